What follows belongs to an exercise in optimizing a design on an open flow for small area, a short achievable clock period and few clock cycles per item; a production flow would make more cautious choices. RTL that was checked went through simulation tests only; none was proved equivalent to the original. Runs are listed by start time; runs that overlapped did not see each other's results, and the first one shown may already differ from the original design. Not every run is shown, and edits may drop behaviour that the tests do not exercise. The RTL of runs 2 and 3 was laid out without a check of its function.

<file path="design/flow/run.sh">
#!/bin/bash
# synth_recipe.tcl (not shown) runs the flow's synth.tcl, then flattens the netlist and writes it again
# the make line also repeats each setting of config.mk as NAME=value (left out here)
make -C /OpenROAD-flow-scripts/flow DESIGN_CONFIG=/design/flow/config.mk WORK_HOME=/design/flow/orfs CLKGATE_MAP_FILE= SYNTH_SCRIPT=/design/flow/synth_recipe.tcl finish
</file>
<file path="design/flow/config.mk">
export PLATFORM = sky130hd
export DESIGN_NAME = md5_accel_top
export DESIGN_NICKNAME = md5_accel_top
export VERILOG_FILES = /design/flow/design.v
export SDC_FILE = /design/flow/constraint.sdc
export NUM_CORES = 4
export LEC_CHECK = 0
export CAP_MARGIN = 20
export CORE_MARGIN = 2
export CORE_UTILIZATION = 40
export SLEW_MARGIN = 20
</file>
<file path="design/flow/constraint.sdc">
create_clock -name core_clock -period 11.5 [get_ports {clk}]
set_input_delay 2.3000 -clock core_clock [delete_from_list [all_inputs] [get_ports {clk}]]
set_output_delay 2.3000 -clock core_clock [all_outputs]
set_load 0.01 [all_outputs]
</file>
<file path="design/flow/design.v">
package md5_pkg;
  typedef logic [31:0] word_t;
  typedef logic [512-1:0] block_t;
  typedef logic [128-1:0] digest_t;  
  typedef enum logic [1:0] {
    ROUND_F,
    ROUND_G,
    ROUND_H,
    ROUND_I
  } round_e;
  typedef enum logic {
    STAGE_IDLE,
    STAGE_BUSY
  } stage_state_e;
  localparam digest_t md5_init = {32'h10325476, 32'h98badcfe, 32'hefcdab89, 32'h67452301};
  function automatic word_t md5_k(logic [5:0] step);
    case (step)
      6'd0: md5_k = 32'hd76aa478;
      6'd1: md5_k = 32'he8c7b756;
      6'd2: md5_k = 32'h242070db;
      6'd3: md5_k = 32'hc1bdceee;
      6'd4: md5_k = 32'hf57c0faf;
      6'd5: md5_k = 32'h4787c62a;
      6'd6: md5_k = 32'ha8304613;
      6'd7: md5_k = 32'hfd469501;
      6'd8: md5_k = 32'h698098d8;
      6'd9: md5_k = 32'h8b44f7af;
      6'd10: md5_k = 32'hffff5bb1;
      6'd11: md5_k = 32'h895cd7be;
      6'd12: md5_k = 32'h6b901122;
      6'd13: md5_k = 32'hfd987193;
      6'd14: md5_k = 32'ha679438e;
      6'd15: md5_k = 32'h49b40821;
      6'd16: md5_k = 32'hf61e2562;
      6'd17: md5_k = 32'hc040b340;
      6'd18: md5_k = 32'h265e5a51;
      6'd19: md5_k = 32'he9b6c7aa;
      6'd20: md5_k = 32'hd62f105d;
      6'd21: md5_k = 32'h02441453;
      6'd22: md5_k = 32'hd8a1e681;
      6'd23: md5_k = 32'he7d3fbc8;
      6'd24: md5_k = 32'h21e1cde6;
      6'd25: md5_k = 32'hc33707d6;
      6'd26: md5_k = 32'hf4d50d87;
      6'd27: md5_k = 32'h455a14ed;
      6'd28: md5_k = 32'ha9e3e905;
      6'd29: md5_k = 32'hfcefa3f8;
      6'd30: md5_k = 32'h676f02d9;
      6'd31: md5_k = 32'h8d2a4c8a;
      6'd32: md5_k = 32'hfffa3942;
      6'd33: md5_k = 32'h8771f681;
      6'd34: md5_k = 32'h6d9d6122;
      6'd35: md5_k = 32'hfde5380c;
      6'd36: md5_k = 32'ha4beea44;
      6'd37: md5_k = 32'h4bdecfa9;
      6'd38: md5_k = 32'hf6bb4b60;
      6'd39: md5_k = 32'hbebfbc70;
      6'd40: md5_k = 32'h289b7ec6;
      6'd41: md5_k = 32'heaa127fa;
      6'd42: md5_k = 32'hd4ef3085;
      6'd43: md5_k = 32'h04881d05;
      6'd44: md5_k = 32'hd9d4d039;
      6'd45: md5_k = 32'he6db99e5;
      6'd46: md5_k = 32'h1fa27cf8;
      6'd47: md5_k = 32'hc4ac5665;
      6'd48: md5_k = 32'hf4292244;
      6'd49: md5_k = 32'h432aff97;
      6'd50: md5_k = 32'hab9423a7;
      6'd51: md5_k = 32'hfc93a039;
      6'd52: md5_k = 32'h655b59c3;
      6'd53: md5_k = 32'h8f0ccc92;
      6'd54: md5_k = 32'hffeff47d;
      6'd55: md5_k = 32'h85845dd1;
      6'd56: md5_k = 32'h6fa87e4f;
      6'd57: md5_k = 32'hfe2ce6e0;
      6'd58: md5_k = 32'ha3014314;
      6'd59: md5_k = 32'h4e0811a1;
      6'd60: md5_k = 32'hf7537e82;
      6'd61: md5_k = 32'hbd3af235;
      6'd62: md5_k = 32'h2ad7d2bb;
      default: md5_k = 32'heb86d391;
    endcase
  endfunction
  function automatic logic [4:0] md5_shift(round_e round, logic [5:0] step);
    case ({round, step[1:0]})
      4'd0: md5_shift = 5'd7;
      4'd1: md5_shift = 5'd12;
      4'd2: md5_shift = 5'd17;
      4'd3: md5_shift = 5'd22;
      4'd4: md5_shift = 5'd5;
      4'd5: md5_shift = 5'd9;
      4'd6: md5_shift = 5'd14;
      4'd7: md5_shift = 5'd20;
      4'd8: md5_shift = 5'd4;
      4'd9: md5_shift = 5'd11;
      4'd10: md5_shift = 5'd16;
      4'd11: md5_shift = 5'd23;
      4'd12: md5_shift = 5'd6;
      4'd13: md5_shift = 5'd10;
      4'd14: md5_shift = 5'd15;
      default: md5_shift = 5'd21;
    endcase
  endfunction
endpackage
`timescale 1ns/1ps
module md5_block_loader #(
  parameter int NCORE = 4
) (
  input  logic   clk,
  input  logic   arst_n,
  input  logic   start,
  input  logic   available_read,
  input  logic   available_write,
  input  logic   read_data_valid,
  input  logic   done_rd_data,
  input  logic   done_wr_data,
  input  logic [NCORE-1:0] core_ok,
  output logic   request_read,
  output logic [NCORE-1:0] core_load,
  output logic   done
);
  logic       pending_q;  
  logic [1:0] ans_q;      
  logic [1:0] nxt;
  logic       issue;
  assign nxt   = read_data_valid ? (ans_q + 2'd1) : ans_q;
  assign issue = start && available_read && available_write
                 && (!pending_q || read_data_valid) && core_ok[nxt];
  always_comb begin
    core_load = '0;
    core_load[ans_q] = read_data_valid;
  end
  always_ff @(posedge clk or negedge arst_n) begin
    if (!arst_n) begin
      request_read <= 1'b0;
      pending_q    <= 1'b0;
      ans_q        <= '0;
      done         <= 1'b0;
    end else begin
      request_read <= issue;
      done         <= done_rd_data & done_wr_data;
      if (issue) begin
        pending_q <= 1'b1;
      end else if (read_data_valid) begin
        pending_q <= 1'b0;
      end
      if (read_data_valid) begin
        ans_q <= ans_q + 2'd1;
      end
    end
  end
endmodule
`timescale 1ns/1ps
module md5_round_stage (
  input  logic    clk,
  input  logic    arst_n,
  input  logic    load,       
  input  md5_pkg::block_t  load_data,
  output logic    req_ok,     
  output logic    fin,        
  output md5_pkg::digest_t digest  
);
  localparam md5_pkg::digest_t IV = md5_pkg::md5_init;
  md5_pkg::block_t m_q;
  logic            full_q;    
  logic            run_q;
  logic [5:0]      cnt_q;
  md5_pkg::word_t  a_q, b_q, c_q, d_q, p_q;
  logic           go;
  logic [5:0]     idx_n;
  logic [3:0]     g_n;
  md5_pkg::word_t a_n, p_n;
  md5_pkg::word_t f, sum_w, rot_w, b_new;
  logic [4:0]     sh;
  assign go     = full_q && !run_q;
  assign req_ok = !full_q && (!run_q || (cnt_q >= 6'd60));
  always_comb begin
    idx_n = run_q ? (cnt_q + 6'd1) : 6'd0;
    a_n   = run_q ? d_q : IV[31:0];
    case (idx_n[5:4])
      2'd0: g_n = idx_n[3:0];
      2'd1: g_n = idx_n[3:0] * 4'd5 + 4'd1;
      2'd2: g_n = idx_n[3:0] * 4'd3 + 4'd5;
      default: g_n = idx_n[3:0] * 4'd7;
    endcase
    p_n = a_n + md5_pkg::md5_k(idx_n) + m_q[32*g_n +: 32];
  end
  always_comb begin
    case (cnt_q[5:4])
      2'd0: f = (b_q & c_q) | (~b_q & d_q);
      2'd1: f = (b_q & d_q) | (c_q & ~d_q);
      2'd2: f = b_q ^ c_q ^ d_q;
      default: f = c_q ^ (b_q | ~d_q);
    endcase
    sh    = md5_pkg::md5_shift(md5_pkg::round_e'(cnt_q[5:4]), cnt_q);
    sum_w = p_q + f;
    rot_w = (sum_w << sh) | (sum_w >> (6'd32 - {1'b0, sh}));
    b_new = b_q + rot_w;
  end
  always_ff @(posedge clk or negedge arst_n) begin
    if (!arst_n) begin
      full_q <= 1'b0;
      run_q  <= 1'b0;
      cnt_q  <= '0;
      fin    <= 1'b0;
    end else begin
      fin <= run_q && (cnt_q == 6'd63);
      if (load) begin
        full_q <= 1'b1;
      end else if (go) begin
        full_q <= 1'b0;
      end
      if (go) begin
        run_q <= 1'b1;
        cnt_q <= '0;
      end else if (run_q) begin
        cnt_q <= cnt_q + 6'd1;
        if (cnt_q == 6'd63) run_q <= 1'b0;
      end
    end
  end
  always_ff @(posedge clk) begin
    if (load) begin
      m_q <= load_data;
    end
    p_q <= p_n;
    if (go) begin
      {d_q, c_q, b_q, a_q} <= IV;
    end else if (run_q) begin
      a_q <= d_q;
      b_q <= b_new;
      c_q <= b_q;
      d_q <= c_q;
    end
  end
  always_comb begin
    digest[31:0]   = a_q + IV[31:0];
    digest[63:32]  = b_q + IV[63:32];
    digest[95:64]  = c_q + IV[95:64];
    digest[127:96] = d_q + IV[127:96];
  end
endmodule
`timescale 1ns/1ps
module md5_digest_packer (
  input  logic    clk,
  input  logic    [3:0] fin,
  input  md5_pkg::digest_t dig0,
  input  md5_pkg::digest_t dig1,
  input  md5_pkg::digest_t dig2,
  input  md5_pkg::digest_t dig3,
  output logic    request_write,
  output md5_pkg::block_t  write_data
);
  md5_pkg::digest_t slot0_q, slot1_q, slot2_q;
  always_ff @(posedge clk) begin
    if (fin[0]) slot0_q <= dig0;
    if (fin[1]) slot1_q <= dig1;
    if (fin[2]) slot2_q <= dig2;
  end
  assign request_write = fin[3];
  assign write_data    = {dig3, slot2_q, slot1_q, slot0_q};
endmodule
`timescale 1ns/1ps
module md5_accel_top (
  input  logic   clk,
  input  logic   arst_n,
  input  logic   start,
  input  logic   available_read,
  input  logic   available_write,
  input  logic   read_data_valid,
  input  md5_pkg::block_t read_data,
  input  logic   done_rd_data,
  input  logic   done_wr_data,
  output logic   request_read,
  output logic   request_write,
  output md5_pkg::block_t write_data,
  output logic   done
);
  localparam int NCORE = 4;
  logic [NCORE-1:0] core_ok;
  logic [NCORE-1:0] core_load;
  logic [NCORE-1:0] core_fin;
  md5_pkg::digest_t core_dig [NCORE];
  md5_block_loader #(
    .NCORE (NCORE)
  ) u_loader (
    .clk             (clk),
    .arst_n          (arst_n),
    .start           (start),
    .available_read  (available_read),
    .available_write (available_write),
    .read_data_valid (read_data_valid),
    .done_rd_data    (done_rd_data),
    .done_wr_data    (done_wr_data),
    .core_ok         (core_ok),
    .request_read    (request_read),
    .core_load       (core_load),
    .done            (done)
  );
  for (genvar i = 0; i < NCORE; i++) begin : g_core
    md5_round_stage u_core (
      .clk       (clk),
      .arst_n    (arst_n),
      .load      (core_load[i]),
      .load_data (read_data),
      .req_ok    (core_ok[i]),
      .fin       (core_fin[i]),
      .digest    (core_dig[i])
    );
  end
  md5_digest_packer u_packer (
    .clk           (clk),
    .fin           (core_fin),
    .dig0          (core_dig[0]),
    .dig1          (core_dig[1]),
    .dig2          (core_dig[2]),
    .dig3          (core_dig[3]),
    .request_write (request_write),
    .write_data    (write_data)
  );
endmodule
</file>
==> out/results.txt, run 1 <==
Netlist cell types = 99
CTS resizes = 0
Sink Count = 3113
Synth Instances = 16700
Iteration-0 DRC Markers = 17000
First-pass GRT wire length = 971000 um
Yosys Warn Count = 5
Met3 Use GR = 5.91%
Chip height = 667 um
Post-route ant nets = 0
Synth Cell Area = 176000 sq um
Hold Crit Class = reg -> reg
WP data arrival = 11.19 ns
Fmax = 97.3 MHz
RSZ-0062 raised after global routing = no
Final nets = 18400
Share of cells above drive strength 1 = 9.15%
Clock buffer depth = 4
Post-synth EDFFs = 2432
Initial antenna violation count = 153
Die area = 445000 sq um
Outcome = no timing/DRC/antenna violations
I/O Buffers = 1034
Grt met1 use = 39.9%
Residual DRC = 0
RePlAce Congestion = 1.01
Yosys reg bits = 3113
Type of origin of the critical path = flop
Grt ovf = 0
Max-slew violations = 0
CTS HTree Levels = 5
CTS tree = built
Critical path class = reg -> reg
Hold buffer count at cts = 0
Tot GR Track Use = 30.0%
Max_cap viols = 0
Final hold vios = 0
Post-synthesis sequential area ratio = 49.4%
Final WL = 692000 um
Worst Hold Depth = 2
Syn nets = 17900
Layout fillers = 40200
Relative slew slack = 16.6%
Starting density of the core = 40.2%
Site Rows = 243
Clk slew on worst S/H paths = 0.07 ns
Setup Buffers After CTS = 0
Largest net degree at the start of global routing = 183
Post-route minimum period = 10.28 ns
Vias after detailed routing = 140000
DIE WIDTH = 667 um
Final Core Density = 46.5%
GRT Max-Usage Layer = met2
Met2 GRT Util = 46.9%
Ys flop type = edfxtp_1
Ranking of synthesized cells by area = edfxtp_1 (42%), dfxtp_1 (7.3%), mux4_2 (5.2%), nand2_1 (4.2%), a21oi_1 (4.0%)
Fin crit share = 89.4%
Root Driver = clkbuf_16
Non-filler cells in the finished layout = 23400
Cells after DPL = 22700
Top fanout value on the critical path = 36
Layout Skew = 0.0818 ns
Worst Tran Pin Value = 1.25 ns
Total iterations of the first detailed-routing run = 9
Worst Reg-to-Reg Cells = 27
I/O Pins = 1035
Post-DP HPWL = 517000 um
Mean area per synthesized cell = 10.5 sq um
FFs w/ async S/R, synth = 1.32%
Vias in the first global route = 130000
Cell taking the most area after synthesis = edfxtp_1
CP Capture Type = flop
Clock latency on the worst-skew pair = 1.00 ns
Area growth from synthesis to layout = 15.9%
Final setup viols = 0
Post-synth top area share = 41.5%
Vias/cell = 5.98
Number of buffers created by CTS = 342
Drt wl/cell = 29.6 um
Core Area = 438000 sq um
CP required = 12.41 ns
## per-stage QoR
step	TNS [ns]	cell area [sq um]	hold slack, ns	worst slack (ns)
finish	0	204000	0.453	1.22
global placement	0	192000	0.447	1.37
floorplan	-9472.80	176000	0.406	-7.53
global route	0	204000	0.485	0.729
detailed placement	0	192000	0.449	1.28
CTS	0	204000	0.458	1.28
## sequential cells by signal (all words and copies together) (netlist names), 24 cells and up
signal,cells
g_core.u_core.a_q,128
g_core.u_core.b_q,128
g_core.u_core.c_q,128
g_core.u_core.cnt_q,24
g_core.u_core.d_q,128
g_core.u_core.m_q,2048
g_core.u_core.p_q,128
u_packer.slot0_q,128
u_packer.slot1_q,128
u_packer.slot2_q,128
## final cells by class
| cell class | count | area, sq um | share of cell area, % |
|---|---|---|---|
| flip-flops and latches | 3113 | 86900 | 42.6 |
| clock inverters | 204 | 1970 | 0.966 |
| diodes | 99 | 248 | 0.121 |
| clock buffers | 426 | 9180 | 4.50 |
| well taps | 5880 | 7360 | 3.61 |
| repair buffers | 1366 | 13300 | 6.50 |
| multi-input cells | 11800 | 83100 | 40.7 |
| inverters | 500 | 1880 | 0.920 |
## synth_stat cells (all sizes together), types with 124 or more instances
library cell,instances
o21ai,913
buf,267
edfxtp,2432
xnor2,712
fa,148
dfxtp,640
nand2,1953
a211oi,369
nor2,1209
a21o,217
clkbuf,992
mux2i,324
nor3,320
xor2,380
and2,192
a21oi,1405
o22ai,277
ha,528
mux4,408
inv,492
a31oi,326
o211ai,160
o21a,145
nand2b,127
mux2,124
nand3,290
## worst paths after layout
check	slack, ns	to	start
worst max-delay path	1.22	g_core[2].u_core.p_q[30]	g_core[2].u_core.cnt_q[0]
worst min-delay path	0.45	g_core[0].u_core.a_q[31]	g_core[0].u_core.a_q[31]
worst max register to register	1.22	g_core[2].u_core.p_q[30]	g_core[2].u_core.cnt_q[0]
worst min register to register	0.45	g_core[0].u_core.a_q[31]	g_core[0].u_core.a_q[31]
max in group asynchronous	9.09	g_core[3].u_core.run_q	arst_n
min in group asynchronous	1.15	u_loader.request_read	arst_n
## cell families after synthesis
| kind of cell | count (synthesis) | share of synthesized area (%) |
|---|---|---|
| adder cells (fa/ha/maj) | 676 | 5.44 |
| AND/OR/NAND/NOR | 4520 | 11.2 |
| XOR/XNOR | 1095 | 5.47 |
| flip-flops | 3113 | 49.4 |
| AO/OA/AOI/OAI | 4684 | 16.8 |
| multiplexers | 856 | 7.86 |
| buffers and inverters | 1759 | 3.79 |
## worst max-delay path, cell delays in order (launching register included)
cell and delay (ns):
dfrtp_1 0.83, clkinv_1 0.50, ha_1 0.43, nand2_1 0.14, buf_4 0.30, clkinv_1 0.45
ha_1 0.39, inv_1 0.18, fa_1 0.43, inv_1 0.06, mux4_4 0.94, buf_4 0.57
mux2_2 0.39, o21ai_0 0.39, fa_1 0.49, inv_1 0.06, ha_1 0.25, a21o_1 0.19
a21oi_1 0.23, o21ai_0 0.17, a31oi_1 0.38, o311ai_0 0.32, a221oi_1 0.62, o21ai_0 0.33
or4_1 0.49, a31o_2 0.26, a21oi_1 0.17, xnor2_1 0.13
## layout by cell type, fill, tap and decap left out, drive strengths merged, types with 324 or more instances in the layout
cell | netlist | routed
ha | 528 | 528
a31oi | 326 | 326
nand2 | 1953 | 1953
dfxtp | 640 | 640
mux2i | 324 | 324
a211oi | 369 | 369
clkdlybuf4s50 | 0 | 1033
xnor2 | 712 | 712
mux4 | 408 | 408
inv | 492 | 510
clkbuf | 992 | 426
buf | 267 | 332
edfxtp | 2432 | 2432
a21oi | 1405 | 1405
xor2 | 380 | 380
nor2 | 1209 | 1209
o21ai | 913 | 913
## metal layers
metal | vias up | share of wire [%]
li1 | 63000 | -
met1 | 69400 | 41
met2 | 6351 | 46
met3 | 1172 | 8.2
met4 | 80 | 5.3
met5 | - | 0.072
Testbench counts, summed over its fixed seeds: cycles 8,798, items 512.
Power of run 1 is not shown: default switching activity piles up to over one toggle a cycle in this logic, so the estimate is an artifact.
==> inputs of run 2 (changes only) <==
--- a/design/flow/design.v
+++ b/design/flow/design.v
@@ -159,5 +159,5 @@
   output logic    req_ok,     
   output logic    fin,        
-  output md5_pkg::digest_t digest  
+  output md5_pkg::digest_t state  
 );
   localparam md5_pkg::digest_t IV = md5_pkg::md5_init;
@@ -165,24 +165,51 @@
   logic            full_q;    
   logic            run_q;
-  logic [5:0]      cnt_q;
+  logic [5:0]      cnt_q;     
+  logic [5:0]      pidx_q;    
+  logic [3:0]      g_q;       
   md5_pkg::word_t  a_q, b_q, c_q, d_q, p_q;
   logic           go;
-  logic [5:0]     idx_n;
+  logic           run_n;
+  logic [5:0]     pidx_n;
   logic [3:0]     g_n;
   md5_pkg::word_t a_n, p_n;
-  md5_pkg::word_t f, sum_w, rot_w, b_new;
-  logic [4:0]     sh;
+  md5_pkg::word_t f, sum_w, rot1, rot_w, b_new;
+  logic [1:0]     sh_lo;
+  logic [2:0]     sh_hi;
   assign go     = full_q && !run_q;
+  assign run_n  = go || (run_q && (cnt_q != 6'd63));
   assign req_ok = !full_q && (!run_q || (cnt_q >= 6'd60));
   always_comb begin
-    idx_n = run_q ? (cnt_q + 6'd1) : 6'd0;
-    a_n   = run_q ? d_q : IV[31:0];
-    case (idx_n[5:4])
-      2'd0: g_n = idx_n[3:0];
-      2'd1: g_n = idx_n[3:0] * 4'd5 + 4'd1;
-      2'd2: g_n = idx_n[3:0] * 4'd3 + 4'd5;
-      default: g_n = idx_n[3:0] * 4'd7;
+    pidx_n = go ? 6'd1 : ((run_q && (cnt_q != 6'd63)) ? (cnt_q + 6'd2) : 6'd0);
+    case (pidx_n[5:4])
+      2'd0: g_n = pidx_n[3:0];
+      2'd1: g_n = pidx_n[3:0] * 4'd5 + 4'd1;
+      2'd2: g_n = pidx_n[3:0] * 4'd3 + 4'd5;
+      default: g_n = pidx_n[3:0] * 4'd7;
+    endcase
+  end
+  always_comb begin
+    a_n = run_q ? d_q : IV[31:0];
+    p_n = a_n + md5_pkg::md5_k(pidx_q) + m_q[32*g_q +: 32];
+  end
+  always_comb begin
+    case ({cnt_q[5:4], cnt_q[1:0]})
+      4'd0:  {sh_hi, sh_lo} = {3'd1, 2'd3};  
+      4'd1:  {sh_hi, sh_lo} = {3'd3, 2'd0};  
+      4'd2:  {sh_hi, sh_lo} = {3'd4, 2'd1};  
+      4'd3:  {sh_hi, sh_lo} = {3'd5, 2'd2};  
+      4'd4:  {sh_hi, sh_lo} = {3'd1, 2'd1};  
+      4'd5:  {sh_hi, sh_lo} = {3'd2, 2'd1};  
+      4'd6:  {sh_hi, sh_lo} = {3'd3, 2'd2};  
+      4'd7:  {sh_hi, sh_lo} = {3'd5, 2'd0};  
+      4'd8:  {sh_hi, sh_lo} = {3'd1, 2'd0};  
+      4'd9:  {sh_hi, sh_lo} = {3'd2, 2'd3};  
+      4'd10: {sh_hi, sh_lo} = {3'd4, 2'd0};  
+      4'd11: {sh_hi, sh_lo} = {3'd5, 2'd3};  
+      4'd12: {sh_hi, sh_lo} = {3'd1, 2'd2};  
+      4'd13: {sh_hi, sh_lo} = {3'd2, 2'd2};  
+      4'd14: {sh_hi, sh_lo} = {3'd3, 2'd3};  
+      default: {sh_hi, sh_lo} = {3'd5, 2'd1};  
     endcase
-    p_n = a_n + md5_pkg::md5_k(idx_n) + m_q[32*g_n +: 32];
   end
   always_comb begin
@@ -193,7 +220,18 @@
       default: f = c_q ^ (b_q | ~d_q);
     endcase
-    sh    = md5_pkg::md5_shift(md5_pkg::round_e'(cnt_q[5:4]), cnt_q);
     sum_w = p_q + f;
-    rot_w = (sum_w << sh) | (sum_w >> (6'd32 - {1'b0, sh}));
+    case (sh_lo)
+      2'd0: rot1 = sum_w;
+      2'd1: rot1 = {sum_w[30:0], sum_w[31]};
+      2'd2: rot1 = {sum_w[29:0], sum_w[31:30]};
+      default: rot1 = {sum_w[28:0], sum_w[31:29]};
+    endcase
+    case (sh_hi)
+      3'd1: rot_w = {rot1[27:0], rot1[31:28]};
+      3'd2: rot_w = {rot1[23:0], rot1[31:24]};
+      3'd3: rot_w = {rot1[19:0], rot1[31:20]};
+      3'd4: rot_w = {rot1[15:0], rot1[31:16]};
+      default: rot_w = {rot1[11:0], rot1[31:12]};
+    endcase
     b_new = b_q + rot_w;
   end
@@ -205,5 +243,6 @@
       fin    <= 1'b0;
     end else begin
-      fin <= run_q && (cnt_q == 6'd63);
+      fin   <= run_q && (cnt_q == 6'd63);
+      run_q <= run_n;
       if (load) begin
         full_q <= 1'b1;
@@ -212,9 +251,7 @@
       end
       if (go) begin
-        run_q <= 1'b1;
         cnt_q <= '0;
       end else if (run_q) begin
         cnt_q <= cnt_q + 6'd1;
-        if (cnt_q == 6'd63) run_q <= 1'b0;
       end
     end
@@ -224,8 +261,10 @@
       m_q <= load_data;
     end
-    p_q <= p_n;
+    pidx_q <= pidx_n;
+    g_q    <= g_n;
+    p_q    <= p_n;
     if (go) begin
       {d_q, c_q, b_q, a_q} <= IV;
-    end else if (run_q) begin
+    end else begin
       a_q <= d_q;
       b_q <= b_new;
@@ -234,10 +273,5 @@
     end
   end
-  always_comb begin
-    digest[31:0]   = a_q + IV[31:0];
-    digest[63:32]  = b_q + IV[63:32];
-    digest[95:64]  = c_q + IV[95:64];
-    digest[127:96] = d_q + IV[127:96];
-  end
+  assign state = {d_q, c_q, b_q, a_q};
 endmodule
 `timescale 1ns/1ps
@@ -245,19 +279,28 @@
   input  logic    clk,
   input  logic    [3:0] fin,
-  input  md5_pkg::digest_t dig0,
-  input  md5_pkg::digest_t dig1,
-  input  md5_pkg::digest_t dig2,
-  input  md5_pkg::digest_t dig3,
+  input  md5_pkg::digest_t st0,
+  input  md5_pkg::digest_t st1,
+  input  md5_pkg::digest_t st2,
+  input  md5_pkg::digest_t st3,
   output logic    request_write,
   output md5_pkg::block_t  write_data
 );
+  localparam md5_pkg::digest_t IV = md5_pkg::md5_init;
   md5_pkg::digest_t slot0_q, slot1_q, slot2_q;
+  md5_pkg::digest_t st, dig;
+  always_comb begin
+    st = ({128{fin[0]}} & st0) | ({128{fin[1]}} & st1)
+       | ({128{fin[2]}} & st2) | ({128{fin[3]}} & st3);
+    for (int w = 0; w < 4; w++) begin
+      dig[32*w +: 32] = st[32*w +: 32] + IV[32*w +: 32];
+    end
+  end
   always_ff @(posedge clk) begin
-    if (fin[0]) slot0_q <= dig0;
-    if (fin[1]) slot1_q <= dig1;
-    if (fin[2]) slot2_q <= dig2;
+    if (fin[0]) slot0_q <= dig;
+    if (fin[1]) slot1_q <= dig;
+    if (fin[2]) slot2_q <= dig;
   end
   assign request_write = fin[3];
-  assign write_data    = {dig3, slot2_q, slot1_q, slot0_q};
+  assign write_data    = {dig, slot2_q, slot1_q, slot0_q};
 endmodule
 `timescale 1ns/1ps
@@ -306,5 +349,5 @@
       .req_ok    (core_ok[i]),
       .fin       (core_fin[i]),
-      .digest    (core_dig[i])
+      .state     (core_dig[i])
     );
   end
@@ -312,8 +355,8 @@
     .clk           (clk),
     .fin           (core_fin),
-    .dig0          (core_dig[0]),
-    .dig1          (core_dig[1]),
-    .dig2          (core_dig[2]),
-    .dig3          (core_dig[3]),
+    .st0           (core_dig[0]),
+    .st1           (core_dig[1]),
+    .st2           (core_dig[2]),
+    .st3           (core_dig[3]),
     .request_write (request_write),
     .write_data    (write_data)
--- a/design/flow/config.mk
+++ b/design/flow/config.mk
@@ -9,3 +9,4 @@
 export CORE_MARGIN = 2
 export CORE_UTILIZATION = 40
+export SETUP_SLACK_MARGIN = 5
 export SLEW_MARGIN = 20
==> run 2 against run 1 <==
Effect of this change:
- via count decreased by 6.3%
- fmax increased by 40%
- design area grew 2.8%
- clock skew is 0.014 ns higher
- highest routed layer unchanged
- critical path type unchanged
- critical endpoint is now g_core[3].u_core.b_q[31]
- die area fell by 5.8%
==> out/results.txt, run 2 <==
Outcome = no timing/DRC/antenna violations
Worst stage delay on the critical path = 0.59 ns
Final setup viols = 0
Die area = 419000 sq um
RePlAce Congestion = 1.01
Area growth from synthesis to layout = 26.5%
Largest family of logic cells by synthesized area = compound AO/OA/AOI/OAI gates
DIE WIDTH = 648 um
Relative slew slack = 16.8%
Max-slew violations = 0
Root Driver = clkbuf_16
Mux cell area share after synthesis = 9.95%
Final TNS setup = 0 ns
Mean area per synthesized cell = 12.0 sq um
Critical path class = reg -> reg
Vias in the first global route = 122000
Total iterations of the first detailed-routing run = 7
Post-synth top area share = 44.1%
Post-synthesis sequential area ratio = 54.2%
Simple-gate portion of the synthesized area = 9.67%
Share of cells above drive strength 1 = 23.9%
Vias after detailed routing = 131000
Cells after DPL = 19800
Post-route ant nets = 0
Sink Count = 3257
CP Capture Type = flop
FFs w/ async S/R, synth = 1.26%
RSZ-0062 raised after global routing = yes
CP required = 12.38 ns
Netlist cell types = 111
Worst setup endpoint = g_core[3].u_core.b_q[31]
Iteration-0 DRC Markers = 18000
Complex-gate fraction of the synthesized area = 14.6%
Grt ovf = 0
Final Core Density = 50.8%
Layout Skew = 0.0962 ns
Syn nets = 14900
Worst flop-to-flop path startpoint = g_core[3].u_core.cnt_q[5]
Number of buffers created by CTS = 351
Layout fillers = 35700
Cell taking the most area after synthesis = edfxtp_1
Fmax = 136 MHz
Min Hold Slack = 0.489 ns
Final WL = 718000 um
Buf+Inv Stages, Crit Path = 3
CTS HTree Levels = 5
Reg2reg end = g_core[3].u_core.b_q[31]
Hold Crit Class = reg -> reg
Chip height = 648 um
Max_cap viols = 0
Yosys reg bits = 3257
Post-synthesis xor/xnor area fraction = 3.37%
Synth Instances = 13800
Type of origin of the critical path = flop
Crit path from = g_core[3].u_core.cnt_q[5]
Drt wl/cell = 33.8 um
Clock buffer depth = 4
Worst Tran Pin Value = 1.24 ns
Yosys Warn Count = 5
CTS tree = built
Crit path max-delay family = compound AO/OA/AOI/OAI gates
Clk slew on worst S/H paths = 0.06 ns
Adder-Cell Fraction of Synth Area = 5.65%
Post-synth EDFFs = 2432
Vias/cell = 6.17
I/O Buffers = 1034
Starting density of the core = 40.1%
Final hold vios = 0
Most common cell after layout, fill and taps aside = edfxtp_1
Clock latency on the worst-skew pair = 1.02 ns
Non-filler cells in the finished layout = 21200
Site Rows = 236
Max FFs per register = 2048
Worst Reg-to-Reg Cells = 32
Post-DP HPWL = 505000 um
Residual DRC = 0
Core Area = 413000 sq um
R2r setup slk = 4.17 ns
Most frequent cell after synthesis = edfxtp_1
Hold buffer count at cts = 0
Final nets = 16600
Most flops, register = g_core.u_core.m_q
Post-route minimum period = 7.33 ns
Top fanout value on the critical path = 8
Commonest cells after routing, fill and taps aside = edfxtp_1 (2432), nand2_1 (1046), clkdlybuf4s50_1 (948)
I/O Pins = 1035
Fin crit share = 63.7%
Initial antenna violation count = 146
Critical path depth = 32
Synth Cell Area = 166000 sq um
Largest net degree at the start of global routing = 169
Tot GR Track Use = 33.0%
Slowest-stage cell, CP = dfrtp_4
First-pass GRT wire length = 974000 um
Ranking of synthesized cells by area = edfxtp_1 (44%), dfxtp_1 (9.5%), mux4_2 (9.0%), ha_1 (3.9%), o21ai_0 (2.9%)
Most common library cells after synthesis = edfxtp_1 (2432), nand2_1 (1142), nor2_1 (977), o21ai_0 (975), a21oi_1 (880)
Ys flop type = edfxtp_1
WP data arrival = 8.20 ns
## run 2: cell count changes in the layout (fill, tap and decap cells not counted), moves of 168 or more
cell and delta:
a211oi_1 -178, a21oi_1 -643, a22oi_1 +169, buf_4 +497, buf_6 +191, mux2i_1 -227, mux4_2 +253, nand2_1 -899
nor2_1 -311, nor3_1 -168, o22ai_1 -188, or2_2 +230, xnor2_1 -340, xor2_1 -214
## run 2: worst min-delay path by stage
stage,from,slack (ns),end,cells past startpoint
5_1_grt,u_loader.pending_q,0.52,u_loader.pending_q,1
3_3_place_gp,u_loader.pending_q,0.46,u_loader.pending_q,1
2_1_floorplan,g_core[2].u_core.c_q[31],0.44,g_core[2].u_core.d_q[31],2
4_1_cts,u_loader.pending_q,0.49,u_loader.pending_q,1
3_5_place_dp,u_loader.pending_q,0.47,u_loader.pending_q,1
6_report,u_loader.pending_q,0.49,u_loader.pending_q,1
## run 2: cell type report
type | instances | area (sq um) | share of cell area (%)
Clock inverter | 190 | 2090 | 0.996
Sequential cell | 3257 | 89900 | 42.9
Clock buffer | 452 | 9380 | 4.47
Multi-Input combinational cell | 9366 | 79000 | 37.7
Antenna cell | 60 | 150 | 0.0716
Timing Repair Buffer | 2105 | 20900 | 9.99
Tap cell | 5474 | 6850 | 3.27
Inverter | 344 | 1300 | 0.621
## run 2: worst reg2reg max path: cells and delay by family (launching register included)
kind	cells	cell delay (ns)
multiplexers	2	0.22
adder cells (fa/ha/maj)	2	0.72
flip-flops	1	0.59
AO/OA/AOI/OAI	21	4.37
buffers and inverters	3	0.56
AND/OR/NAND/NOR	3	0.57
XOR/XNOR	1	0.16
## run 2: repair_timing
item                        CTS  global route
cloned                       25             7
pin swaps                   460           367
setup endpoints to repair   258           191
resized for setup          1390           709
setup buffers               500           214
## run 2: routing by layer
metal | vias to the layer above | global-route usage [%] | routed length [um]
li1 | 55800 | - | -
met1 | 65800 | 42.8 | 274000
met2 | 7808 | 50.2 | 319000
met3 | 1669 | 7.97 | 73000
met4 | 132 | 19.3 | 51700
met5 | - | 0 | 820
## run 2: stage by stage
step | instance area, sq um | worst slack, ns
after global routing | 210000 | 3.95
after detailed placement | 183000 | 2.07
final | 210000 | 4.17
after floorplan | 166000 | -7.56
after CTS | 205000 | 4.32
after global placement | 183000 | 2.24
## run 2: cell families (layout without fill, tap and decap cells)
logic type,after synthesis,count (layout)
compound gates,3781,3781
simple gates,3468,3469
flops,3257,3257
buf+inv,1131,3091
mux,818,818
fa+ha+maj,662,662
xor+xnor,636,636
other cells,0,60
Power of run 2 is left out for the same reason.
==> inputs of run 3 (changes only) <==
--- a/design/flow/design.v
+++ b/design/flow/design.v
@@ -175,6 +175,4 @@
   md5_pkg::word_t a_n, p_n;
   md5_pkg::word_t f, sum_w, rot1, rot_w, b_new;
-  logic [1:0]     sh_lo;
-  logic [2:0]     sh_hi;
   assign go     = full_q && !run_q;
   assign run_n  = go || (run_q && (cnt_q != 6'd63));
@@ -193,45 +191,54 @@
     p_n = a_n + md5_pkg::md5_k(pidx_q) + m_q[32*g_q +: 32];
   end
+  logic [5:0] cnt_n;
+  logic [3:0] rnd_n, rnd_q;
+  logic [3:0] lo_n, lo_q;
+  logic [4:0] hi_n, hi_q;
+  logic [1:0] sh_lo_n;
+  logic [2:0] sh_hi_n;
   always_comb begin
-    case ({cnt_q[5:4], cnt_q[1:0]})
-      4'd0:  {sh_hi, sh_lo} = {3'd1, 2'd3};  
-      4'd1:  {sh_hi, sh_lo} = {3'd3, 2'd0};  
-      4'd2:  {sh_hi, sh_lo} = {3'd4, 2'd1};  
-      4'd3:  {sh_hi, sh_lo} = {3'd5, 2'd2};  
-      4'd4:  {sh_hi, sh_lo} = {3'd1, 2'd1};  
-      4'd5:  {sh_hi, sh_lo} = {3'd2, 2'd1};  
-      4'd6:  {sh_hi, sh_lo} = {3'd3, 2'd2};  
-      4'd7:  {sh_hi, sh_lo} = {3'd5, 2'd0};  
-      4'd8:  {sh_hi, sh_lo} = {3'd1, 2'd0};  
-      4'd9:  {sh_hi, sh_lo} = {3'd2, 2'd3};  
-      4'd10: {sh_hi, sh_lo} = {3'd4, 2'd0};  
-      4'd11: {sh_hi, sh_lo} = {3'd5, 2'd3};  
-      4'd12: {sh_hi, sh_lo} = {3'd1, 2'd2};  
-      4'd13: {sh_hi, sh_lo} = {3'd2, 2'd2};  
-      4'd14: {sh_hi, sh_lo} = {3'd3, 2'd3};  
-      default: {sh_hi, sh_lo} = {3'd5, 2'd1};  
+    cnt_n = go ? 6'd0 : (run_q ? (cnt_q + 6'd1) : cnt_q);
+    case ({cnt_n[5:4], cnt_n[1:0]})
+      4'd0:  {sh_hi_n, sh_lo_n} = {3'd1, 2'd3};  
+      4'd1:  {sh_hi_n, sh_lo_n} = {3'd3, 2'd0};  
+      4'd2:  {sh_hi_n, sh_lo_n} = {3'd4, 2'd1};  
+      4'd3:  {sh_hi_n, sh_lo_n} = {3'd5, 2'd2};  
+      4'd4:  {sh_hi_n, sh_lo_n} = {3'd1, 2'd1};  
+      4'd5:  {sh_hi_n, sh_lo_n} = {3'd2, 2'd1};  
+      4'd6:  {sh_hi_n, sh_lo_n} = {3'd3, 2'd2};  
+      4'd7:  {sh_hi_n, sh_lo_n} = {3'd5, 2'd0};  
+      4'd8:  {sh_hi_n, sh_lo_n} = {3'd1, 2'd0};  
+      4'd9:  {sh_hi_n, sh_lo_n} = {3'd2, 2'd3};  
+      4'd10: {sh_hi_n, sh_lo_n} = {3'd4, 2'd0};  
+      4'd11: {sh_hi_n, sh_lo_n} = {3'd5, 2'd3};  
+      4'd12: {sh_hi_n, sh_lo_n} = {3'd1, 2'd2};  
+      4'd13: {sh_hi_n, sh_lo_n} = {3'd2, 2'd2};  
+      4'd14: {sh_hi_n, sh_lo_n} = {3'd3, 2'd3};  
+      default: {sh_hi_n, sh_lo_n} = {3'd5, 2'd1};  
     endcase
+    rnd_n = 4'b0001 << cnt_n[5:4];
+    lo_n  = 4'b0001 << sh_lo_n;
+    hi_n  = 5'b00001 << (sh_hi_n - 3'd1);
+  end
+  always_ff @(posedge clk) begin
+    rnd_q <= rnd_n;
+    lo_q  <= lo_n;
+    hi_q  <= hi_n;
   end
   always_comb begin
-    case (cnt_q[5:4])
-      2'd0: f = (b_q & c_q) | (~b_q & d_q);
-      2'd1: f = (b_q & d_q) | (c_q & ~d_q);
-      2'd2: f = b_q ^ c_q ^ d_q;
-      default: f = c_q ^ (b_q | ~d_q);
-    endcase
+    f = ({32{rnd_q[0]}} & ((b_q & c_q) | (~b_q & d_q)))
+      | ({32{rnd_q[1]}} & ((b_q & d_q) | (c_q & ~d_q)))
+      | ({32{rnd_q[2]}} & (b_q ^ c_q ^ d_q))
+      | ({32{rnd_q[3]}} & (c_q ^ (b_q | ~d_q)));
     sum_w = p_q + f;
-    case (sh_lo)
-      2'd0: rot1 = sum_w;
-      2'd1: rot1 = {sum_w[30:0], sum_w[31]};
-      2'd2: rot1 = {sum_w[29:0], sum_w[31:30]};
-      default: rot1 = {sum_w[28:0], sum_w[31:29]};
-    endcase
-    case (sh_hi)
-      3'd1: rot_w = {rot1[27:0], rot1[31:28]};
-      3'd2: rot_w = {rot1[23:0], rot1[31:24]};
-      3'd3: rot_w = {rot1[19:0], rot1[31:20]};
-      3'd4: rot_w = {rot1[15:0], rot1[31:16]};
-      default: rot_w = {rot1[11:0], rot1[31:12]};
-    endcase
+    rot1 = ({32{lo_q[0]}} & sum_w)
+         | ({32{lo_q[1]}} & {sum_w[30:0], sum_w[31]})
+         | ({32{lo_q[2]}} & {sum_w[29:0], sum_w[31:30]})
+         | ({32{lo_q[3]}} & {sum_w[28:0], sum_w[31:29]});
+    rot_w = ({32{hi_q[0]}} & {rot1[27:0], rot1[31:28]})
+          | ({32{hi_q[1]}} & {rot1[23:0], rot1[31:24]})
+          | ({32{hi_q[2]}} & {rot1[19:0], rot1[31:20]})
+          | ({32{hi_q[3]}} & {rot1[15:0], rot1[31:16]})
+          | ({32{hi_q[4]}} & {rot1[11:0], rot1[31:12]});
     b_new = b_q + rot_w;
   end
@@ -250,9 +257,5 @@
         full_q <= 1'b0;
       end
-      if (go) begin
-        cnt_q <= '0;
-      end else if (run_q) begin
-        cnt_q <= cnt_q + 6'd1;
-      end
+      cnt_q <= cnt_n;
     end
   end
--- a/design/flow/config.mk
+++ b/design/flow/config.mk
@@ -11,2 +11,3 @@
 export SETUP_SLACK_MARGIN = 5
 export SLEW_MARGIN = 20
+export TNS_END_PERCENT = 5
==> run 3 against run 2 <==
Effect of this change:
- via count shrank 4.3%
- flip-flop and latch count rose by 52
- critical path depth down 21
- non-clock buffer count shrank 482
- die area is essentially flat
- sequential share of layout area is 2.3 points higher
- still clean on timing, DRC and antenna
- count of clock-buffer cells in the layout is 9 lower
- clock skew rose by 0.0055 ns
- final cell count fell by 3.2%
==> out/results.txt, run 3 <==
Outcome = no timing/DRC/antenna violations
Yosys reg bits = 3309
Top fanout value on the critical path = 6
Share of cells above drive strength 1 = 17.1%
Clock latency on the worst-skew pair = 1.01 ns
Worst Reg-to-Reg Cells = 33
Worst Hold Depth = 1
CTS tree = built
Post-synthesis sequential area ratio = 54.9%
Max FFs per register = 2048
Post-DP HPWL = 481000 um
Critical path class = reg -> out
Sink Count = 3309
Iteration-0 DRC Markers = 18800
Initial antenna violation count = 168
Fin area = 202000 sq um
Post-synth EDFFs = 2432
R2r setup slk = 4.44 ns
Synth Cell Area = 166000 sq um
Mean area per synthesized cell = 12.2 sq um
Final setup viols = 0
Worst Tran Pin Value = 1.29 ns
WP data arrival = 5.05 ns
I/O Pins = 1035
Largest net degree at the start of global routing = 157
Final Worst Setup Slack = 4.15 ns
Post-route ant nets = 0
Core Area = 413000 sq um
Most common cell after layout, fill and taps aside = edfxtp_1
Yosys Warn Count = 5
Number of buffers created by CTS = 359
Area growth from synthesis to layout = 21.8%
Fmax = 136 MHz
Vias after detailed routing = 126000
Buf+Inv Stages, Crit Path = 3
Syn nets = 14800
DIE WIDTH = 647 um
Ranking of synthesized cells by area = edfxtp_1 (44%), dfxtp_1 (10%), mux4_2 (8.7%), ha_1 (4.0%), nand2_1 (3.1%)
Non-filler cells in the finished layout = 20600
Drt wl/cell = 32.5 um
Tot GR Track Use = 30.7%
First-pass GRT wire length = 908000 um
Most used cell along the critical path = a21oi_2
Cell taking the most area after synthesis = edfxtp_1
CP required = 9.20 ns
Post-route minimum period = 7.35 ns
Vias/cell = 6.10
Ys flop type = edfxtp_1
Hold Startpoint = u_loader.pending_q
Post-synth top area share = 44.1%
Worst flop-to-flop path startpoint = g_core[3].u_core.d_q[5]
Most flops, register = g_core.u_core.m_q
Clock buffer depth = 4
CTS HTree Levels = 5
Hold buffer count at cts = 0
Placed Area = 182000 sq um
Reg2reg end = g_core[3].u_core.b_q[31]
Type of origin of the critical path = flop
Layout Skew = 0.102 ns
CP Capture Type = output pin
Total iterations of the first detailed-routing run = 15
Residual DRC = 0
Grt ovf = 0
Vias in the first global route = 114000
Relative slew slack = 14.3%
Max-slew violations = 0
Chip height = 647 um
Hold Path Sink = u_loader.request_read
Final nets = 15900
FFs w/ async S/R, synth = 1.24%
RePlAce Congestion = 1.02
Final hold vios = 0
Crit path max-delay family = buffers and inverters
Slowest-stage cell, CP = clkdlybuf4s50_1
Synth Instances = 13600
Worst stage delay on the critical path = 1.01 ns
Site Rows = 236
Netlist cell types = 108
Root Driver = clkbuf_16
Hold Crit Class = reg -> reg
Die area = 419000 sq um
I/O Buffers = 1034
Most common library cells after synthesis = edfxtp_1 (2432), nand2_1 (1375), dfxtp_1 (836), nor2_1 (759), clkbuf_1 (745)
Cells after DPL = 19500
RSZ-0062 raised after global routing = yes
Final TNS setup = 0 ns
Placement Setup Slack = 2.37 ns
Commonest cells after routing, fill and taps aside = edfxtp_1 (2432), nand2_1 (1329), clkdlybuf4s50_1 (1015)
Most frequent cell after synthesis = edfxtp_1
Fin crit share = 63.9%
Max_cap viols = 0
Starting density of the core = 40.1%
Clk slew on worst S/H paths = 0.06 ns
Final WL = 669000 um
Cells along the critical path = buf_12, buf_4, a22oi_1, nand2_1, nand3_1, a21oi_2, o21ai_4, a21oi_4, or2_2, a21oi_2, clkdlybuf4s50_1
==> run 3: changes by cell type in the layout (fill, tap and decap cells not counted), sizes merged, moves of 91 or more <==
cell,before,now
buf,1110,576
o21ai,1023,616
nor2,978,759
nor3,166,257
a211oi,247,100
nor2b,211,105
xnor2,431,571
or2,280,24
nand2,1142,1375
inv,352,504
and2,177,296
a21oi,886,683
a222oi,15,214
==> run 3: what timing repair did <==
| action | 4_1_cts | 5_1_grt |
|---|---|---|
| resized for setup | 426 | 585 |
| gates cloned | 13 | 13 |
| setup buffers | 117 | 158 |
| pin swaps | 81 | 331 |
| endpoints found under the setup margin | 245 | 225 |
==> run 3: worst register-to-register path, delay by kind of cell (launching register included) <==
family / cells / cell delay [ns]
fa+ha+maj: 2 / 0.73
flops: 1 / 0.62
compound gates: 21 / 4.08
buf+inv: 3 / 0.47
simple gates: 5 / 0.75
xor+xnor: 2 / 0.34
==> run 3: metal layers <==
layer / global-route usage [%] / up-vias / wire length [um]
met1: 39.7 / 62600 / 255000
met4: 19.6 / 96 / 49900
li1: - / 53900 / -
met3: 8.05 / 1521 / 73200
met2: 45.7 / 7384 / 290000
met5: 0 / - / 654
==> run 3: cell type report <==
cell class | count | area, sq um
antenna | 83 | 208
clock buffer | 443 | 9630
clock inverter | 225 | 2540
fill | 36200 | 211000
inverter | 492 | 1880
multi-input combinational | 8926 | 73300
sequential | 3309 | 91000
tap | 5474 | 6850
timing repair buffer | 1623 | 16000
==> run 3: cell families (layout without fill, tap and decap cells) <==
logic type                 Yosys count  count (layout)  synth area share [%]
other                                0              83                     0
AOI/OAI and AO/OA                 3213            3213                  13.1
buffers and inverters             1386            2783                  3.16
DFF                               3309            3309                  54.9
and+or+nand+nor                   3582            3584                  10.0
xor gates and xnor gates           751             751                  3.99
adders and majority gates          674             674                  5.75
muxes                              704             704                  9.12
==> run 3: stage by stage <==
stage          hold slack, ns  util (%)
4_1_cts                 0.480      47.8
2_1_floorplan           0.441         -
5_1_grt                 0.500      48.8
3_5_place_dp            0.470      44.2
3_3_place_gp            0.467      44.2
6_report                0.478      48.9
==> run 3: worst max-delay path by stage <==
stage                                   start                        to  cells after the start
finish                   g_core[2].u_core.fin           write_data[496]                     11
global route        g_core[0].u_core.rnd_q[3]  g_core[0].u_core.b_q[27]                     31
CTS                      g_core[0].u_core.fin           write_data[511]                     15
detailed placement  g_core[3].u_core.rnd_q[3]  g_core[3].u_core.b_q[30]                     27
global placement    g_core[3].u_core.rnd_q[1]  g_core[3].u_core.b_q[30]                     31
floorplan                     read_data_valid   g_core[0].u_core.m_q[0]                      2
Power of run 3 is left out for the same reason.
==> inputs of run 4 (changes only) <==
==> design/flow/design.v (replaced) <==
package md5_pkg;
  typedef logic [31:0] word_t;
  typedef logic [512-1:0] block_t;
  typedef logic [128-1:0] digest_t;  
  typedef enum logic [1:0] {
    ROUND_F,
    ROUND_G,
    ROUND_H,
    ROUND_I
  } round_e;
  typedef enum logic {
    STAGE_IDLE,
    STAGE_BUSY
  } stage_state_e;
  localparam digest_t md5_init = {32'h10325476, 32'h98badcfe, 32'hefcdab89, 32'h67452301};
  function automatic word_t md5_k(logic [5:0] step);
    case (step)
      6'd0: md5_k = 32'hd76aa478;
      6'd1: md5_k = 32'he8c7b756;
      6'd2: md5_k = 32'h242070db;
      6'd3: md5_k = 32'hc1bdceee;
      6'd4: md5_k = 32'hf57c0faf;
      6'd5: md5_k = 32'h4787c62a;
      6'd6: md5_k = 32'ha8304613;
      6'd7: md5_k = 32'hfd469501;
      6'd8: md5_k = 32'h698098d8;
      6'd9: md5_k = 32'h8b44f7af;
      6'd10: md5_k = 32'hffff5bb1;
      6'd11: md5_k = 32'h895cd7be;
      6'd12: md5_k = 32'h6b901122;
      6'd13: md5_k = 32'hfd987193;
      6'd14: md5_k = 32'ha679438e;
      6'd15: md5_k = 32'h49b40821;
      6'd16: md5_k = 32'hf61e2562;
      6'd17: md5_k = 32'hc040b340;
      6'd18: md5_k = 32'h265e5a51;
      6'd19: md5_k = 32'he9b6c7aa;
      6'd20: md5_k = 32'hd62f105d;
      6'd21: md5_k = 32'h02441453;
      6'd22: md5_k = 32'hd8a1e681;
      6'd23: md5_k = 32'he7d3fbc8;
      6'd24: md5_k = 32'h21e1cde6;
      6'd25: md5_k = 32'hc33707d6;
      6'd26: md5_k = 32'hf4d50d87;
      6'd27: md5_k = 32'h455a14ed;
      6'd28: md5_k = 32'ha9e3e905;
      6'd29: md5_k = 32'hfcefa3f8;
      6'd30: md5_k = 32'h676f02d9;
      6'd31: md5_k = 32'h8d2a4c8a;
      6'd32: md5_k = 32'hfffa3942;
      6'd33: md5_k = 32'h8771f681;
      6'd34: md5_k = 32'h6d9d6122;
      6'd35: md5_k = 32'hfde5380c;
      6'd36: md5_k = 32'ha4beea44;
      6'd37: md5_k = 32'h4bdecfa9;
      6'd38: md5_k = 32'hf6bb4b60;
      6'd39: md5_k = 32'hbebfbc70;
      6'd40: md5_k = 32'h289b7ec6;
      6'd41: md5_k = 32'heaa127fa;
      6'd42: md5_k = 32'hd4ef3085;
      6'd43: md5_k = 32'h04881d05;
      6'd44: md5_k = 32'hd9d4d039;
      6'd45: md5_k = 32'he6db99e5;
      6'd46: md5_k = 32'h1fa27cf8;
      6'd47: md5_k = 32'hc4ac5665;
      6'd48: md5_k = 32'hf4292244;
      6'd49: md5_k = 32'h432aff97;
      6'd50: md5_k = 32'hab9423a7;
      6'd51: md5_k = 32'hfc93a039;
      6'd52: md5_k = 32'h655b59c3;
      6'd53: md5_k = 32'h8f0ccc92;
      6'd54: md5_k = 32'hffeff47d;
      6'd55: md5_k = 32'h85845dd1;
      6'd56: md5_k = 32'h6fa87e4f;
      6'd57: md5_k = 32'hfe2ce6e0;
      6'd58: md5_k = 32'ha3014314;
      6'd59: md5_k = 32'h4e0811a1;
      6'd60: md5_k = 32'hf7537e82;
      6'd61: md5_k = 32'hbd3af235;
      6'd62: md5_k = 32'h2ad7d2bb;
      default: md5_k = 32'heb86d391;
    endcase
  endfunction
  function automatic logic [4:0] md5_shift(round_e round, logic [5:0] step);
    case ({round, step[1:0]})
      4'd0: md5_shift = 5'd7;
      4'd1: md5_shift = 5'd12;
      4'd2: md5_shift = 5'd17;
      4'd3: md5_shift = 5'd22;
      4'd4: md5_shift = 5'd5;
      4'd5: md5_shift = 5'd9;
      4'd6: md5_shift = 5'd14;
      4'd7: md5_shift = 5'd20;
      4'd8: md5_shift = 5'd4;
      4'd9: md5_shift = 5'd11;
      4'd10: md5_shift = 5'd16;
      4'd11: md5_shift = 5'd23;
      4'd12: md5_shift = 5'd6;
      4'd13: md5_shift = 5'd10;
      4'd14: md5_shift = 5'd15;
      default: md5_shift = 5'd21;
    endcase
  endfunction
endpackage
`timescale 1ns/1ps
module md5_block_loader #(
  parameter int NSLOT = 6
) (
  input  logic   clk,
  input  logic   arst_n,
  input  logic   start,
  input  logic   available_read,
  input  logic   available_write,
  input  logic   read_data_valid,
  input  logic   done_rd_data,
  input  logic   done_wr_data,
  input  logic [NSLOT-1:0] slot_ok,
  output logic   request_read,
  output logic [NSLOT-1:0] load_en,
  output logic [NSLOT-1:0] loaded,
  output logic   done
);
  logic [NSLOT-1:0] tgt_q;   
  logic [NSLOT-1:0] ans_q;   
  logic [NSLOT-1:0] nxt;
  logic             issue;
  assign nxt   = read_data_valid ? {ans_q[NSLOT-2:0], ans_q[NSLOT-1]} : ans_q;
  assign issue = start && available_read && available_write
                 && (!(|tgt_q) || read_data_valid) && (|(slot_ok & nxt));
  assign load_en = tgt_q;
  assign loaded  = tgt_q & {NSLOT{read_data_valid}};
  always_ff @(posedge clk or negedge arst_n) begin
    if (!arst_n) begin
      request_read <= 1'b0;
      tgt_q        <= '0;
      ans_q        <= NSLOT'(1);
      done         <= 1'b0;
    end else begin
      request_read <= issue;
      done         <= done_rd_data & done_wr_data;
      if (issue) begin
        tgt_q <= nxt;
      end else if (read_data_valid) begin
        tgt_q <= '0;
      end
      ans_q <= nxt;
    end
  end
endmodule
`timescale 1ns/1ps
module md5_round_stage (
  input  logic    clk,
  input  logic    arst_n,
  input  logic    [1:0] load_en,   
  input  logic    [1:0] loaded,    
  input  md5_pkg::block_t  load_data,
  output logic    [1:0] req_ok,    
  output logic    fin,          
  output md5_pkg::digest_t state  
);
  localparam md5_pkg::digest_t IV = md5_pkg::md5_init;
  logic            ph;        
  md5_pkg::block_t m0_q, m1_q;
  logic [1:0]      full_q;    
  logic [1:0]      armed_q;   
  logic            run1_q;
  logic [5:0]      cnt1_q;
  logic [3:0]      rnd1_q;    
  logic [5:0]      kidx1_q;   
  logic [3:0]      g1_q;
  logic            msel1_q;   
  md5_pkg::word_t  a1_q, b1_q, c1_q, d1_q, p1_q;
  logic            run2_q;
  logic [5:0]      cnt2_q;
  logic [3:0]      lo2_q;     
  logic [4:0]      hi2_q;     
  md5_pkg::word_t  x2_q, b2_q, c2_q, d2_q, k2_q, w2_q;
  logic [5:0]      kidx2_q;   
  logic [3:0]      g2_q;
  logic           go;
  logic           run1_n;
  logic [5:0]     cnt1_n, kidx1_n;
  logic [3:0]     g1_n, rnd1_n, lo2_n, g2_n;
  logic [5:0]     kidx2_n;
  logic [4:0]     hi2_n;
  logic [1:0]     sh_lo;
  logic [2:0]     sh_hi;
  md5_pkg::word_t f, x, rot1, rot_w, b_new, w;
  assign go = armed_q[!ph] && !run2_q;
  always_comb begin
    for (int s = 0; s < 2; s++) begin
      if (ph == s[0]) begin
        req_ok[s] = !full_q[s] && (!run1_q || (cnt1_q >= 6'd62));
      end else begin
        req_ok[s] = !full_q[s] && (!run2_q || (cnt2_q >= 6'd61));
      end
    end
  end
  always_ff @(posedge clk) begin
    if (load_en[0]) m0_q <= load_data;
    if (load_en[1]) m1_q <= load_data;
  end
  always_comb begin
    f = ({32{rnd1_q[0]}} & ((b1_q & c1_q) | (~b1_q & d1_q)))
      | ({32{rnd1_q[1]}} & ((b1_q & d1_q) | (c1_q & ~d1_q)))
      | ({32{rnd1_q[2]}} & (b1_q ^ c1_q ^ d1_q))
      | ({32{rnd1_q[3]}} & (c1_q ^ (b1_q | ~d1_q)));
    w = msel1_q ? m1_q[32*g1_q +: 32] : m0_q[32*g1_q +: 32];
    kidx2_n = cnt1_q + 6'd2;
    case (kidx2_n[5:4])
      2'd0: g2_n = kidx2_n[3:0];
      2'd1: g2_n = kidx2_n[3:0] * 4'd5 + 4'd1;
      2'd2: g2_n = kidx2_n[3:0] * 4'd3 + 4'd5;
      default: g2_n = kidx2_n[3:0] * 4'd7;
    endcase
    case ({cnt1_q[5:4], cnt1_q[1:0]})
      4'd0:  {sh_hi, sh_lo} = {3'd1, 2'd3};  
      4'd1:  {sh_hi, sh_lo} = {3'd3, 2'd0};  
      4'd2:  {sh_hi, sh_lo} = {3'd4, 2'd1};  
      4'd3:  {sh_hi, sh_lo} = {3'd5, 2'd2};  
      4'd4:  {sh_hi, sh_lo} = {3'd1, 2'd1};  
      4'd5:  {sh_hi, sh_lo} = {3'd2, 2'd1};  
      4'd6:  {sh_hi, sh_lo} = {3'd3, 2'd2};  
      4'd7:  {sh_hi, sh_lo} = {3'd5, 2'd0};  
      4'd8:  {sh_hi, sh_lo} = {3'd1, 2'd0};  
      4'd9:  {sh_hi, sh_lo} = {3'd2, 2'd3};  
      4'd10: {sh_hi, sh_lo} = {3'd4, 2'd0};  
      4'd11: {sh_hi, sh_lo} = {3'd5, 2'd3};  
      4'd12: {sh_hi, sh_lo} = {3'd1, 2'd2};  
      4'd13: {sh_hi, sh_lo} = {3'd2, 2'd2};  
      4'd14: {sh_hi, sh_lo} = {3'd3, 2'd3};  
      default: {sh_hi, sh_lo} = {3'd5, 2'd1};  
    endcase
    lo2_n = 4'b0001 << sh_lo;
    hi2_n = 5'b00001 << (sh_hi - 3'd1);
  end
  md5_add32 u_add_f (.a(p1_q), .b(f), .s(x));
  always_ff @(posedge clk or negedge arst_n) begin
    if (!arst_n) begin
      run2_q <= 1'b0;
      cnt2_q <= '0;
    end else begin
      run2_q <= run1_q;
      cnt2_q <= cnt1_q;
    end
  end
  always_ff @(posedge clk) begin
    lo2_q <= lo2_n;
    hi2_q <= hi2_n;
    x2_q  <= x;
    b2_q  <= b1_q;
    c2_q  <= c1_q;
    d2_q  <= d1_q;
    k2_q  <= md5_pkg::md5_k(kidx1_q);
    kidx2_q <= kidx2_n;
    g2_q  <= g2_n;
    w2_q  <= w;
  end
  always_comb begin
    rot1 = ({32{lo2_q[0]}} & x2_q)
         | ({32{lo2_q[1]}} & {x2_q[30:0], x2_q[31]})
         | ({32{lo2_q[2]}} & {x2_q[29:0], x2_q[31:30]})
         | ({32{lo2_q[3]}} & {x2_q[28:0], x2_q[31:29]});
    rot_w = ({32{hi2_q[0]}} & {rot1[27:0], rot1[31:28]})
          | ({32{hi2_q[1]}} & {rot1[23:0], rot1[31:24]})
          | ({32{hi2_q[2]}} & {rot1[19:0], rot1[31:20]})
          | ({32{hi2_q[3]}} & {rot1[15:0], rot1[31:16]})
          | ({32{hi2_q[4]}} & {rot1[11:0], rot1[31:12]});
  end
  md5_add32 u_add_b (.a(b2_q), .b(rot_w), .s(b_new));
  always_comb begin
    run1_n  = go || (run2_q && (cnt2_q != 6'd63));
    cnt1_n  = go ? 6'd0 : (cnt2_q + 6'd1);
    if (go) begin
      kidx1_n = 6'd1;
      g1_n    = 4'd1;
    end else if (run1_n) begin
      kidx1_n = kidx2_q;
      g1_n    = g2_q;
    end else begin
      kidx1_n = 6'd0;
      g1_n    = 4'd0;
    end
    rnd1_n = 4'b0001 << cnt1_n[5:4];
  end
  always_ff @(posedge clk or negedge arst_n) begin
    if (!arst_n) begin
      full_q <= '0;
      armed_q <= '0;
      ph     <= 1'b0;
      run1_q <= 1'b0;
      cnt1_q <= '0;
      fin    <= 1'b0;
    end else begin
      ph     <= !ph;
      run1_q <= run1_n;
      cnt1_q <= cnt1_n;
      fin    <= run2_q && (cnt2_q == 6'd63);
      for (int s = 0; s < 2; s++) begin
        if (go && (ph != s[0])) begin
          full_q[s]  <= 1'b0;
          armed_q[s] <= 1'b0;
        end else begin
          if (loaded[s]) full_q[s] <= 1'b1;
          armed_q[s] <= full_q[s];
        end
      end
    end
  end
  always_ff @(posedge clk) begin
    kidx1_q <= kidx1_n;
    g1_q    <= g1_n;
    msel1_q <= !ph;
    rnd1_q  <= rnd1_n;
    if (go) begin
      {d1_q, c1_q, b1_q, a1_q} <= IV;
      p1_q <= IV[31:0] + k2_q + w2_q;
    end else begin
      a1_q <= d2_q;
      b1_q <= b_new;
      c1_q <= b2_q;
      d1_q <= c2_q;
      p1_q <= d2_q + k2_q + w2_q;
    end
  end
  assign state = {d1_q, c1_q, b1_q, a1_q};
endmodule
module md5_add32 (
  input  md5_pkg::word_t a,
  input  md5_pkg::word_t b,
  output md5_pkg::word_t s
);
  assign s = a + b;
endmodule
`timescale 1ns/1ps
module md5_digest_packer #(
  parameter int NCORE = 3
) (
  input  logic    clk,
  input  logic    arst_n,
  input  logic    [NCORE-1:0] fin,    
  input  logic [128*NCORE-1:0] st,   
  output logic    request_write,
  output md5_pkg::block_t  write_data
);
  localparam md5_pkg::digest_t IV = md5_pkg::md5_init;
  md5_pkg::digest_t slot0_q, slot1_q, slot2_q, dig_q;
  md5_pkg::digest_t bus;
  logic [1:0]       pos_q;   
  logic [2:0]       sv_q;    
  always_comb begin
    bus = '0;
    for (int c = 0; c < NCORE; c++) begin
      bus = bus | ({128{fin[c]}} & st[128*c +: 128]);
    end
  end
  always_ff @(posedge clk) begin
    for (int w = 0; w < 4; w++) begin
      dig_q[32*w +: 32] <= bus[32*w +: 32] + IV[32*w +: 32];
    end
    if (sv_q[0]) slot0_q <= dig_q;
    if (sv_q[1]) slot1_q <= dig_q;
    if (sv_q[2]) slot2_q <= dig_q;
  end
  always_ff @(posedge clk or negedge arst_n) begin
    if (!arst_n) begin
      pos_q         <= '0;
      sv_q          <= '0;
      request_write <= 1'b0;
    end else begin
      sv_q          <= '0;
      request_write <= 1'b0;
      if (|fin) begin
        pos_q <= pos_q + 2'd1;
        if (pos_q == 2'd3) request_write <= 1'b1;
        else               sv_q[pos_q]   <= 1'b1;
      end
    end
  end
  assign write_data = {dig_q, slot2_q, slot1_q, slot0_q};
endmodule
`timescale 1ns/1ps
module md5_accel_top (
  input  logic   clk,
  input  logic   arst_n,
  input  logic   start,
  input  logic   available_read,
  input  logic   available_write,
  input  logic   read_data_valid,
  input  md5_pkg::block_t read_data,
  input  logic   done_rd_data,
  input  logic   done_wr_data,
  output logic   request_read,
  output logic   request_write,
  output md5_pkg::block_t write_data,
  output logic   done
);
  localparam int NCORE = 4;
  logic [2*NCORE-1:0] slot_ok, load_en, loaded;
  logic [NCORE-1:0]   fin;
  logic [128*NCORE-1:0] st;
  md5_block_loader #(
    .NSLOT (2*NCORE)
  ) u_loader (
    .clk             (clk),
    .arst_n          (arst_n),
    .start           (start),
    .available_read  (available_read),
    .available_write (available_write),
    .read_data_valid (read_data_valid),
    .done_rd_data    (done_rd_data),
    .done_wr_data    (done_wr_data),
    .slot_ok         (slot_ok),
    .request_read    (request_read),
    .load_en         (load_en),
    .loaded          (loaded),
    .done            (done)
  );
  for (genvar c = 0; c < NCORE; c++) begin : g_core
    md5_round_stage u_core (
      .clk       (clk),
      .arst_n    (arst_n),
      .load_en   (load_en[2*c +: 2]),
      .loaded    (loaded[2*c +: 2]),
      .load_data (read_data),
      .req_ok    (slot_ok[2*c +: 2]),
      .fin       (fin[c]),
      .state     (st[128*c +: 128])
    );
  end
  md5_digest_packer #(
    .NCORE (NCORE)
  ) u_packer (
    .clk           (clk),
    .arst_n        (arst_n),
    .fin           (fin),
    .st            (st),
    .request_write (request_write),
    .write_data    (write_data)
  );
endmodule
==> design/flow/flow/run.sh (new file) <==
#!/bin/bash
set -euo pipefail
export SETUP_SLACK_MARGIN=7.5
bash standard.sh finish > orfs_make.log 2>&1
==> design/flow/standard.sh (new file) <==
#!/bin/bash
# synth_recipe.tcl (not shown) runs the flow's synth.tcl, then flattens the netlist and writes it again
# the make line also repeats each setting of config.mk as NAME=value (left out here)
make -C /OpenROAD-flow-scripts/flow DESIGN_CONFIG=/design/flow/config.mk WORK_HOME=/design/flow/orfs CLKGATE_MAP_FILE= SYNTH_SCRIPT=/design/flow/synth_recipe.tcl "${@:-finish}"
--- a/design/flow/config.mk
+++ b/design/flow/config.mk
@@ -8,6 +8,5 @@
 export CAP_MARGIN = 20
 export CORE_MARGIN = 2
-export CORE_UTILIZATION = 40
-export SETUP_SLACK_MARGIN = 5
+export CORE_UTILIZATION = 55
 export SLEW_MARGIN = 20
 export TNS_END_PERCENT = 5
removed: design/flow/run.sh
==> run 4 against run 3 <==
Effect of this change:
- worst setup slack improved by 3.1 ns
- die area increased by 19%
- non-clock buffer count decreased by 145
- routed wire length increased by 36%
- first-iteration DRC count increased by 27%
- critical path depth decreased by 9
- fmax increased by 73%
==> out/results.txt, run 4 <==
Outcome = no timing/DRC/antenna violations
Reg2reg end = g_core[1].u_core.w2_q[19]
Worst Reg-to-Reg Cells = 5
Most common cell after layout, fill and taps aside = edfxtp_1
Final hold vios = 0
Post-DP HPWL = 647000 um
I/O Pins = 1035
Chip height = 706 um
Drt wl/cell = 33.7 um
CTS HTree Levels = 6
Die area = 499000 sq um
Sink Count = 6256
Yosys reg bits = 6256
Max_cap viols = 0
Layout fillers = 36300
Clock buffer depth = 4
RSZ-0062 raised after global routing = yes
Root Driver = clkbuf_16
Final setup viols = 0
First-pass GRT wire length = 1250000 um
I/O Buffers = 1034
Number of buffers created by CTS = 645
Residual DRC = 0
Area growth from synthesis to layout = 15.6%
Syn nets = 19900
R2r setup slk = 7.30 ns
Placed Area = 288000 sq um
Final Core Density = 63.9%
Iteration-0 DRC Markers = 23800
Starting density of the core = 55.3%
Relative slew slack = 9.51%
DIE WIDTH = 706 um
Hold Path Sink = g_core[3].u_core.run2_q
Yosys Warn Count = 3
Site Rows = 257
Post-synthesis sequential area ratio = 62.9%
Vias/cell = 6.39
Hold Startpoint = g_core[3].u_core.run1_q
Netlist cell types = 115
Clk slew on worst S/H paths = 0.06 ns
Largest net degree at the start of global routing = 162
Worst Tran Pin Value = 1.34 ns
CP Capture Type = output pin
Total iterations of the first detailed-routing run = 14
Clock latency on the worst-skew pair = 1.12 ns
Tot GR Track Use = 35.7%
Share of cells above drive strength 1 = 17.1%
Post-route ant nets = 0
Final WL = 912000 um
Max-slew violations = 0
Layout Skew = 0.0936 ns
Ys flop type = edfxtp_1
Post-synth EDFFs = 4480
Biggest regs = g_core.u_core.m0_q (2048), g_core.u_core.m1_q (2048)
Fmax = 235 MHz
Initial antenna violation count = 247
Post-route minimum period = 4.25 ns
Final TNS setup = 0 ns
Grt ovf = 0
Cell taking the most area after synthesis = edfxtp_1
Top fanout value on the critical path = 2
Core Area = 490000 sq um
Mean area per synthesized cell = 14.7 sq um
Synth Cell Area = 271000 sq um
Type of origin of the critical path = flop
Post-synth top area share = 49.6%
Critical path class = reg -> out
Worst Hold Depth = 0
Vias in the first global route = 161000
Fin crit share = 37.0%
Vias after detailed routing = 173000
RePlAce Congestion = 1.01
Crit path from = u_packer.dig_q[75]
Commonest cells after routing, fill and taps aside = edfxtp_1 (4480), dfxtp_1 (1494), mux4_2 (1314)
Hold Crit Class = reg -> reg
Worst flop-to-flop path startpoint = g_core[1].u_core.g1_q[0]
Ranking of synthesized cells by area = edfxtp_1 (50%), dfxtp_1 (12%), mux4_2 (11%), ha_1 (3.5%), xnor2_1 (2.0%)
FFs w/ async S/R, synth = 1.66%
CP required = 9.20 ns
Synth Instances = 18500
Final nets = 21000
WP data arrival = 1.95 ns
Most common library cells after synthesis = edfxtp_1 (4480), dfxtp_1 (1672), mux4_2 (1314), nand2_1 (1284), a21oi_1 (922)
Fin area = 313000 sq um
Min Hold Slack = 0.375 ns
CTS tree = built
Most frequent cell after synthesis = edfxtp_1
run 4: metrics by stage:
stage	instances	setup WS (ns)
2_1_floorplan	18500	6.86
3_3_place_gp	25200	6.42
3_5_place_dp	25200	6.45
4_1_cts	26500	7.27
5_1_grt	26900	7.19
6_report	27000	7.25
run 4: cell type report:
cell class | instances | area (sq um) | share of cell area, %
Antenna cell | 429 | 1070 | 0.342
Clock buffer | 842 | 17600 | 5.60
Clock inverter | 355 | 3990 | 1.27
Inverter | 472 | 1780 | 0.568
Multi-Input combinational cell | 10700 | 95800 | 30.5
Sequential cell | 6256 | 171000 | 54.6
Tap cell | 6475 | 8100 | 2.58
Timing Repair Buffer | 1478 | 14000 | 4.48
run 4: critical path: stages, from the launching register on:
cell and delay, ns:
dfxtp_1 0.32, buf_6 0.21, clkdlybuf4s15_2 0.26
run 4: repair_timing:
item | in CTS | in global routing
gates cloned | 0 | 10
setup buffers | 59 | 100
endpoints found under the setup margin | 723 | 739
hold buffers | 0 | 0
resized for setup | 1055 | 306
pin swaps | 8 | 109
run 4: how the worst max path moves through the flow:
stage / depth (start not counted) / to
after global routing: 5 / g_core[0].u_core.w2_q[18]
final: 2 / write_data[459]
after floorplan: 5 / u_loader.tgt_q[0]
after CTS: 1 / write_data[139]
after detailed placement: 9 / u_loader.tgt_q[1]
after global placement: 9 / u_loader.tgt_q[2]
run 4: layer usage:
layer / vias up / wire length [um] / global-route usage (%)
met5: - / 865 / 0
met2: 9198 / 420000 / 55.0
met3: 1887 / 84300 / 8.00
met4: 136 / 67700 / 23.2
met1: 87400 / 339000 / 45.9
li1: 74300 / - / -
run 4: cells by family after synthesis:
group / after synthesis / synth area share (%)
and+or+nand+nor: 3627 / 6.36
muxes: 1542 / 11.8
DFF: 6256 / 62.9
buffers and inverters: 1508 / 2.18
adders and majority gates: 893 / 4.52
AOI/OAI and AO/OA: 3813 / 9.41
xor gates and xnor gates: 858 / 2.77
Testbench counts for the RTL of run 4, summed over its fixed seeds: cycles 8,830, items 512.
Power of run 4 is not shown: the default activity estimate is doubtful for this run.
==> inputs of run 5 (changes only) <==
==> design/flow/flow/run.sh (replaced) <==
#!/bin/bash
set -euo pipefail
export SETUP_SLACK_MARGIN=8
export BUFFER_PORTS_ARGS="-buffer_cell sky130_fd_sc_hd__buf_2"
bash standard.sh finish > orfs_make.log 2>&1
--- a/design/flow/config.mk
+++ b/design/flow/config.mk
@@ -9,4 +9,6 @@
 export CORE_MARGIN = 2
 export CORE_UTILIZATION = 55
+export CTS_CLUSTER_DIAMETER = 100
+export CTS_CLUSTER_SIZE = 30
 export SLEW_MARGIN = 20
 export TNS_END_PERCENT = 5
==> run 5 against run 4 <==
Effect of this change:
- non-clock buffer count is 272 higher
- routed wire length rose by 0.77%
- hold slack gained 0.0055 ns
- synthesized area did not move
- first-iteration DRC count increased by 3.1%
- die area is the same
- final cell count shrank 1.4%
- design area is 4.1% lower
- critical path depth fell by 1
- synthesized cell count unchanged
- sequential share of layout area rose by 2.3 points
- critical path type unchanged
- critical endpoint is now request_read
==> out/results.txt, run 5 <==
Post-route ant nets = 0
Initial antenna violation count = 296
Post-synth EDFFs = 4480
Iteration-0 DRC Markers = 24500
Outcome = no timing/DRC/antenna violations
Yosys reg bits = 6256
Mean area per synthesized cell = 14.7 sq um
Ranking of synthesized cells by area = edfxtp_1 (50%), dfxtp_1 (12%), mux4_2 (11%), ha_1 (3.5%), xnor2_1 (2.0%)
Worst stage delay on the critical path = 0.61 ns
Worst Tran Pin Value = 1.14 ns
Clock buffer depth = 4
Max-slew violations = 0
Final nets = 20900
Hold Startpoint = g_core[3].u_core.run1_q
Vias after detailed routing = 172000
Netlist cell types = 115
WP data arrival = 1.77 ns
Clock latency on the worst-skew pair = 1.02 ns
Max Used Layer = met5
Total iterations of the first detailed-routing run = 13
FFs w/ async S/R, synth = 1.66%
Starting density of the core = 55.3%
Final TNS setup = 0 ns
Most common cell after layout, fill and taps aside = edfxtp_1
Chip height = 706 um
Core Area = 490000 sq um
Syn nets = 19900
Drt wl/cell = 34.5 um
Biggest regs = g_core.u_core.m0_q (2048), g_core.u_core.m1_q (2048)
Sink Count = 6256
Number of buffers created by CTS = 262
Hold Crit Class = reg -> reg
Final hold vios = 0
Synth Instances = 18500
WL met2 = 419000 um
Worst Reg-to-Reg Cells = 19
Layout Skew = 0.0557 ns
Fmax = 245 MHz
CP Capture Type = output pin
Area growth from synthesis to layout = 10.9%
Largest net degree at the start of global routing = 144
Layout fillers = 37300
Post-synth top area share = 49.6%
Post-DP HPWL = 653000 um
DIE WIDTH = 706 um
Hold Path Sink = g_core[3].u_core.run2_q
RePlAce Congestion = 0.983
RSZ-0062 raised after global routing = yes
CP required = 9.20 ns
I/O Buffers = 1034
Vias in the first global route = 160000
Clk slew on worst S/H paths = 0.11 ns
Cell taking the most area after synthesis = edfxtp_1
Area of the multi-input gates = 97200 sq um
Reg2reg end = g_core[1].u_core.b1_q[16]
Final setup viols = 0
Cells along the critical path = buf_6
Ys flop type = edfxtp_1
First-pass GRT wire length = 1250000 um
Die area = 499000 sq um
Site Rows = 257
Critical path class = reg -> out
M1 WL = 348000 um
Buf+Inv Stages, Crit Path = 1
Metal3 WL = 80000 um
Grt ovf = 0
Final WL = 919000 um
Post-route minimum period = 4.07 ns
Relative slew slack = 23.1%
Worst Hold Depth = 0
Most common library cells after synthesis = edfxtp_1 (4480), dfxtp_1 (1672), mux4_2 (1314), nand2_1 (1284), a21oi_1 (922)
Type of origin of the critical path = flop
Crit path max-delay family = flip-flops
Residual DRC = 0
Yosys Warn Count = 3
I/O Pins = 1035
Top fanout value on the critical path = 1
CTS tree = built
R2r setup slk = 7.52 ns
Slowest-stage cell, CP = dfrtp_4
Placed Area = 283000 sq um
Root Driver = clkbuf_16
Max_cap viols = 0
Share of cells above drive strength 1 = 22.2%
Vias/cell = 6.44
Post-synthesis sequential area ratio = 62.9%
Most frequent cell after synthesis = edfxtp_1
Tot GR Track Use = 35.7%
Fin crit share = 35.4%
Synth Cell Area = 271000 sq um
CTS HTree Levels = 5
Worst flop-to-flop path startpoint = g_core[1].u_core.lo2_q[0]
Fin area = 301000 sq um
Register Area = 171000 sq um
Commonest cells after routing, fill and taps aside = edfxtp_1 (4480), dfxtp_1 (1397), mux4_2 (1314)
## run 5: cell types whose count changed in the layout (fill, tap and decap cells not counted), sizes merged, moves of 24 or more
cell | previous run | this run
buf | 480 | 1730
clkdlybuf4s50 | 518 | 0
clkbuf | 858 | 416
dlygate4sd2 | 441 | 0
clkinv | 249 | 34
diode | 429 | 518
bufinv | 49 | 2
clkinvlp | 28 | 4
## run 5: layout make-up
class | count | share of cell area, %
well taps | 6475 | 2.69
repair buffers | 1750 | 4.27
multi-input cells | 10700 | 32.3
clock buffers | 408 | 2.44
clock inverters | 53 | 0.288
inverters | 472 | 0.599
diodes | 518 | 0.431
flip-flops and latches | 6256 | 57.0
## run 5: kinds of logic after synthesis
| kind of cell | share of synthesized area (%) |
|---|---|
| xor gates and xnor gates | 2.77 |
| adders and majority gates | 4.52 |
| AOI/OAI and AO/OA | 9.41 |
| DFF | 62.9 |
| buffers and inverters | 2.18 |
| muxes | 11.8 |
| and+or+nand+nor | 6.36 |
## run 5: through the flow
step | utilization, % | setup slack [ns] | instances | hold slack (ns)
after floorplan | - | 6.86 | 18500 | 0.329
after global placement | 57.7 | 6.89 | 25200 | 0.357
after detailed placement | 57.7 | 6.82 | 25200 | 0.356
after CTS | 60.5 | 7.37 | 26000 | 0.381
after global routing | 61.3 | 7.31 | 26600 | 0.400
final | 61.3 | 7.43 | 26700 | 0.381
## run 5: routing by layer
metal  global-route usage (%)  up-vias
li1                         -    73700
met1                     47.1    87300
met2                     55.0     8812
met3                     6.49     1786
met4                     23.2      158
met5                        0        -
## run 5: worst max path at each step
stage / start / endpoint / slack (ns) / depth (start not counted)
after floorplan: u_loader.tgt_q[6] / u_loader.tgt_q[0] / 6.86 / 5
final: u_loader.request_read / request_read / 7.43 / 1
after detailed placement: g_core[1].u_core.rnd1_q[1] / g_core[1].u_core.x2_q[31] / 6.82 / 16
after CTS: u_loader.request_read / request_read / 7.37 / 1
after global placement: g_core[1].u_core.rnd1_q[1] / g_core[1].u_core.x2_q[31] / 6.89 / 16
after global routing: g_core[1].u_core.lo2_q[0] / g_core[1].u_core.b1_q[26] / 7.31 / 18
## run 5: timing repair
item                       in CTS  in global routing
setup buffers                 294                127
setup endpoints to repair    1734               1951
gates resized for setup       737                485
cloned                         18                  8
pin swaps                     303                134
hold buffers                    0                  0
Power of run 5 is not shown: the default activity estimate is doubtful for this run.
==> inputs of run 6 (changes only) <==
--- a/design/flow/design.v
+++ b/design/flow/design.v
@@ -313,9 +313,9 @@
     msel1_q <= !ph;
     rnd1_q  <= rnd1_n;
+    a1_q <= d2_q;
     if (go) begin
-      {d1_q, c1_q, b1_q, a1_q} <= IV;
+      {d1_q, c1_q, b1_q} <= IV[127:32];
       p1_q <= IV[31:0] + k2_q + w2_q;
     end else begin
-      a1_q <= d2_q;
       b1_q <= b_new;
       c1_q <= b2_q;
--- a/design/flow/config.mk
+++ b/design/flow/config.mk
@@ -8,7 +8,7 @@
 export CAP_MARGIN = 20
 export CORE_MARGIN = 2
-export CORE_UTILIZATION = 55
-export CTS_CLUSTER_DIAMETER = 100
-export CTS_CLUSTER_SIZE = 30
+export CORE_UTILIZATION = 60
+export CTS_CLUSTER_DIAMETER = 90
+export CTS_CLUSTER_SIZE = 25
 export SLEW_MARGIN = 20
 export TNS_END_PERCENT = 5
==> run 6 against run 5 <==
Effect of this change:
- synthesized cell count shrank 1.3%
- routed wire length down 4.8%
- die area shrank 8.9%
- final cell count decreased by 2.9%
- fmax down 0.42%
- count of clock-buffer cells in the layout increased by 57
- sequential share of layout area grew 0.28 points
- worst setup slack lost 0.017 ns
- non-clock buffer count is 59 lower
- register-to-register slack worse by 0.11 ns
- still clean on timing, DRC and antenna
- first-iteration DRC count increased by 0.90%
- synthesized area shrank 0.72%
==> out/results.txt, run 6 <==
Outcome = no timing/DRC/antenna violations
Biggest regs = g_core.u_core.m0_q (2048), g_core.u_core.m1_q (2048)
Vias in the first global route = 158000
Netlist cell types = 107
Ranking of synthesized cells by area = edfxtp_1 (50%), dfxtp_1 (12%), mux4_2 (11%), ha_1 (3.5%), xnor2_1 (2.1%)
Core Area = 446000 sq um
Placement Setup Slack = 6.58 ns
Final Worst Setup Slack = 7.41 ns
Most common library cells after synthesis = edfxtp_1 (4480), dfxtp_1 (1672), nand2_1 (1415), mux4_2 (1311), a21oi_1 (879)
R2r setup slk = 7.41 ns
I/O Pins = 1035
Post-route minimum period = 4.09 ns
Type of origin of the critical path = flop
Tot GR Track Use = 37.7%
Sink Count = 6256
CP required = 12.34 ns
Yosys Warn Count = 3
I/O Buffers = 1034
Max-slew violations = 0
Hold buffer count at cts = 0
Root Driver = clkbuf_16
Chip height = 674 um
CTS HTree Levels = 5
Grt ovf = 0
Die area = 454000 sq um
Mean area per synthesized cell = 14.7 sq um
WP data arrival = 4.94 ns
Max_cap viols = 0
Largest net degree at the start of global routing = 152
Clock buffer depth = 4
Cell taking the most area after synthesis = edfxtp_1
Site Rows = 245
Clock latency on the worst-skew pair = 1.04 ns
Yosys reg bits = 6256
Synth Instances = 18300
Share of cells above drive strength 1 = 23.3%
Synth Cell Area = 269000 sq um
Final WL = 875000 um
CP Capture Type = flop
Most common cell after layout, fill and taps aside = edfxtp_1
First-pass GRT wire length = 1210000 um
Hold Crit Class = reg -> reg
Post-synth top area share = 50.0%
Final hold vios = 0
Layout fillers = 31600
Post-synthesis sequential area ratio = 63.4%
Fin crit share = 35.6%
Top fanout value on the critical path = 6
Drt wl/cell = 33.8 um
Fmax = 244 MHz
Final Core Density = 67.1%
Critical path class = reg -> reg
Reg2reg end = u_packer.dig_q[124]
Post-synth EDFFs = 4480
CTS tree = built
RSZ-0062 raised after global routing = yes
Relative slew slack = 11.0%
Cells after DPL = 24400
Ys flop type = edfxtp_1
Final nets = 20600
Vias after detailed routing = 171000
Initial antenna violation count = 289
Most frequent cell after synthesis = edfxtp_1
Syn nets = 19700
Clk slew on worst S/H paths = 0.10 ns
DIE WIDTH = 674 um
Total iterations of the first detailed-routing run = 15
Post-DP HPWL = 608000 um
Residual DRC = 0
Post-route ant nets = 0
Iteration-0 DRC Markers = 24800
Final setup viols = 0
FFs w/ async S/R, synth = 1.66%
Number of buffers created by CTS = 299
Final TNS setup = 0 ns
Worst flop-to-flop path startpoint = g_core[2].u_core.fin
Crit path from = g_core[2].u_core.fin
Vias/cell = 6.61
Layout Skew = 0.0714 ns
Worst Reg-to-Reg Cells = 14
Commonest cells after routing, fill and taps aside = edfxtp_1 (4480), dfxtp_1 (1383), nand2_1 (1323)
Area growth from synthesis to layout = 11.2%
Starting density of the core = 60.3%
Non-filler cells in the finished layout = 25900
RePlAce Congestion = 1.03
Worst Tran Pin Value = 1.34 ns
Worst setup endpoint = u_packer.dig_q[124]
-- run 6: cell count changes after synthesis, sizes merged, moves of 35 or more --
cell	delta
a21o	-51
a21oi	-46
a31oi	+35
and2	-74
inv	-38
nand2	+132
nor3	-37
-- run 6: cells by family (layout without fill, tap and decap cells) --
group | after synthesis | count (layout) | share of synthesized area (%)
buffers and inverters | 1456 | 2646 | 2.10
flip-flops | 6256 | 6256 | 63.4
XOR/XNOR | 882 | 882 | 2.87
adder cells (fa/ha/maj) | 893 | 893 | 4.55
AO/OA/AOI/OAI | 3647 | 3647 | 8.99
multiplexers | 1528 | 1528 | 11.8
other | 0 | 512 | 0
AND/OR/NAND/NOR | 3596 | 3596 | 6.27
-- run 6: how the worst min path moves through the flow --
stage / start / end / slack (ns) / cells past startpoint
after floorplan: g_core[0].u_core.c1_q[3] / g_core[0].u_core.c2_q[3] / 0.33 / 0
after global placement: g_core[1].u_core.run1_q / g_core[1].u_core.run2_q / 0.35 / 0
after detailed placement: g_core[1].u_core.run1_q / g_core[1].u_core.run2_q / 0.36 / 0
after CTS: g_core[3].u_core.d2_q[28] / g_core[3].u_core.a1_q[28] / 0.38 / 0
after global routing: g_core[3].u_core.d2_q[28] / g_core[3].u_core.a1_q[28] / 0.39 / 0
final: g_core[1].u_core.d2_q[0] / g_core[1].u_core.a1_q[0] / 0.37 / 0
-- run 6: repair_timing --
item / in CTS / in global routing
resized for setup: 799 / 556
setup endpoints to repair: 1126 / 1456
pin swaps: 310 / 240
gates cloned: 18 / 4
setup buffers: 287 / 110
-- run 6: routing by layer --
| metal | vias up | global-route usage [%] | share of wire (%) |
|---|---|---|---|
| li1 | 72800 | - | - |
| met1 | 86000 | 50.0 | 37 |
| met2 | 10100 | 56.2 | 44 |
| met3 | 2060 | 8.26 | 10 |
| met4 | 156 | 26.3 | 8.4 |
| met5 | - | 0 | 0.11 |
-- run 6: cell type report --
cell class	count	area, sq um	share of cell area (%)
diodes	512	1280	0.428
multi-input cells	10500	96800	32.3
clock buffers	465	8290	2.77
flip-flops and latches	6256	171000	57.2
repair buffers	1691	11900	3.96
well taps	5928	7420	2.48
clock inverters	52	708	0.237
inverters	438	1660	0.554
-- run 6: per-stage QoR --
stage                     hold WS [ns]  cell area [sq um]
after detailed placement         0.364             280000
final                            0.368             299000
after CTS                        0.379             295000
after global routing             0.386             299000
after floorplan                  0.326             269000
after global placement           0.355             280000
-- run 6: critical path, cell delays in order (launching register included) --
cell and delay (ns):
dfrtp_4 0.50, buf_4 0.19, buf_4 0.15, buf_4 0.15
a22oi_1 0.36, nand2_1 0.33, nor3_1 0.36, a21oi_1 0.15
o21a_1 0.29, o21ai_1 0.26, a21boi_0 0.13, buf_4 0.17
o21ai_1 0.24, a21oi_1 0.18, xnor2_1 0.45
Testbench counts for the RTL of run 6, summed over its fixed seeds: cycles 8,830, items 512.
Power of run 6 is not shown: the default activity estimate is doubtful for this run.
==> inputs of run 7 (changes only) <==
--- a/design/flow/config.mk
+++ b/design/flow/config.mk
@@ -9,6 +9,6 @@
 export CORE_MARGIN = 2
 export CORE_UTILIZATION = 60
-export CTS_CLUSTER_DIAMETER = 90
-export CTS_CLUSTER_SIZE = 25
+export CTS_CLUSTER_DIAMETER = 70
+export CTS_CLUSTER_SIZE = 20
 export SLEW_MARGIN = 20
 export TNS_END_PERCENT = 5
==> run 7 against run 6 <==
Effect of this change:
- largest cell class unchanged
- non-clock buffer count decreased by 3
- final cell count is 0.71% higher
- critical endpoint is now write_data[488]
- core utilization increased by 0.76 points
- hold slack lost 0.0028 ns
- still clean
==> out/results.txt, run 7 <==
Outcome = no timing/DRC/antenna violations
Area of the multi-input gates = 96700 sq um
Worst stage delay on the critical path = 0.59 ns
Post-synth top area share = 50.0%
Most frequent cell after synthesis = edfxtp_1
Clock buffer depth = 4
Starting density of the core = 60.3%
Commonest cells after routing, fill and taps aside = edfxtp_1 (4480), dfxtp_1 (1396), nand2_1 (1333)
Final setup viols = 0
WP data arrival = 1.82 ns
Syn nets = 19700
Tot GR Track Use = 37.9%
Most common cell after layout, fill and taps aside = edfxtp_1
Non-filler cells in the finished layout = 26100
Placed Area = 280000 sq um
Post-route minimum period = 4.12 ns
Number of buffers created by CTS = 394
Final TNS setup = 0 ns
Worst Tran Pin Value = 1.27 ns
Vias in the first global route = 159000
Register Area = 171000 sq um
Cells after DPL = 24400
Initial antenna violation count = 298
Clock latency on the worst-skew pair = 1.05 ns
Root Driver = clkbuf_16
Sink Count = 6256
Final WL = 882000 um
Netlist cell types = 107
FFs w/ async S/R, synth = 1.66%
I/O Pins = 1035
Cells along the critical path = buf_2
Top fanout value on the critical path = 4
Post-synthesis sequential area ratio = 63.4%
Crit path max-delay family = flip-flops
Total iterations of the first detailed-routing run = 15
Biggest regs = g_core.u_core.m0_q (2048), g_core.u_core.m1_q (2048)
Mean area per synthesized cell = 14.7 sq um
Die area = 454000 sq um
Drt wl/cell = 33.8 um
CP Capture Type = output pin
Ys flop type = edfxtp_1
Fmax = 243 MHz
Max-slew violations = 0
Final hold vios = 0
Critical path class = reg -> out
Yosys Warn Count = 3
Hold Crit Class = reg -> reg
Relative slew slack = 15.0%
Clk slew on worst S/H paths = 0.09 ns
RSZ-0062 raised after global routing = yes
Site Rows = 245
Final nets = 20700
Layout fillers = 31300
Ranking of synthesized cells by area = edfxtp_1 (50%), dfxtp_1 (12%), mux4_2 (11%), ha_1 (3.5%), xnor2_1 (2.1%)
Iteration-0 DRC Markers = 25600
Vias/cell = 6.58
Grt ovf = 0
Slowest-stage cell, CP = dfxtp_1
Synth Cell Area = 269000 sq um
Post-route ant nets = 0
Chip height = 674 um
Fin area = 303000 sq um
RePlAce Congestion = 1.03
Fin crit share = 35.8%
First-pass GRT wire length = 1210000 um
CTS HTree Levels = 5
Yosys reg bits = 6256
Hold buffer count at cts = 0
Buf+Inv Stages, Crit Path = 1
Post-DP HPWL = 608000 um
Residual DRC = 0
Core Area = 446000 sq um
Vias after detailed routing = 172000
DIE WIDTH = 674 um
Layout Skew = 0.0544 ns
I/O Buffers = 1034
Largest net degree at the start of global routing = 152
Type of origin of the critical path = flop
CP required = 9.20 ns
Area growth from synthesis to layout = 12.5%
Cell taking the most area after synthesis = edfxtp_1
Post-synth EDFFs = 4480
Max_cap viols = 0
Share of cells above drive strength 1 = 23.8%
Synth Instances = 18300
Most common library cells after synthesis = edfxtp_1 (4480), dfxtp_1 (1672), nand2_1 (1415), mux4_2 (1311), a21oi_1 (879)
CTS tree = built
[run 7: final cells by class]
cell class,count,area share (%)
Antenna cell,508,0.420
Clock buffer,578,3.59
Clock inverter,130,0.535
Inverter,438,0.547
Multi-Input combinational cell,10500,31.9
Sequential cell,6256,56.6
Tap cell,5928,2.45
Timing Repair Buffer,1688,3.94
[run 7: repair_timing]
action                                   CTS  global route
pin swaps                                321           221
endpoints found under the setup margin  1105          1455
gates resized for setup                  762           553
cloned                                    15             9
setup buffers                            284           105
[run 7: kinds of logic (layout without fill, tap and decap cells)]
group | after synthesis | after routing | synth area share (%)
buffers and inverters | 1456 | 2834 | 2.10
xor gates and xnor gates | 882 | 882 | 2.87
and+or+nand+nor | 3596 | 3596 | 6.27
AOI/OAI and AO/OA | 3647 | 3647 | 8.99
DFF | 6256 | 6256 | 63.4
muxes | 1528 | 1528 | 11.8
adders and majority gates | 893 | 893 | 4.55
other | 0 | 508 | 0
[run 7: routing by layer]
| layer | GRT usage [%] | part of all wire, % |
|---|---|---|
| met5 | 0 | 0.12 |
| met4 | 26.6 | 8.3 |
| met3 | 8.68 | 10 |
| met2 | 56.4 | 45 |
| met1 | 49.7 | 36 |
[run 7: final timing paths]
kind / cells after the start / slack (ns) / to / from
max in group asynchronous: 3 / 8.50 / u_loader.tgt_q[4] / arst_n
min in group asynchronous: 1 / 1.14 / g_core[1].u_core.fin / arst_n
setup / recovery: 1 / 7.38 / write_data[488] / u_packer.dig_q[104]
setup reg to reg: 5 / 7.43 / g_core[0].u_core.w2_q[23] / g_core[0].u_core.g1_q[1]
hold / removal: 0 / 0.37 / g_core[1].u_core.a1_q[0] / g_core[1].u_core.d2_q[0]
hold reg to reg: 0 / 0.37 / g_core[1].u_core.a1_q[0] / g_core[1].u_core.d2_q[0]
[run 7: per-stage QoR]
stage	hold slack, ns	worst slack (ns)	util, %
final	0.365	7.38	67.9
after global routing	0.376	7.33	67.8
after CTS	0.378	7.39	66.9
after detailed placement	0.364	6.58	62.8
after global placement	0.355	6.56	62.8
after floorplan	0.326	6.86	-
Power of run 7 is not shown: the default activity estimate is doubtful for this run.

==> separate check: timing with driven ports <==
The flow's constraints put no driver on any port. The routed layouts listed below were extracted and timed again, unchanged, in two steps. Step 1 (the two cells are an assumption about what drives the block):
set clk [get_ports {clk}]
set_driving_cell -lib_cell sky130_fd_sc_hd__clkbuf_16 $clk
set_driving_cell -lib_cell sky130_fd_sc_hd__buf_2 [delete_from_list [all_inputs] $clk]
Step 2 times the ports against the registers' clock, not the clock port: input delays grow and output delays shrink by t, the midpoint of the rising clock arrivals with the driver on. a / b / c = ideal ports / drivers / drivers and shift; a / b = the first two.
run | t (ns) | setup slack, ns | worst setup path at the end | worst register clock-pin slew, ns | worst data-port slew with drivers (ns)
run 1 | 1.082 | 1.223 / 1.223 / 1.223 | register to register | 0.07 / 0.07 | 0.41
run 2 | 1.093 | 4.172 / 4.163 / 4.172 | register to register | 0.07 / 0.07 | 0.23
run 3 | 1.078 | 4.154 / 4.029 / 4.436 | register to register | 0.07 / 0.07 | 0.40
run 4 | 1.220 | 7.249 / 7.106 / 6.335 | input to register | 0.07 / 0.07 | 0.39
run 5 | 1.135 | 7.426 / 7.288 / 6.605 | input to register | 0.12 / 0.12 | 0.42
run 6 | 1.150 | 7.409 / 7.294 / 6.883 | input to register | 0.11 / 0.11 | 0.44
run 7 | 1.166 | 7.384 / 7.247 / 6.872 | input to register | 0.09 / 0.09 | 0.45
After both steps setup and hold are still met in every run listed. The setup slack of run 4, which loses most, moves by -0.143 ns with the drivers and by -0.914 ns with both steps.
